Background: an optimization exercise with open tools, aiming at a short achievable clock period and few clock cycles. Do not read the settings as production practice. At most, simulation tests tie the RTL to the original design; equivalence was not proved. The runs stand in the order in which they began. Some may have run side by side, so a run need not build on the results above it, and the first need not be the original design. The series may have gaps, and a smaller design here may also do less where the tests do not look. No functional check of the RTL was part of runs 3 and 4.

`flow/run.sh`:
```
#!/bin/bash
# synth_recipe.tcl (not shown) runs the flow's synth.tcl, then flattens the netlist and writes it again
# the make line also repeats each setting of config.mk as NAME=value (left out here)
make -C /OpenROAD-flow-scripts/flow DESIGN_CONFIG=/design/flow/config.mk WORK_HOME=/design/flow/orfs CLKGATE_MAP_FILE= SYNTH_SCRIPT=/design/flow/synth_recipe.tcl finish
```
`flow/constraint.sdc`:
```
create_clock -name core_clock -period 8.0 [get_ports {CLK}]
set_input_delay 1.6000 -clock core_clock [delete_from_list [all_inputs] [get_ports {CLK}]]
set_output_delay 1.6000 -clock core_clock [all_outputs]
set_load 0.01 [all_outputs]
```
`flow/design.v`:
```
`timescale 1ns/1ps
module dcache_way (
        input  logic        CLK,
        input  logic        nRST,
        input  logic [2:0]  idx,
        input  logic [25:0] cmp_tag,
        input  logic        wen0,
        input  logic        wen1,
        input  logic        tag_load,
        input  logic        set_valid,
        input  logic        set_dirty,
        input  logic        clr_dirty,
        input  logic        clr_valid,
        input  logic [31:0] wdata,
        output logic        st_valid,
        output logic        st_dirty,
        output logic [25:0] st_tag,
        output logic [31:0] st_data0,
        output logic [31:0] st_data1,
        output logic        st_match
);
        localparam int NUM_SETS = 8;
        logic [25:0] tag_mem [NUM_SETS];
        logic [31:0] data0_mem [NUM_SETS];
        logic [31:0] data1_mem [NUM_SETS];
        logic [NUM_SETS-1:0] valid;
        logic [NUM_SETS-1:0] dirty;
        assign st_valid = valid[idx];
        assign st_dirty = dirty[idx];
        assign st_tag = tag_mem[idx];
        assign st_data0 = data0_mem[idx];
        assign st_data1 = data1_mem[idx];
        assign st_match = (tag_mem[idx] == cmp_tag);
        always_ff @(posedge CLK or negedge nRST) begin
                if (!nRST) begin
                        valid <= '0;
                        dirty <= '0;
                end else begin
                        if (set_valid) begin
                                valid[idx] <= 1'b1;
                        end else if (clr_valid) begin
                                valid[idx] <= 1'b0;
                        end
                        if (set_dirty) begin
                                dirty[idx] <= 1'b1;
                        end else if (clr_dirty) begin
                                dirty[idx] <= 1'b0;
                        end
                end
        end
        always_ff @(posedge CLK) begin
                if (tag_load) begin
                        tag_mem[idx] <= cmp_tag;
                end
                if (wen0) begin
                        data0_mem[idx] <= wdata;
                end
                if (wen1) begin
                        data1_mem[idx] <= wdata;
                end
        end
endmodule
`timescale 1ns/1ps
module dcache_victim_sel (
        input  logic        CLK,
        input  logic        nRST,
        input  logic        w0_valid,
        input  logic        w0_dirty,
        input  logic [25:0] w0_tag,
        input  logic [31:0] w0_data0,
        input  logic [31:0] w0_data1,
        input  logic        w0_match,
        input  logic        w1_valid,
        input  logic        w1_dirty,
        input  logic [25:0] w1_tag,
        input  logic [31:0] w1_data0,
        input  logic [31:0] w1_data1,
        input  logic        w1_match,
        input  logic [2:0]  idx,
        input  logic        blk_off,
        input  logic        touch,
        output logic        hit,
        output logic        hit_way,
        output logic [31:0] hit_word,
        output logic        victim_way,
        output logic        victim_valid,
        output logic        victim_dirty,
        output logic [25:0] victim_tag
);
        logic [7:0] lru;
        logic [1:0] hit_vec;
        assign hit_vec[0] = w0_valid && w0_match;
        assign hit_vec[1] = w1_valid && w1_match;
        assign hit = |hit_vec;
        assign hit_way = hit_vec[1];
        assign hit_word = hit_way ? (blk_off ? w1_data1 : w1_data0)
                                  : (blk_off ? w0_data1 : w0_data0);
        assign victim_way = lru[idx];
        assign victim_valid = victim_way ? w1_valid : w0_valid;
        assign victim_dirty = victim_way ? w1_dirty : w0_dirty;
        assign victim_tag = victim_way ? w1_tag : w0_tag;
        always_ff @(posedge CLK or negedge nRST) begin
                if (!nRST) begin
                        lru <= '0;
                end else if (touch) begin
                        lru[idx] <= ~hit_way;
                end
        end
endmodule
`timescale 1ns/1ps
module dcache_ctrl (
        input  logic        CLK,
        input  logic        nRST,
        input  logic        cpu_read,
        input  logic        cpu_write,
        input  logic [31:0] cpu_addr,
        input  logic [31:0] cpu_wdata,
        input  logic        halt,
        output logic        dhit,
        output logic [31:0] dmemload,
        output logic        flushed,
        output logic        mem_read,
        output logic        mem_write,
        output logic [31:0] mem_addr,
        output logic [31:0] mem_wdata,
        input  logic        dwait,
        input  logic [31:0] dload,
        output logic [2:0]  idx,
        output logic [1:0]  wen0,
        output logic [1:0]  wen1,
        output logic [1:0]  tag_load,
        output logic [1:0]  set_valid,
        output logic [1:0]  set_dirty,
        output logic [1:0]  clr_dirty,
        output logic [1:0]  clr_valid,
        output logic [31:0] way_wdata,
        output logic        touch,
        input  logic        hit,
        input  logic        hit_way,
        input  logic [31:0] hit_word,
        input  logic        victim_way,
        input  logic        victim_valid,
        input  logic        victim_dirty,
        input  logic [25:0] victim_tag,
        input  logic [1:0]  way_dirty,
        input  logic [25:0] w0_tag,
        input  logic [25:0] w1_tag,
        input  logic [31:0] w0_data0,
        input  logic [31:0] w0_data1,
        input  logic [31:0] w1_data0,
        input  logic [31:0] w1_data1
);
        localparam logic [3:0] IDLE       = 4'd0;
        localparam logic [3:0] WB0        = 4'd1;
        localparam logic [3:0] WB1        = 4'd2;
        localparam logic [3:0] FILL0      = 4'd3;
        localparam logic [3:0] FILL1      = 4'd4;
        localparam logic [3:0] FLUSH_SCAN = 4'd5;
        localparam logic [3:0] FLUSH_WB0  = 4'd6;
        localparam logic [3:0] FLUSH_WB1  = 4'd7;
        localparam logic [3:0] FLUSH_DONE = 4'd8;
        logic [3:0] state, next_state;
        logic [2:0] flush_set, next_flush_set;
        logic flush_way, next_flush_way;
        logic dirty_any;
        logic dirty_way;
        logic flushing;
        logic [31:0] vic_data0, vic_data1;
        logic [25:0] fl_tag;
        logic [31:0] fl_data0, fl_data1;
        assign flushing = (state == FLUSH_SCAN) || (state == FLUSH_WB0) ||
                          (state == FLUSH_WB1) || (state == FLUSH_DONE);
        assign idx = flushing ? flush_set : cpu_addr[5:3];
        assign dmemload = hit_word;
        assign flushed = (state == FLUSH_DONE);
        assign vic_data0 = victim_way ? w1_data0 : w0_data0;
        assign vic_data1 = victim_way ? w1_data1 : w0_data1;
        assign fl_tag = flush_way ? w1_tag : w0_tag;
        assign fl_data0 = flush_way ? w1_data0 : w0_data0;
        assign fl_data1 = flush_way ? w1_data1 : w0_data1;
        assign dirty_any = |way_dirty;
        assign dirty_way = ~way_dirty[0];
        always_ff @(posedge CLK or negedge nRST) begin
                if (!nRST) begin
                        state <= IDLE;
                        flush_set <= '0;
                        flush_way <= 1'b0;
                end else begin
                        state <= next_state;
                        flush_set <= next_flush_set;
                        flush_way <= next_flush_way;
                end
        end
        always_comb begin
                next_state = state;
                next_flush_set = flush_set;
                next_flush_way = flush_way;
                dhit = 1'b0;
                touch = 1'b0;
                mem_read = 1'b0;
                mem_write = 1'b0;
                mem_addr = '0;
                mem_wdata = '0;
                wen0 = '0;
                wen1 = '0;
                tag_load = '0;
                set_valid = '0;
                set_dirty = '0;
                clr_dirty = '0;
                clr_valid = '0;
                way_wdata = '0;
                case (state)
                IDLE: begin
                        if (halt) begin
                                next_state = FLUSH_SCAN;
                                next_flush_set = '0;
                        end else if (cpu_read || cpu_write) begin
                                if (hit) begin
                                        dhit = 1'b1;
                                        touch = 1'b1;
                                        if (cpu_write) begin
                                                wen0[hit_way] = ~cpu_addr[2];
                                                wen1[hit_way] = cpu_addr[2];
                                                set_dirty[hit_way] = 1'b1;
                                                way_wdata = cpu_wdata;
                                        end
                                end else if (victim_valid && victim_dirty) begin
                                        next_state = WB0;
                                end else begin
                                        next_state = FILL0;
                                end
                        end
                end
                WB0, WB1: begin
                        mem_write = 1'b1;
                        mem_addr = {victim_tag, cpu_addr[5:3], state == WB1, 2'b00};
                        mem_wdata = (state == WB1) ? vic_data1 : vic_data0;
                        if (!dwait) begin
                                next_state = (state == WB0) ? WB1 : FILL0;
                                if (state == WB1) begin
                                        clr_dirty[victim_way] = 1'b1;
                                        clr_valid[victim_way] = 1'b1;
                                end
                        end
                end
                FILL0, FILL1: begin
                        mem_read = 1'b1;
                        mem_addr = {cpu_addr[31:6], cpu_addr[5:3], state == FILL1, 2'b00};
                        if (!dwait) begin
                                way_wdata = dload;
                                if (state == FILL0) begin
                                        wen0[victim_way] = 1'b1;
                                        next_state = FILL1;
                                end else begin
                                        wen1[victim_way] = 1'b1;
                                        tag_load[victim_way] = 1'b1;
                                        set_valid[victim_way] = 1'b1;
                                        next_state = IDLE;
                                end
                        end
                end
                FLUSH_SCAN: begin
                        if (dirty_any) begin
                                next_flush_way = dirty_way;
                                next_state = FLUSH_WB0;
                        end else if (flush_set == 3'd7) begin
                                next_state = FLUSH_DONE;
                        end else begin
                                next_flush_set = flush_set + 3'd1;
                        end
                end
                FLUSH_WB0, FLUSH_WB1: begin
                        mem_write = 1'b1;
                        mem_addr = {fl_tag, flush_set, state == FLUSH_WB1, 2'b00};
                        mem_wdata = (state == FLUSH_WB1) ? fl_data1 : fl_data0;
                        if (!dwait) begin
                                next_state = (state == FLUSH_WB0) ? FLUSH_WB1 : FLUSH_SCAN;
                                if (state == FLUSH_WB1) begin
                                        clr_dirty[flush_way] = 1'b1;
                                        clr_valid[flush_way] = 1'b1;
                                end
                        end
                end
                FLUSH_DONE: begin
                        next_state = FLUSH_DONE;
                end
                default: begin
                        next_state = IDLE;
                end
                endcase
        end
endmodule
`timescale 1ns/1ps
module dcache_top (
        input  logic        CLK,
        input  logic        nRST,
        input  logic        cpu_read,
        input  logic        cpu_write,
        input  logic [31:0] cpu_addr,
        input  logic [31:0] cpu_wdata,
        input  logic        halt,
        output logic        dhit,
        output logic        flushed,
        output logic [31:0] dmemload,
        output logic        mem_read,
        output logic        mem_write,
        output logic [31:0] mem_addr,
        output logic [31:0] mem_wdata,
        input  logic        dwait,
        input  logic [31:0] dload
);
        logic [2:0] idx;
        logic touch;
        logic [1:0] wen0, wen1, tag_load, set_valid, set_dirty, clr_dirty, clr_valid;
        logic [31:0] way_wdata;
        logic [1:0] st_valid, st_dirty, st_match;
        logic [1:0][25:0] st_tag;
        logic [1:0][31:0] st_data0;
        logic [1:0][31:0] st_data1;
        logic hit, hit_way, victim_way, victim_valid, victim_dirty;
        logic [31:0] hit_word;
        logic [25:0] victim_tag;
        dcache_ctrl u_ctrl (
                .CLK(CLK),
                .nRST(nRST),
                .cpu_read(cpu_read),
                .cpu_write(cpu_write),
                .cpu_addr(cpu_addr),
                .cpu_wdata(cpu_wdata),
                .halt(halt),
                .dhit(dhit),
                .dmemload(dmemload),
                .flushed(flushed),
                .mem_read(mem_read),
                .mem_write(mem_write),
                .mem_addr(mem_addr),
                .mem_wdata(mem_wdata),
                .dwait(dwait),
                .dload(dload),
                .idx(idx),
                .wen0(wen0),
                .wen1(wen1),
                .tag_load(tag_load),
                .set_valid(set_valid),
                .set_dirty(set_dirty),
                .clr_dirty(clr_dirty),
                .clr_valid(clr_valid),
                .way_wdata(way_wdata),
                .touch(touch),
                .hit(hit),
                .hit_way(hit_way),
                .hit_word(hit_word),
                .victim_way(victim_way),
                .victim_valid(victim_valid),
                .victim_dirty(victim_dirty),
                .victim_tag(victim_tag),
                .way_dirty(st_dirty),
                .w0_tag(st_tag[0]),
                .w1_tag(st_tag[1]),
                .w0_data0(st_data0[0]),
                .w0_data1(st_data1[0]),
                .w1_data0(st_data0[1]),
                .w1_data1(st_data1[1])
        );
        for (genvar w = 0; w < 2; w++) begin : g_way
                dcache_way u_way (
                        .CLK(CLK),
                        .nRST(nRST),
                        .idx(idx),
                        .cmp_tag(cpu_addr[31:6]),
                        .wen0(wen0[w]),
                        .wen1(wen1[w]),
                        .tag_load(tag_load[w]),
                        .set_valid(set_valid[w]),
                        .set_dirty(set_dirty[w]),
                        .clr_dirty(clr_dirty[w]),
                        .clr_valid(clr_valid[w]),
                        .wdata(way_wdata),
                        .st_valid(st_valid[w]),
                        .st_dirty(st_dirty[w]),
                        .st_tag(st_tag[w]),
                        .st_data0(st_data0[w]),
                        .st_data1(st_data1[w]),
                        .st_match(st_match[w])
                );
        end
        dcache_victim_sel u_sel (
                .CLK(CLK),
                .nRST(nRST),
                .w0_valid(st_valid[0]),
                .w0_dirty(st_dirty[0]),
                .w0_tag(st_tag[0]),
                .w0_data0(st_data0[0]),
                .w0_data1(st_data1[0]),
                .w0_match(st_match[0]),
                .w1_valid(st_valid[1]),
                .w1_dirty(st_dirty[1]),
                .w1_tag(st_tag[1]),
                .w1_data0(st_data0[1]),
                .w1_data1(st_data1[1]),
                .w1_match(st_match[1]),
                .idx(idx),
                .blk_off(cpu_addr[2]),
                .touch(touch),
                .hit(hit),
                .hit_way(hit_way),
                .hit_word(hit_word),
                .victim_way(victim_way),
                .victim_valid(victim_valid),
                .victim_dirty(victim_dirty),
                .victim_tag(victim_tag)
        );
endmodule
```
`flow/config.mk`:
```
export PLATFORM = sky130hd
export DESIGN_NAME = dcache_top
export DESIGN_NICKNAME = dcache_top
export VERILOG_FILES = /design/flow/design.v
export SDC_FILE = /design/flow/constraint.sdc
export NUM_CORES = 4
export LEC_CHECK = 0
export CAP_MARGIN = 20
export CORE_MARGIN = 2
export CORE_UTILIZATION = 40
export SETUP_SLACK_MARGIN = 0.2
export SLEW_MARGIN = 20
```
==> results of run 1 <==
## stage by stage
step,area [µm²],setup WS (ps),std cells
global placement,69400,63.3,6486
floorplan,63000,1500,4257
detailed placement,69400,8.87,6487
finish,74600,356,6783
CTS,74400,194,6771
global route,74600,210,6781
## worst min-delay path by stage
stage                 start            to  depth (start not counted)
5_1_grt        u_sel.lru[4]  u_sel.lru[4]                          1
3_5_place_dp   u_sel.lru[4]  u_sel.lru[4]                          1
4_1_cts        u_sel.lru[4]  u_sel.lru[4]                          1
2_1_floorplan  u_sel.lru[4]  u_sel.lru[4]                          1
3_3_place_gp   u_sel.lru[4]  u_sel.lru[4]                          1
6_report       u_sel.lru[4]  u_sel.lru[4]                          1
## final cells by class
type	count	area (µm²)	area share, %
flip-flops and latches	1488	44500	59.6
inverters	49	193	0.258
well taps	2058	2570	3.45
multi-input cells	2411	17600	23.6
repair buffers	497	4970	6.66
clock buffers	198	4100	5.50
diodes	3	7.51	0.0101
clock inverters	79	677	0.907
## metal layers
layer  global-route usage [%]  share of wire [%]
met5                        0             0.0084
met4                     11.3                4.8
met3                     5.66                 11
met2                     40.5                 46
met1                     35.1                 39
## logic make-up after synthesis
group	Yosys count
buffers and inverters	359
AND/OR/NAND/NOR	949
XOR/XNOR	41
multiplexers	246
other	1
adder cells (fa/ha/maj)	6
flip-flops	1488
AO/OA/AOI/OAI	1166
## flip-flops by register name (all words and copies together), names as in the netlist, named ones only
name                   flops
u_ctrl.state               4
u_ctrl.flush_set           3
u_ctrl.flush_way           1
g_way.u_way.tag_mem      416
g_way.u_way.data0_mem    512
u_sel.lru                  8
g_way.u_way.data1_mem    512
## timing repair
item / in CTS / in global routing
cloned: 2 / 0
setup buffers: 5 / 8
endpoints found under the setup margin: 36 / 34
pin swaps: 1 / 2
gates resized for setup: 14 / 23
## critical path, stage by stage (launching register included)
cell,delay (ps)
dfrtp_2,510
or4b_4,370
inv_2,150
a21oi_4,210
buf_12,360
buf_6,300
a2bb2oi_2,260
buf_4,300
o2111ai_1,220
a2111o_1,510
xnor2_1,280
nand2b_1,250
nor3_1,140
nand4_1,150
buf_4,240
a21oi_2,240
buf_4,150
clkdlybuf4s50_1,520
## cells in the mapped netlist, types with 46 or more instances
| library cell | instances |
|---|---|
| nand2_1 | 184 |
| a22o_1 | 59 |
| clkbuf_1 | 206 |
| buf_2 | 49 |
| nand3_1 | 46 |
| o22ai_1 | 55 |
| mux4_2 | 66 |
| o21ai_0 | 155 |
| a211oi_1 | 67 |
| edfxtp_1 | 1440 |
| a22oi_1 | 504 |
| nor2_1 | 339 |
| mux2i_1 | 142 |
| nor3_1 | 94 |
| a21oi_1 | 84 |
| dfrtp_1 | 48 |
| nand4_1 | 139 |
==> notes.md, run 1 <==
* Register-to-Register Path Depth at 14
* P&R area growth vs syn at 18.5%
* Reg-to-reg slack, setup at ~1800 ps
* Clock Latency Late Sink at 810 ps
* Req. time, crit path at approximately 6400 ps
* Post-synth top area share at roughly 69%
* Min Tclk post-route at 7640 ps
* Final net count at 4,709
* Ys async rst share at 3.23%
* FF-to-FF Start: u_ctrl.state[3]
* Mux contribution to synthesized area at 5.32%
* Yosys reg bits at 1,488
* CTS buffer count at 154
* Drt pass-1 iters at 7
* Clock skew at ~60 ps
* Commonest non-fill, non-tap cell in the layout: edfxtp_1
* Top FF cell, synth: edfxtp_1
* Setup TNS Final at 0 ps
* Setup crit end kind: output pin
* RSZ-0062 raised after global routing: false
* Relative slew margins at ~29%
* First-pass GRT wire length at around 300,000 µm
* Synth warn at 3
* CTS Buffer Depth at 3
* Clock Root Buffer: clkbuf_16
* WL/cell at roughly 32 µm
* DP Wirelength at 127,000 µm
* Routed vias at around 43,000
* Initial core utilization at between 40 and 50%
* Max-slew violations at 0
* Share of cells above drive strength 1 at between 15 and 20%
* CTS Sinks at about 1,500
* Core Region at ~0.16 mm²
* Antenna violations before repair at 9
* Crit-path max FO at 63
* Number of global-route vias before repair at 41,000
* Tcrit/Tclk final at a little over nine tenths
* Register area share after synthesis at just over 70%
* Yosys top cell by area: edfxtp_1
* Compound-gate portion of the synthesized area at 13.5%
* IO buf count at around 200
* Syn Inst Count at ~4,300
* Final setup viols at 0
* Die W at 401 µm
* Yosys cell types at 100
* Initial DRC Count at between 6,000 and 7,000
* Site Rows at approximately 150
* Commonest non-fill, non-tap cells in the layout: edfxtp_1, a22oi_1, nor2_1
* RR Endpoint: g_way[1].u_way.data0_mem[2][3]
* Top post-synthesis cells by area: edfxtp_1, a22oi_1, mux4_2, mux2i_1, nor2_1
* Height of the die at about 400 µm
* CP endpoint: dhit
* Number of synthesized flops with an enable pin at approximately 1,400
* XOR/XNOR share of the synthesized area at 0.570%
* Filler cells at 13,300
* Max_cap viols at 0
* # DRC at 0
* GRT Overall Usage at about a quarter
* Simple-Gate Fraction of Synth Area at 7.31%
* Startpoint Class: flop
* Critical path class: flop to output pin
* Worst endpoint data arrival time at about 6000 ps
* Worst-path clk slew at 60 ps
* Critical Path Start: u_ctrl.state[3]
* Largest net degree at the start of global routing at between 100 and 150
* Remaining global-route overflow at 0
* Final Util at ~48%
* Average size of a mapped cell at 14.8 µm²
* Adder-cell share of the synthesized area at less than 1%
* Largest family of logic cells by synthesized area: compound AO/OA/AOI/OAI gates
* Die area at between 0.15 and 0.2 mm²
* Outcome: complete, no violations
* TritonCTS clock tree: built
* Measured slew at the worst slew-check pin at between 1000 and 1500 ps
* Routed wire length at 214,000 µm
* Endpoints failing hold at 0
* I/O pins at approximately 200
* Fmax at between 0.1 and 0.15 GHz
* Via density at approximately 6.4
* Hold Path Class: flop to flop
* Post-route ant nets at 0
* Final hold slack at 480 ps
* Final GP Congestion at between 0.9 and 1
* Mapped cell area at about 0.063 mm²
* # H-tree levels at 4
* # hold bufs at CTS at 0
Testbench counts, summed over its fixed seeds: cycles 42,071.
Power of run 1 is not shown: the default activity estimate is doubtful for this run.
==> run 2: changes to the inputs <==
==> flow/design.v (replaced) <==
`timescale 1ns/1ps
module dcache_top (
        input  logic        CLK,
        input  logic        nRST,
        input  logic        cpu_read,
        input  logic        cpu_write,
        input  logic [31:0] cpu_addr,
        input  logic [31:0] cpu_wdata,
        input  logic        halt,
        output logic        dhit,
        output logic        flushed,
        output logic [31:0] dmemload,
        output logic        mem_read,
        output logic        mem_write,
        output logic [31:0] mem_addr,
        output logic [31:0] mem_wdata,
        input  logic        dwait,
        input  logic [31:0] dload
);
        logic [25:0] tag_q [16];
        logic [31:0] d0_q [16];
        logic [31:0] d1_q [16];
        logic [15:0] valid_q, dirty_q;
        logic [7:0]  lru_q;             
        localparam logic [1:0] C_IDLE = 2'd0;
        localparam logic [1:0] C_LOAD = 2'd1;   
        localparam logic [1:0] C_FLUSH = 2'd2;
        localparam logic [1:0] C_DONE = 2'd3;
        logic [1:0]  cst_q;
        logic        dhit_q;
        logic [31:0] dmemload_q;
        logic        flushed_q;
        logic        cm_hit_q, cm_miss_q, cm_store_q, cm_wd_q;
        logic [3:0]  cm_k_q;
        logic [31:0] cm_wdata_q;
        logic        mem_read_q, mem_write_q;
        logic [31:0] mem_addr_q, mem_wdata_q;
        logic        e_wb1_q;           
        logic [3:0]  e_k_q;             
        logic [25:0] e_tag_q;           
        logic        e_wd_q, e_store_q;
        logic [31:0] e_wdata_q;
        assign dhit = dhit_q;
        assign dmemload = dmemload_q;
        assign flushed = flushed_q;
        assign mem_read = mem_read_q;
        assign mem_write = mem_write_q;
        assign mem_addr = mem_addr_q;
        assign mem_wdata = mem_wdata_q;
        logic [2:0]  idx;
        logic [25:0] tg;
        logic        wd;
        logic [15:0] match;
        logic        hw0, hw1, hit_any;
        logic        e_busy, e_accept, e_finish, conflict, req, fresh;
        logic        miss_go, hit_go;
        logic        vw;
        logic [3:0]  vk;
        logic        vdirty;
        logic [31:0] rd0, rd1;
        assign idx = cpu_addr[5:3];
        assign tg = cpu_addr[31:6];
        assign wd = cpu_addr[2];
        always_comb begin
                for (int k = 0; k < 16; k++) begin
                        match[k] = valid_q[k] && (tag_q[k] == tg);
                end
        end
        always_comb begin
                hw0 = 1'b0;
                hw1 = 1'b0;
                for (int s = 0; s < 8; s++) begin
                        if (idx == 3'(s)) begin
                                hw0 = match[2*s];
                                hw1 = match[2*s+1];
                        end
                end
        end
        assign hit_any = hw0 | hw1;
        assign e_busy = mem_read_q | mem_write_q;
        assign e_accept = e_busy & ~dwait;
        assign e_finish = mem_read_q & mem_addr_q[2] & ~dwait;
        assign conflict = e_busy && (cpu_addr[31:3] == {e_tag_q, e_k_q[3:1]});
        assign fresh = (cst_q == C_IDLE) && !dhit_q;
        assign req = (cpu_read || cpu_write) && fresh;
        assign hit_go = req && hit_any && !conflict;
        assign miss_go = req && !hit_any && !conflict && (!e_busy || e_finish);
        assign vw = lru_q[idx];
        assign vk = {idx, vw};
        assign vdirty = valid_q[vk] && dirty_q[vk];
        assign rd0 = wd ? d1_q[{idx, 1'b0}] : d0_q[{idx, 1'b0}];
        assign rd1 = wd ? d1_q[{idx, 1'b1}] : d0_q[{idx, 1'b1}];
        logic        fl_any;
        logic [3:0]  fl_k;
        always_comb begin
                fl_any = 1'b0;
                fl_k = '0;
                for (int k = 15; k >= 0; k--) begin
                        if (dirty_q[k]) begin
                                fl_any = 1'b1;
                                fl_k = 4'(k);
                        end
                end
        end
        logic fl_go, fl_next;
        assign fl_go = (cst_q == C_IDLE) && !dhit_q && halt && !e_busy;
        assign fl_next = (cst_q == C_FLUSH) && mem_write_q && e_wb1_q && !dwait;
        always_ff @(posedge CLK or negedge nRST) begin
                if (!nRST) begin
                        cst_q <= C_IDLE;
                        dhit_q <= 1'b0;
                        flushed_q <= 1'b0;
                        cm_hit_q <= 1'b0;
                        cm_miss_q <= 1'b0;
                        mem_read_q <= 1'b0;
                        mem_write_q <= 1'b0;
                        valid_q <= '0;
                        dirty_q <= '0;
                        lru_q <= '0;
                end else begin
                        dhit_q <= 1'b0;
                        cm_hit_q <= hit_go;
                        cm_miss_q <= miss_go;
                        if (cm_hit_q) begin
                                lru_q[cm_k_q[3:1]] <= ~cm_k_q[0];
                                if (cm_store_q) dirty_q[cm_k_q] <= 1'b1;
                        end
                        if (cm_miss_q) begin
                                lru_q[cm_k_q[3:1]] <= ~cm_k_q[0];
                                valid_q[cm_k_q] <= 1'b1;
                                dirty_q[cm_k_q] <= cm_store_q;
                        end
                        if (e_accept) begin
                                if (mem_write_q) begin
                                        if (!e_wb1_q) begin
                                        end else if (cst_q == C_FLUSH) begin
                                                if (fl_any) begin
                                                        dirty_q[fl_k] <= 1'b0;
                                                        valid_q[fl_k] <= 1'b0;
                                                end else begin
                                                        mem_write_q <= 1'b0;
                                                        flushed_q <= 1'b1;
                                                        cst_q <= C_DONE;
                                                end
                                        end else begin
                                                mem_write_q <= 1'b0;
                                                mem_read_q <= 1'b1;
                                        end
                                end else begin
                                        if (!mem_addr_q[2]) begin
                                                if (cst_q == C_LOAD && !e_wd_q) begin
                                                        dhit_q <= 1'b1;
                                                        cst_q <= C_IDLE;
                                                end
                                        end else begin
                                                mem_read_q <= 1'b0;
                                                if (cst_q == C_LOAD) begin
                                                        dhit_q <= 1'b1;
                                                        cst_q <= C_IDLE;
                                                end
                                        end
                                end
                        end
                        if (hit_go) begin
                                dhit_q <= 1'b1;
                        end
                        if (miss_go) begin
                                mem_write_q <= vdirty;
                                mem_read_q <= !vdirty;
                                if (cpu_write) begin
                                        dhit_q <= 1'b1;
                                end else begin
                                        cst_q <= C_LOAD;
                                end
                        end
                        if (fl_go) begin
                                if (fl_any) begin
                                        mem_write_q <= 1'b1;
                                        cst_q <= C_FLUSH;
                                        dirty_q[fl_k] <= 1'b0;
                                        valid_q[fl_k] <= 1'b0;
                                end else begin
                                        flushed_q <= 1'b1;
                                        cst_q <= C_DONE;
                                end
                        end
                end
        end
        always_ff @(posedge CLK) begin
                if (fresh) begin
                        cm_k_q <= {idx, hw1};
                        cm_store_q <= cpu_write;
                        cm_wd_q <= wd;
                        cm_wdata_q <= cpu_wdata;
                        dmemload_q <= hw1 ? rd1 : rd0;
                end
                if (miss_go) begin
                        cm_k_q <= vk;
                end
                if (cst_q == C_LOAD) begin
                        dmemload_q <= dload;
                end
                if (cm_hit_q && cm_store_q) begin
                        if (cm_wd_q) d1_q[cm_k_q] <= cm_wdata_q;
                        else d0_q[cm_k_q] <= cm_wdata_q;
                end
                if (cm_miss_q) begin
                        tag_q[cm_k_q] <= e_tag_q;
                end
                if (e_accept) begin
                        if (mem_write_q) begin
                                if (!e_wb1_q) begin
                                        e_wb1_q <= 1'b1;
                                        mem_addr_q[2] <= 1'b1;
                                        mem_wdata_q <= d1_q[e_k_q];
                                end else if (cst_q == C_FLUSH) begin
                                        e_wb1_q <= 1'b0;
                                        e_k_q <= fl_k;
                                        mem_addr_q <= {tag_q[fl_k], fl_k[3:1], 3'b000};
                                        mem_wdata_q <= d0_q[fl_k];
                                end else begin
                                        mem_addr_q <= {e_tag_q, e_k_q[3:1], 3'b000};
                                end
                        end else begin
                                if (!mem_addr_q[2]) begin
                                        d0_q[e_k_q] <= (e_store_q && !e_wd_q) ? e_wdata_q : dload;
                                        mem_addr_q[2] <= 1'b1;
                                end else begin
                                        d1_q[e_k_q] <= (e_store_q && e_wd_q) ? e_wdata_q : dload;
                                end
                        end
                end
                if (miss_go) begin
                        e_k_q <= vk;
                        e_tag_q <= tg;
                        e_wd_q <= wd;
                        e_store_q <= cpu_write;
                        e_wdata_q <= cpu_wdata;
                        e_wb1_q <= 1'b0;
                        mem_addr_q <= {(vdirty ? tag_q[vk] : tg), idx, 3'b000};
                        mem_wdata_q <= d0_q[vk];
                end
                if (fl_go) begin
                        e_wb1_q <= 1'b0;
                        e_k_q <= fl_k;
                        mem_addr_q <= {tag_q[fl_k], fl_k[3:1], 3'b000};
                        mem_wdata_q <= d0_q[fl_k];
                end
        end
endmodule
--- a/flow/config.mk
+++ b/flow/config.mk
@@ -5,8 +5,9 @@
 export SDC_FILE = /design/flow/constraint.sdc
 export NUM_CORES = 4
 export LEC_CHECK = 0
+export ABC_CLOCK_PERIOD_IN_PS = 2500
 export CAP_MARGIN = 20
 export CORE_MARGIN = 2
 export CORE_UTILIZATION = 40
-export SETUP_SLACK_MARGIN = 0.2
+export SETUP_SLACK_MARGIN = 5
 export SLEW_MARGIN = 20
==> notes.md, run 2 <==
* Area of the multi-input gates at slightly below 0.05 mm²
* Register-to-Register Path Depth at 11
* Worst path max stage delay at about 400 ps
* Clock skew at ~86 ps
* TritonCTS clock tree: built
* CTS Buffer Depth at 3
* DP Wirelength at approximately 250,000 µm
* Final Util at around half
* Worst-path clk slew at 60 ps
* Crit-path max FO at 19
* # H-tree levels at 4
* Max-slew violations at 0
* Crit-path slowest cell: xnor2_2
* RSZ-0062 raised after global routing: true
* Post-route ant nets at 0
* Min Tclk post-route at between 3000 and 4000 ps
* Worst endpoint data arrival time at 4420 ps
* Measured slew at the worst slew-check pin at around 1200 ps
* Crit-path cells: buf_8 > xnor2_2 > nand4_1 > nor3_2 > nand4_1 > a31oi_4 > o21ai_4 > nand2_4 > clkinvlp_4 > buf_6 > buf_6 > a211o_4 > buf_12
* FF-to-FF Start: dirty_q[12]
* Fmax at roughly 0.26 GHz
* Cell with the most instances after synthesis: edfxtp_1
* # hold bufs at CTS at 0
* Average size of a mapped cell at ~11 µm²
* Synth warn at 1
* Critical path class: input pin to flop
* Antenna violations before repair at 27
* Initial DRC Count at approximately 14,000
* Clock Latency Late Sink at approximately 910 ps
* Biggest regs: d0_q x512, d1_q x512, tag_q x416
* Post-synth top area share at between 50% and 60%
* P&R area growth vs syn at 25.3%
* Site Rows at roughly 180
* Req. time, crit path at around 8600 ps
* Routed wire length at around 460,000 µm
* Commonest non-fill, non-tap cell in the layout: edfxtp_1
* Critical path depth at 13
* I/O pins at a little over 200
* Hold Path Class: flop to flop
* Top post-synthesis cells by area: edfxtp_1, mux4_2, nand2_1, a21oi_1, mux2i_1
* Die W at around 500 µm
* CTS Sinks at between 1,500 and 2,000
* Adder-cell share of the synthesized area at less than 1%
* Ys async rst share at 2.84%
* Drt pass-1 iters at 8
* Final setup viols at 0
* Outcome: complete, no violations
* Remaining global-route overflow at 0
* Die area at 0.244 mm²
* Number of global-route vias before repair at ~76,000
* Number of synthesized flops with an enable pin at roughly 1,600
* Compound-gate portion of the synthesized area at under 10%
* Simple-Gate Fraction of Synth Area at between 10% and 20%
* Largest net degree at the start of global routing at 114
* Share of cells above drive strength 1 at just over 30%
* Top FF cell, synth: edfxtp_1
* Endpoints failing hold at 0
* Commonest non-fill, non-tap cells in the layout: edfxtp_1, nand2_1, nor2_1
* Top post-synthesis cells by count: edfxtp_1, nand2_1, a21oi_1
* Largest family of logic cells by synthesized area: multiplexers
* Relative slew margins at approximately a fifth
* Clock Root Buffer: clkbuf_16
* Yosys reg bits at about 1,700
* XOR/XNOR share of the synthesized area at between 4 and 5%
* Via density at 6.79
* Yosys cell types at 69
* WP buf/inv at 5
* Final GP Congestion at between 0.9 and 1
* CTS buffer count at ~190
* Startpoint Class: input pin
* Mux contribution to synthesized area at between 10% and 20%
* Critical Path Start: cpu_addr[7]
* Filler cells at approximately 20,000
* Mapped cell area at between 0.09 and 0.1 mm²
* WL/cell at 38.5 µm
* Setup crit end kind: flop
* IO buf count at between 150 and 200
* Hold Crit Start: flushed_q
* WHS Path Cells at 1
* Syn Inst Count at about 8,400
* Routed vias at a little over 80,000
* First-pass GRT wire length at approximately 610,000 µm
* Core Region at 0.238 mm²
* Height of the die at 494 µm
* GRT Overall Usage at around 36%
* Crit path max-delay family: compound AO/OA/AOI/OAI gates
* Initial core utilization at about two fifths
* Final net count at a little under 9,000
* Reg area at a little over 0.05 mm²
* # DRC at 0
* Tcrit/Tclk final at a little under half
* Register area share after synthesis at 52.5%
* Max_cap viols at 0
* Yosys top cell by area: edfxtp_1
* Setup TNS Final at 0 ps
[run 2: changes by cell type in the layout (fill, tap and decap cells not counted), moves of 230 or more]
cell,previous run,this run
nand2_1,182,1228
a21oi_2,1,527
mux4_2,66,567
a22oi_1,504,8
nor2_1,298,739
o21ai_1,22,405
nand3_1,46,362
xnor2_1,20,271
a21oi_1,73,303
[run 2: cells by family (layout without fill, tap and decap cells)]
logic type / after synthesis / count (layout)
compound gates: 1650 / 1653
xor+xnor: 453 / 453
fa+ha+maj: 10 / 10
buf+inv: 850 / 1250
flops: 1689 / 1689
mux: 952 / 955
other cells: 1 / 12
simple gates: 2828 / 2844
[run 2: layout make-up]
cell class	instances	area share, %
flip-flops and latches	1689	41.9
multi-input cells	5917	40.5
repair buffers	871	8.91
clock buffers	241	4.20
well taps	3167	3.29
clock inverters	113	0.989
inverters	22	0.105
repair inverters	3	0.0218
diodes	10	0.0208
[run 2: path summary, 6_finish.rpt]
kind / endpoint / slack [ps]
max: mem_wdata_q[28] / 4180
min: flushed_q / 460
max reg2reg: mem_addr_q[10] / 4260
min reg2reg: flushed_q / 460
max in group asynchronous: dirty_q[7] / 6590
min in group asynchronous: flushed_q / 870
[run 2: routing by layer]
metal | global-route usage, % | part of all wire, %
met1 | 43.2 | 32
met2 | 55.0 | 44
met3 | 11.0 | 14
met4 | 27.6 | 9.6
met5 | 0 | 0.039
[run 2: repair_timing]
item                                    4_1_cts  5_1_grt
endpoints found under the setup margin     2414      883
pin swaps                                   108       59
resized for setup                          1175      225
cloned                                       74       22
setup buffers                               243       63
endpoints found under the hold margin         0        0
[run 2: per-stage QoR]
stage / setup WS (ps) / hold WS [ps] / cells / cell area, µm²
final: 4180 / 463 / 12000 / 120000
after global routing: 4200 / 491 / 12000 / 120000
after CTS: 4350 / 468 / 11900 / 118000
after global placement: 1090 / 455 / 11200 / 104000
after detailed placement: 1440 / 457 / 11300 / 104000
after floorplan: 3230 / 459 / 8434 / 101000
Testbench counts for the RTL of run 2, summed over its fixed seeds: cycles 43,491.
Power of run 2 is not shown: the default activity estimate is doubtful for this run.
==> run 3: changes to the inputs <==
==> flow/design.v (replaced) <==
`timescale 1ns/1ps
module dcache_top (
        input  logic        CLK,
        input  logic        nRST,
        input  logic        cpu_read,
        input  logic        cpu_write,
        input  logic [31:0] cpu_addr,
        input  logic [31:0] cpu_wdata,
        input  logic        halt,
        output logic        dhit,
        output logic        flushed,
        output logic [31:0] dmemload,
        output logic        mem_read,
        output logic        mem_write,
        output logic [31:0] mem_addr,
        output logic [31:0] mem_wdata,
        input  logic        dwait,
        input  logic [31:0] dload
);
        logic [25:0] tag_q [16];
        logic [31:0] d0_q [16];
        logic [31:0] d1_q [16];
        logic [15:0] valid_q, dirty_q;
        logic [7:0]  lru_q;             
        localparam logic [1:0] C_IDLE = 2'd0;
        localparam logic [1:0] C_LOAD = 2'd1;   
        localparam logic [1:0] C_FLUSH = 2'd2;
        localparam logic [1:0] C_DONE = 2'd3;
        logic [1:0]  cst_q;
        logic        dhit_q;
        logic [31:0] dmemload_q;
        logic        flushed_q;
        logic        cm_hit_q, cm_miss_q, cm_store_q, cm_wd_q;
        logic [3:0]  cm_k_q;
        logic [31:0] cm_wdata_q;
        logic        mem_read_q, mem_write_q;
        logic [31:0] mem_addr_q, mem_wdata_q;
        logic        e_w1_q;            
        logic [3:0]  e_k_q;             
        logic [25:0] e_tag_q;           
        logic [25:0] e_otag_q;          
        logic        e_wd_q, e_store_q;
        logic [31:0] e_wdata_q;
        assign dhit = dhit_q;
        assign dmemload = dmemload_q;
        assign flushed = flushed_q;
        assign mem_read = mem_read_q;
        assign mem_write = mem_write_q;
        assign mem_addr = mem_addr_q;
        assign mem_wdata = mem_wdata_q;
        logic [2:0]  idx;
        logic [25:0] tg;
        logic        wd;
        logic [15:0] match;
        logic        hw0, hw1, hit_any;
        logic        e_busy, e_accept, e_finish, e_free, conflict, fresh, req;
        logic        miss_go, hit_go;
        logic [3:0]  vk;
        logic        vdirty;
        logic [31:0] rd0, rd1;
        assign idx = cpu_addr[5:3];
        assign tg = cpu_addr[31:6];
        assign wd = cpu_addr[2];
        always_comb begin
                for (int k = 0; k < 16; k++) begin
                        match[k] = valid_q[k] && (tag_q[k] == tg);
                end
        end
        always_comb begin
                hw0 = 1'b0;
                hw1 = 1'b0;
                for (int s = 0; s < 8; s++) begin
                        if (idx == 3'(s)) begin
                                hw0 = match[2*s];
                                hw1 = match[2*s+1];
                        end
                end
        end
        assign hit_any = hw0 | hw1;
        assign e_busy = mem_read_q | mem_write_q;
        assign e_accept = e_busy & ~dwait;
        assign e_finish = mem_read_q & e_w1_q & ~dwait;
        assign e_free = ~e_busy | e_finish;
        assign conflict = e_busy && (cpu_addr[31:3] == {e_tag_q, e_k_q[3:1]});
        assign fresh = (cst_q == C_IDLE) && !dhit_q;
        assign req = (cpu_read || cpu_write) && fresh;
        assign hit_go = req && hit_any && !conflict;
        assign miss_go = req && !hit_any && !conflict && e_free;
        assign vk = {idx, lru_q[idx]};
        assign vdirty = valid_q[vk] && dirty_q[vk];
        assign rd0 = wd ? d1_q[{idx, 1'b0}] : d0_q[{idx, 1'b0}];
        assign rd1 = wd ? d1_q[{idx, 1'b1}] : d0_q[{idx, 1'b1}];
        logic        fl_any;
        logic [3:0]  fl_k;
        always_comb begin
                fl_any = 1'b0;
                fl_k = '0;
                for (int k = 15; k >= 0; k--) begin
                        if (dirty_q[k]) begin
                                fl_any = 1'b1;
                                fl_k = 4'(k);
                        end
                end
        end
        logic fl_go, flushing, wb_done, fl_next, fl_end;
        assign fl_go = (cst_q == C_IDLE) && !dhit_q && halt && !e_busy;
        assign flushing = (cst_q == C_FLUSH);
        assign wb_done = mem_write_q && e_w1_q && !dwait;
        assign fl_next = flushing && wb_done && fl_any;
        assign fl_end = (fl_go || (flushing && wb_done)) && !fl_any;
        logic        n_read, n_write, n_w1;
        logic [31:0] n_addr, n_wdata;
        always_comb begin
                n_read = mem_read_q;
                n_write = mem_write_q;
                n_w1 = e_w1_q;
                if (e_accept) begin
                        if (mem_write_q && !e_w1_q) begin
                                n_w1 = 1'b1;
                        end else if (mem_write_q) begin
                                n_w1 = 1'b0;
                                if (flushing) begin
                                        n_write = fl_any;
                                end else begin
                                        n_write = 1'b0;
                                        n_read = 1'b1;
                                end
                        end else if (!e_w1_q) begin
                                n_w1 = 1'b1;
                        end else begin
                                n_read = 1'b0;
                                n_w1 = 1'b0;
                        end
                end
                if (miss_go) begin
                        n_read = !vdirty;
                        n_write = vdirty;
                        n_w1 = 1'b0;
                end
                if (fl_go) begin
                        n_write = fl_any;
                        n_w1 = 1'b0;
                end
        end
        always_comb begin
                if (!e_busy || e_finish) begin
                        if (halt) begin
                                n_addr = {tag_q[fl_k], fl_k[3:1], 3'b000};
                                n_wdata = d0_q[fl_k];
                        end else begin
                                n_addr = {(vdirty ? tag_q[vk] : tg), idx, 3'b000};
                                n_wdata = d0_q[vk];
                        end
                end else if (mem_write_q && e_w1_q && !dwait) begin
                        if (flushing) begin
                                n_addr = {tag_q[fl_k], fl_k[3:1], 3'b000};
                                n_wdata = d0_q[fl_k];
                        end else begin
                                n_addr = {e_tag_q, e_k_q[3:1], 3'b000};
                                n_wdata = d0_q[e_k_q];
                        end
                end else begin
                        n_addr = {(mem_write_q ? e_otag_q : e_tag_q), e_k_q[3:1], n_w1, 2'b00};
                        n_wdata = n_w1 ? d1_q[e_k_q] : d0_q[e_k_q];
                end
        end
        always_ff @(posedge CLK or negedge nRST) begin
                if (!nRST) begin
                        cst_q <= C_IDLE;
                        dhit_q <= 1'b0;
                        flushed_q <= 1'b0;
                        cm_hit_q <= 1'b0;
                        cm_miss_q <= 1'b0;
                        mem_read_q <= 1'b0;
                        mem_write_q <= 1'b0;
                        valid_q <= '0;
                        dirty_q <= '0;
                        lru_q <= '0;
                end else begin
                        mem_read_q <= n_read;
                        mem_write_q <= n_write;
                        cm_hit_q <= hit_go;
                        cm_miss_q <= miss_go;
                        dhit_q <= hit_go || (miss_go && cpu_write) ||
                                  ((cst_q == C_LOAD) && mem_read_q && !dwait && (e_w1_q == e_wd_q));
                        if (cm_hit_q) begin
                                lru_q[cm_k_q[3:1]] <= ~cm_k_q[0];
                                if (cm_store_q) dirty_q[cm_k_q] <= 1'b1;
                        end
                        if (cm_miss_q) begin
                                lru_q[e_k_q[3:1]] <= ~e_k_q[0];
                                valid_q[e_k_q] <= 1'b1;
                                dirty_q[e_k_q] <= e_store_q;
                        end
                        if ((cst_q == C_LOAD) && mem_read_q && !dwait && (e_w1_q == e_wd_q)) begin
                                cst_q <= C_IDLE;
                        end
                        if (miss_go && !cpu_write) begin
                                cst_q <= C_LOAD;
                        end
                        if (fl_go || fl_next) begin
                                dirty_q[fl_k] <= 1'b0;
                                valid_q[fl_k] <= 1'b0;
                        end
                        if (fl_go && fl_any) begin
                                cst_q <= C_FLUSH;
                        end
                        if (fl_end) begin
                                cst_q <= C_DONE;
                                flushed_q <= 1'b1;
                        end
                end
        end
        always_ff @(posedge CLK) begin
                mem_addr_q <= n_addr;
                mem_wdata_q <= n_wdata;
                e_w1_q <= n_w1;
                dmemload_q <= (cst_q == C_LOAD) ? dload : (hw1 ? rd1 : rd0);
                cm_k_q <= {idx, hw1};
                cm_store_q <= cpu_write;
                cm_wd_q <= wd;
                cm_wdata_q <= cpu_wdata;
                if (cm_hit_q && cm_store_q) begin
                        if (cm_wd_q) d1_q[cm_k_q] <= cm_wdata_q;
                        else d0_q[cm_k_q] <= cm_wdata_q;
                end
                if (cm_miss_q) begin
                        tag_q[e_k_q] <= e_tag_q;
                end
                if (mem_read_q && !dwait) begin
                        if (!e_w1_q) d0_q[e_k_q] <= (e_store_q && !e_wd_q) ? e_wdata_q : dload;
                        else d1_q[e_k_q] <= (e_store_q && e_wd_q) ? e_wdata_q : dload;
                end
                if (fresh && e_free) begin
                        e_k_q <= vk;
                        e_tag_q <= tg;
                        e_otag_q <= tag_q[vk];
                        e_wd_q <= wd;
                        e_store_q <= cpu_write;
                        e_wdata_q <= cpu_wdata;
                end
                if (fl_go || fl_next) begin
                        e_k_q <= fl_k;
                        e_otag_q <= tag_q[fl_k];
                end
        end
endmodule
==> notes.md, run 3 <==
* RSZ-0062 raised after global routing: true
* Yosys cell types at 75
* Clock Latency Late Sink at around 900 ps
* Tcrit/Tclk final at between 50% and 60%
* Area of the multi-input gates at between 0.05 and 0.06 mm²
* Worst Hold Path EP: flushed_q
* Crit-path slowest cell: nor4_4
* Setup TNS Final at 0 ps
* # hold bufs at CTS at 0
* Number of global-route vias before repair at 78,800
* Setup crit end kind: flop
* Simple-Gate Fraction of Synth Area at under 10%
* Worst endpoint data arrival time at around 4800 ps
* Fmax at between 0.2 and 0.25 GHz
* Crit-path cells: buf_2 > buf_6 > xor2_1 > nor4_2 > nand4_1 > nor4_4 > nor4b_4 > a31oi_4 > buf_6 > buf_12 > mux2i_2 > o211ai_1
* Syn Inst Count at roughly 8,300
* Most common cell on crit path: buf_6
* Worst path max stage delay at 460 ps
* DP Wirelength at approximately 260,000 µm
* # H-tree levels at 4
* Relative slew margins at roughly 15%
* Average size of a mapped cell at 12.0 µm²
* Drt pass-1 iters at 7
* XOR/XNOR share of the synthesized area at about 4.0%
* Register-to-Register Path Depth at 10
* IO buf count at ~200
* Routed wire length at around 500,000 µm
* Top post-synthesis cells by count: edfxtp_1, nand2_1, mux4_2
* Critical Path Start: cpu_addr[19]
* I/O pins at slightly above 200
* Die W at 503 µm
* Height of the die at 503 µm
* Req. time, crit path at about 8700 ps
* Final GP Congestion at between 1 and 1.5
* Clock skew at ~100 ps
* Mux contribution to synthesized area at about 22%
* Routed vias at about 86,000
* Commonest non-fill, non-tap cell in the layout: edfxtp_1
* Cell with the most instances after synthesis: edfxtp_1
* Top post-synthesis cells by area: edfxtp_1, mux4_2, nand2_1, o21ai_0, a21oi_1
* Yosys top cell by area: edfxtp_1
* WHS Path Cells at 1
* # DRC at 0
* Largest family of logic cells by synthesized area: multiplexers
* Commonest non-fill, non-tap cells in the layout: edfxtp_1, nand2_1, mux4_2
* Hold Crit Start: flushed_q
* Largest net degree at the start of global routing at around 120
* Crit-path max FO at 11
* GRT Overall Usage at a little under two fifths
* Max_cap viols at 0
* Endpoints failing hold at 0
* CTS Buffer Depth at 3
* CTS buffer count at 192
* Hold Path Class: flop to flop
* Core Region at between 0.2 and 0.25 mm²
* Initial DRC Count at about 17,000
* Top FF cell, synth: edfxtp_1
* Via density at 7.14
* First-pass GRT wire length at around 660,000 µm
* Synth warn at 1
* Filler cells at around 21,000
* Yosys reg bits at between 1,500 and 2,000
* Post-synth top area share at 46.1%
* Max-slew violations at 0
* Initial core utilization at between 40% and 50%
* Ys async rst share at about 2.8%
* Clock Root Buffer: clkbuf_16
* Min Tclk post-route at slightly above 4000 ps
* Worst-path clk slew at approximately 60 ps
* P&R area growth vs syn at 21.8%
* TritonCTS clock tree: built
* Reg-to-reg slack, setup at slightly below 4000 ps
* Die area at roughly 0.25 mm²
* Site Rows at 183
* Remaining global-route overflow at 0
* Post-route ant nets at 0
* Antenna violations before repair at 31
* Share of cells above drive strength 1 at between 20% and 30%
* Measured slew at the worst slew-check pin at around 1300 ps
* Register area share after synthesis at between 50% and 60%
* FF-to-FF Start: e_tag_q[22]
* Number of synthesized flops with an enable pin at around 1,500
* Startpoint Class: input pin
* Reg area at around 0.05 mm²
* CTS Sinks at 1,715
* Compound-gate portion of the synthesized area at 10.6%
* Final setup viols at 0
* Outcome: complete, no violations
* Critical path class: input pin to flop
* WL/cell at between 40 and 50 µm
* Adder-cell share of the synthesized area at less than 1%
* Final net count at around 8,600
* Biggest regs: d0_q x512, d1_q x512, tag_q x416
* Mapped cell area at ~0.1 mm²
* RR Endpoint: mem_wdata_q[13]
-- run 3: cell count changes after synthesis, sizes merged, moves of 108 or more --
cell	previous run	this run
nand3	371	195
mux4	568	818
dfxtp	6	137
nor2	774	645
a21oi	836	611
xor2	81	189
nand2	1256	1104
o21ai	475	670
-- run 3: worst max path at each step --
stage,endpoint,slack [ps],depth (start not counted)
2_1_floorplan,mem_addr_q[20],3690,10
3_3_place_gp,mem_wdata_q[20],1290,11
3_5_place_dp,mem_wdata_q[24],1410,12
4_1_cts,mem_wdata_q[26],4090,13
5_1_grt,mem_wdata_q[13],4010,12
6_report,mem_wdata_q[13],3900,12
-- run 3: kinds of logic (layout without fill, tap and decap cells) --
kind of cell / count (synthesis) / count (layout)
and+or+nand+nor: 2309 / 2334
AOI/OAI and AO/OA: 1789 / 1794
DFF: 1715 / 1715
muxes: 1120 / 1122
buffers and inverters: 893 / 1186
xor gates and xnor gates: 455 / 455
adders and majority gates: 20 / 20
other: 1 / 25
-- run 3: area by class of cell --
cell class,count,share of cell area [%]
well taps,3330,3.44
repair inverters,7,0.142
clock buffers,262,4.29
clock inverters,101,1.03
inverters,21,0.0970
diodes,23,0.0475
repair buffers,795,8.19
flip-flops and latches,1715,41.3
multi-input cells,5727,41.4
-- run 3: repair_timing --
action	CTS	global route
endpoints found under the setup margin	2352	1159
resized for setup	1405	235
setup buffers	253	76
pin swaps	126	75
cloned	89	12
-- run 3: routing by layer --
metal	vias to the layer above	wire length, µm	track usage (%)
li1	32200	-	-
met1	41600	156000	45.7
met2	9237	202000	52.9
met3	2463	90200	17.4
met4	36	51300	31.1
met5	-	618	0.628
-- run 3: worst max-delay path: cells and delay by family --
kind                   cells  cell delay, ps
AND/OR/NAND/NOR            4            1320
buffers and inverters      4             930
AO/OA/AOI/OAI              2             500
multiplexers               1             240
XOR/XNOR                   1             130
-- run 3: metrics by stage --
step / area, µm² / worst slack (ps) / std cells / hold WS (ps) / utilization (%)
final: 121000 / 3900 / 12000 / 470 / 48.9
after global routing: 121000 / 4010 / 12000 / 489 / 48.8
after CTS: 119000 / 4090 / 11900 / 479 / 48.1
after detailed placement: 105000 / 1410 / 11200 / 471 / 42.3
after global placement: 105000 / 1290 / 11200 / 461 / 42.3
after floorplan: 101000 / 3690 / 8303 / 448 / -
Power of run 3 is not shown: the default activity estimate is doubtful for this run.
==> run 4: changes to the inputs <==
--- a/flow/design.v
+++ b/flow/design.v
@@ -54,7 +54,7 @@
         logic [15:0] match;
         logic        hw0, hw1, hit_any;
         logic        e_busy, e_accept, e_finish, e_free, conflict, fresh, req;
-        logic        miss_go, hit_go;
+        logic        miss_go, hit_go, avail0, fwd_ok, fwd_sel;
         logic [3:0]  vk;
         logic        vdirty;
         logic [31:0] rd0, rd1;
@@ -84,7 +84,11 @@
         assign conflict = e_busy && (cpu_addr[31:3] == {e_tag_q, e_k_q[3:1]});
         assign fresh = (cst_q == C_IDLE) && !dhit_q;
         assign req = (cpu_read || cpu_write) && fresh;
-        assign hit_go = req && hit_any && !conflict;
+        assign avail0 = conflict && mem_read_q && e_w1_q && !wd;
+        assign fwd_ok = conflict && mem_read_q && !dwait && (e_w1_q == wd) &&
+                        !(e_store_q && (e_wd_q == wd));
+        assign fwd_sel = conflict && (e_w1_q == wd);
+        assign hit_go = req && ((hit_any && !conflict) || avail0 || fwd_ok);
         assign miss_go = req && !hit_any && !conflict && e_free;
         assign vk = {idx, lru_q[idx]};
         assign vdirty = valid_q[vk] && dirty_q[vk];
@@ -142,6 +146,8 @@
                         n_w1 = 1'b0;
                 end
         end
+        logic b_w1;
+        assign b_w1 = e_w1_q | ~dwait;
         always_comb begin
                 if (!e_busy || e_finish) begin
                         if (halt) begin
@@ -160,8 +166,8 @@
                                 n_wdata = d0_q[e_k_q];
                         end
                 end else begin
-                        n_addr = {(mem_write_q ? e_otag_q : e_tag_q), e_k_q[3:1], n_w1, 2'b00};
-                        n_wdata = n_w1 ? d1_q[e_k_q] : d0_q[e_k_q];
+                        n_addr = {(mem_write_q ? e_otag_q : e_tag_q), e_k_q[3:1], b_w1, 2'b00};
+                        n_wdata = b_w1 ? d1_q[e_k_q] : d0_q[e_k_q];
                 end
         end
         always_ff @(posedge CLK or negedge nRST) begin
@@ -215,7 +221,7 @@
                 mem_addr_q <= n_addr;
                 mem_wdata_q <= n_wdata;
                 e_w1_q <= n_w1;
-                dmemload_q <= (cst_q == C_LOAD) ? dload : (hw1 ? rd1 : rd0);
+                dmemload_q <= ((cst_q == C_LOAD) || fwd_sel) ? dload : (hw1 ? rd1 : rd0);
                 cm_k_q <= {idx, hw1};
                 cm_store_q <= cpu_write;
                 cm_wd_q <= wd;
--- a/flow/config.mk
+++ b/flow/config.mk
@@ -5,7 +5,7 @@
 export SDC_FILE = /design/flow/constraint.sdc
 export NUM_CORES = 4
 export LEC_CHECK = 0
-export ABC_CLOCK_PERIOD_IN_PS = 2500
+export ABC_CLOCK_PERIOD_IN_PS = 100
 export CAP_MARGIN = 20
 export CORE_MARGIN = 2
 export CORE_UTILIZATION = 40
==> notes.md, run 4 <==
* Setup TNS Final at 0 ps
* Fmax at 0.273 GHz
* Critical Path Start: cpu_addr[3]
* Worst-path clk slew at about 60 ps
* Average size of a mapped cell at roughly 12 µm²
* Die W at between 500 and 600 µm
* Number of synthesized flops with an enable pin at 1,530
* Final Util at between 50% and 60%
* GRT Overall Usage at 41.5%
* Mapped cell area at approximately 0.10 mm²
* Worst path max stage delay at approximately 540 ps
* Syn Inst Count at 8,802
* Via density at between 7 and 8
* Height of the die at a little over 500 µm
* Top post-synthesis cells by area: edfxtp_1, mux4_2, mux2i_1, nand2_1, a21oi_1
* Clock Latency Late Sink at 920 ps
* Synth warn at 1
* RR Endpoint: mem_addr_q[18]
* Final hold slack at 491 ps
* Crit-path slowest cell: mux4_2
* Max-slew violations at 0
* Post-synth top area share at between 40% and 50%
* Final net count at approximately 9,200
* WP buf/inv at 5
* First-pass GRT wire length at slightly above 700,000 µm
* Hold Path Class: flop to flop
* Outcome: complete, no violations
* Crit-path cells: buf_16 > mux4_2 > mux2i_4 > buf_12 > mux4_2 > nand3_2 > o21ai_4 > buf_12 > buf_12 > buf_12 > nor3b_4 > a211oi_2 > a221oi_2
* Share of cells above drive strength 1 at 29.6%
* Register area share after synthesis at 49.2%
* RSZ-0062 raised after global routing: true
* Ys async rst share at 2.80%
* IO buf count at between 150 and 200
* # H-tree levels at 4
* Antenna violations before repair at between 70 and 80
* Core Region at around 0.25 mm²
* Commonest non-fill, non-tap cell in the layout: edfxtp_1
* Final setup viols at 0
* Startpoint Class: input pin
* Initial core utilization at approximately two fifths
* Min Tclk post-route at between 3000 and 4000 ps
* Top post-synthesis cells by count: edfxtp_1, nand2_1, nor2_1
* CTS Buffer Depth at 3
* Reg-to-reg slack, setup at approximately 4600 ps
* Site Rows at 184
* FF-to-FF Start: dirty_q[10]
* TritonCTS clock tree: built
* Relative slew margins at 9.84%
* Measured slew at the worst slew-check pin at around 1400 ps
* Biggest regs: d0_q x512, d1_q x512, tag_q x416
* CP endpoint: mem_addr_q[18]
* Top FF cell, synth: edfxtp_1
* Yosys cell types at 87
* # hold bufs at CTS at 0
* Most common cell on crit path: buf_12
* WL/cell at about 44 µm
* Critical path depth at 13
* Commonest non-fill, non-tap cells in the layout: edfxtp_1, nand2_1, mux4_2
* Largest net degree at the start of global routing at 67
* Setup crit end kind: flop
* Tcrit/Tclk final at a little under half
* Register-to-Register Path Depth at 12
* Yosys top cell by area: edfxtp_1
* # DRC at 0
* I/O pins at around 200
* Routed wire length at between 500,000 and 600,000 µm
* Critical path class: input pin to flop
* Crit path max-delay family: multiplexers
* Die area at ~0.26 mm²
* Yosys reg bits at roughly 1,700
* Final GP Congestion at between 1 and 1.5
* Cell with the most instances after synthesis: edfxtp_1
* Clock skew at approximately 84 ps
* Endpoints failing hold at 0
* CTS Sinks at around 1,700
* DP Wirelength at 280,000 µm
* Number of global-route vias before repair at 84,200
* Clock Root Buffer: clkbuf_16
* Initial DRC Count at between 20,000 and 25,000
* Drt pass-1 iters at 15
* Max_cap viols at 0
* Post-route ant nets at 0
* Worst endpoint data arrival time at approximately 4400 ps
* Routed vias at ~93,000
* Remaining global-route overflow at 0
* Req. time, crit path at roughly 8800 ps
* P&R area growth vs syn at 26.2%
* CTS buffer count at around 200
* Crit-path max FO at 8
[run 4: cell count changes in the layout (fill, tap and decap cells not counted), sizes merged, moves of 54 or more]
cell,delta
nor2,+110
mux2i,+189
nand2,+68
buf,+132
xor2,-97
xnor2,+102
a221oi,+54
inv,+58
mux4,-76
a21oi,+74
[run 4: timing repair]
action | 4_1_cts | 5_1_grt
setup buffers | 298 | 149
gates resized for setup | 1532 | 295
setup endpoints to repair | 2640 | 1252
pin swaps | 169 | 121
endpoints found under the hold margin | 0 | 0
gates cloned | 127 | 28
[run 4: layout make-up]
| cell class | instances | area, µm² |
|---|---|---|
| clock buffer | 249 | 5290 |
| antenna | 66 | 165 |
| fill | 21300 | 124000 |
| clock inverter | 121 | 1570 |
| sequential | 1715 | 50100 |
| timing repair inverter | 5 | 57.6 |
| multi-input combinational | 6158 | 53400 |
| inverter | 76 | 340 |
| tap | 3348 | 4190 |
| timing repair buffer | 961 | 13000 |
[run 4: cells by family after synthesis]
family          count (synthesis)  synth area share [%]
simple gates                 2496                  10.5
mux                          1219                  21.2
other cells                     1               0.00369
compound gates               1913                  11.1
xor+xnor                      460                  3.97
flops                        1715                  49.2
buf+inv                       977                  3.86
fa+ha+maj                      21                 0.259
[run 4: how the worst min path moves through the flow]
stage                          from   endpoint  slack, ps  cells past startpoint
after floorplan            cst_q[1]   cst_q[1]        470                      1
after global placement    flushed_q  flushed_q        470                      1
after detailed placement  flushed_q  flushed_q        460                      1
after CTS                 flushed_q  flushed_q        500                      1
after global routing      flushed_q  flushed_q        540                      1
final                     flushed_q  flushed_q        490                      1
[run 4: metal layers]
metal | share of wire (%) | up-vias | GRT usage (%)
met4 | 12 | 56 | 35.6
met2 | 39 | 10800 | 56.3
met5 | 0.18 | - | 2.39
met1 | 31 | 45000 | 47.4
li1 | - | 34200 | -
met3 | 18 | 3352 | 22.0
[run 4: metrics by stage]
stage	setup WS, ps	std cells	cell area (µm²)
finish	4340	12700	128000
global route	4380	12600	128000
CTS	4450	12500	125000
detailed placement	2000	11700	107000
global placement	1870	11700	107000
floorplan	3970	8803	103000
[run 4: worst reg2reg max path: stages, from the launching register on]
cell and delay [ps]:
dfrtp_2 430, or4_4 560, o21ai_4 210, buf_6 130, buf_12 120, and2_4 260, buf_12 140, buf_16 190
nand2_1 120, and3_1 200, a311oi_2 410, nor3_4 90, a221oi_2 420
Power of run 4 is not shown: the default activity estimate is doubtful for this run.
==> run 5: changes to the inputs <==
--- a/flow/design.v
+++ b/flow/design.v
@@ -1,4 +1,111 @@
 `timescale 1ns/1ps
+module dcache_way (
+        input  logic [25:0] a,
+        input  logic [25:0] b,
+        output logic        eq
+);
+        logic [26:0] aa, bb;
+        logic [8:0]  g;
+        assign aa = {1'b0, a};
+        assign bb = {1'b0, b};
+        for (genvar i = 0; i < 9; i++) begin : g_eq
+                dcache_eq3 u_eq (.a(aa[3*i +: 3]), .b(bb[3*i +: 3]), .eq(g[i]));
+        end
+        dcache_and9 u_and (.x(g), .y(eq));
+endmodule
+module dcache_eq3 (
+        input  logic [2:0] a,
+        input  logic [2:0] b,
+        output logic       eq
+);
+        assign eq = (a == b);
+endmodule
+module dcache_and9 (
+        input  logic [8:0] x,
+        output logic       y
+);
+        assign y = &x;
+endmodule
+`timescale 1ns/1ps
+module dcache_victim_sel (
+        input  logic [15:0] teq,        
+        input  logic [15:0] valid,
+        input  logic [2:0]  idx,
+        output logic [3:0]  m1,         
+        output logic        h0,         
+        output logic        h1          
+);
+        logic [7:0] dec, t0, t1, v0, v1;
+        dcache_dec3 u_dec (.idx(idx), .dec(dec));
+        for (genvar s = 0; s < 8; s++) begin : g_s
+                assign t0[s] = teq[2*s];
+                assign t1[s] = teq[2*s+1];
+                assign v0[s] = valid[2*s];
+                assign v1[s] = valid[2*s+1];
+        end
+        for (genvar c = 0; c < 4; c++) begin : g_m1
+                dcache_ao8 u_m1 (.dec(dec), .t(t1), .v(v1), .y(m1[c]));
+        end
+        dcache_ao8 u_h0 (.dec(dec), .t(t0), .v(v0), .y(h0));
+        dcache_ao8 u_h1 (.dec(dec), .t(t1), .v(v1), .y(h1));
+endmodule
+module dcache_dec3 (
+        input  logic [2:0] idx,
+        output logic [7:0] dec
+);
+        always_comb begin
+                for (int s = 0; s < 8; s++) dec[s] = (idx == 3'(s));
+        end
+endmodule
+module dcache_ao8 (
+        input  logic [7:0] dec,
+        input  logic [7:0] t,
+        input  logic [7:0] v,
+        output logic       y
+);
+        assign y = |(dec & t & v);
+endmodule
+`timescale 1ns/1ps
+module dcache_ctrl (
+        input  logic [31:0] rd0,
+        input  logic [31:0] rd1,
+        input  logic [3:0]  m1,
+        input  logic [31:0] dload,
+        input  logic        use_dload,
+        output logic [31:0] word
+);
+        for (genvar i = 0; i < 32; i++) begin : g_bit
+                assign word[i] = use_dload ? dload[i] : (m1[i / 8] ? rd1[i] : rd0[i]);
+        end
+endmodule
+module dcache_decide (
+        input  logic       h0,          
+        input  logic       h1,          
+        input  logic       cf,          
+        input  logic       req,         
+        input  logic       e_free,      
+        input  logic       af,          
+        input  logic       wr,          
+        input  logic       vdirty,      
+        input  logic       ld_done,     
+        input  logic       nr_o,        
+        input  logic       nw_o,        
+        input  logic       load_o,      
+        output logic       hit_go,
+        output logic       miss_go,
+        output logic       n_read,
+        output logic       n_write,
+        output logic       n_load,
+        output logic       n_dhit
+);
+        assign miss_go = req & e_free & ~(h0 | h1 | cf);
+        assign hit_go = req & (cf ? af : (h0 | h1));
+        assign n_read = miss_go ? ~vdirty : nr_o;
+        assign n_write = miss_go ? vdirty : nw_o;
+        assign n_load = (miss_go & ~wr) | load_o;
+        assign n_dhit = hit_go | (miss_go & wr) | ld_done;
+endmodule
+`timescale 1ns/1ps
 module dcache_top (
         input  logic        CLK,
         input  logic        nRST,
@@ -22,11 +129,8 @@
         logic [31:0] d1_q [16];
         logic [15:0] valid_q, dirty_q;
         logic [7:0]  lru_q;             
-        localparam logic [1:0] C_IDLE = 2'd0;
-        localparam logic [1:0] C_LOAD = 2'd1;   
-        localparam logic [1:0] C_FLUSH = 2'd2;
-        localparam logic [1:0] C_DONE = 2'd3;
-        logic [1:0]  cst_q;
+        logic        c_load_q;          
+        logic        c_flush_q;         
         logic        dhit_q;
         logic [31:0] dmemload_q;
         logic        flushed_q;
@@ -51,49 +155,59 @@
         logic [2:0]  idx;
         logic [25:0] tg;
         logic        wd;
-        logic [15:0] match;
         logic        hw0, hw1, hit_any;
         logic        e_busy, e_accept, e_finish, e_free, conflict, fresh, req;
-        logic        miss_go, hit_go, avail0, fwd_ok, fwd_sel;
+        logic        miss_go, hit_go, fwd_sel;
         logic [3:0]  vk;
         logic        vdirty;
         logic [31:0] rd0, rd1;
         assign idx = cpu_addr[5:3];
         assign tg = cpu_addr[31:6];
         assign wd = cpu_addr[2];
-        always_comb begin
-                for (int k = 0; k < 16; k++) begin
-                        match[k] = valid_q[k] && (tag_q[k] == tg);
-                end
-        end
-        always_comb begin
-                hw0 = 1'b0;
-                hw1 = 1'b0;
-                for (int s = 0; s < 8; s++) begin
-                        if (idx == 3'(s)) begin
-                                hw0 = match[2*s];
-                                hw1 = match[2*s+1];
-                        end
-                end
+        logic [15:0] teq;
+        logic [3:0]  m1;
+        for (genvar k = 0; k < 16; k++) begin : g_cmp
+                dcache_way u_cmp (.a(tag_q[k]), .b(tg), .eq(teq[k]));
         end
+        dcache_victim_sel u_sel (.teq(teq), .valid(valid_q), .idx(idx), .m1(m1), .h0(hw0), .h1(hw1));
         assign hit_any = hw0 | hw1;
         assign e_busy = mem_read_q | mem_write_q;
         assign e_accept = e_busy & ~dwait;
         assign e_finish = mem_read_q & e_w1_q & ~dwait;
         assign e_free = ~e_busy | e_finish;
-        assign conflict = e_busy && (cpu_addr[31:3] == {e_tag_q, e_k_q[3:1]});
-        assign fresh = (cst_q == C_IDLE) && !dhit_q;
+        logic ceq;
+        dcache_way u_ccmp (.a(e_tag_q), .b(tg), .eq(ceq));
+        assign conflict = e_busy && ceq && (idx == e_k_q[3:1]);
+        assign fresh = !c_load_q && !c_flush_q && !flushed_q && !dhit_q;
         assign req = (cpu_read || cpu_write) && fresh;
-        assign avail0 = conflict && mem_read_q && e_w1_q && !wd;
-        assign fwd_ok = conflict && mem_read_q && !dwait && (e_w1_q == wd) &&
-                        !(e_store_q && (e_wd_q == wd));
+        logic avail_w, fwd_w;
+        assign avail_w = mem_read_q && e_w1_q && !wd;
+        assign fwd_w = mem_read_q && !dwait && (e_w1_q == wd) && !(e_store_q && (e_wd_q == wd));
         assign fwd_sel = conflict && (e_w1_q == wd);
-        assign hit_go = req && ((hit_any && !conflict) || avail0 || fwd_ok);
-        assign miss_go = req && !hit_any && !conflict && e_free;
+        logic n_read, n_write, n_load, n_dhit, ld_done, nr_o, nw_o, load_o;
+        dcache_decide u_dec (.h0(hw0), .h1(hw1), .cf(conflict), .req(req), .e_free(e_free),
+                             .af(avail_w || fwd_w), .wr(cpu_write), .vdirty(vdirty),
+                             .ld_done(ld_done), .nr_o(nr_o), .nw_o(nw_o), .load_o(load_o),
+                             .hit_go(hit_go), .miss_go(miss_go), .n_read(n_read),
+                             .n_write(n_write), .n_load(n_load), .n_dhit(n_dhit));
+        logic [25:0] vs_tag [8];
+        logic [31:0] vs_d0 [8];
+        logic [7:0]  vs_dirty;
+        always_comb begin
+                for (int s = 0; s < 8; s++) begin
+                        vs_tag[s] = lru_q[s] ? tag_q[2*s+1] : tag_q[2*s];
+                        vs_d0[s] = lru_q[s] ? d0_q[2*s+1] : d0_q[2*s];
+                        vs_dirty[s] = lru_q[s] ? (valid_q[2*s+1] && dirty_q[2*s+1])
+                                               : (valid_q[2*s] && dirty_q[2*s]);
+                end
+        end
         assign vk = {idx, lru_q[idx]};
-        assign vdirty = valid_q[vk] && dirty_q[vk];
+        assign vdirty = vs_dirty[idx];
         assign rd0 = wd ? d1_q[{idx, 1'b0}] : d0_q[{idx, 1'b0}];
         assign rd1 = wd ? d1_q[{idx, 1'b1}] : d0_q[{idx, 1'b1}];
+        logic [31:0] dm_word;
+        dcache_ctrl u_word (.rd0(rd0), .rd1(rd1), .m1(m1), .dload(dload),
+                            .use_dload(c_load_q || fwd_sel), .word(dm_word));
         logic        fl_any;
         logic [3:0]  fl_k;
         always_comb begin
@@ -107,16 +221,16 @@
                 end
         end
         logic fl_go, flushing, wb_done, fl_next, fl_end;
-        assign fl_go = (cst_q == C_IDLE) && !dhit_q && halt && !e_busy;
-        assign flushing = (cst_q == C_FLUSH);
+        assign fl_go = fresh && halt && !e_busy;
+        assign flushing = c_flush_q;
         assign wb_done = mem_write_q && e_w1_q && !dwait;
         assign fl_next = flushing && wb_done && fl_any;
         assign fl_end = (fl_go || (flushing && wb_done)) && !fl_any;
-        logic        n_read, n_write, n_w1;
+        logic        n_w1;
         logic [31:0] n_addr, n_wdata;
         always_comb begin
-                n_read = mem_read_q;
-                n_write = mem_write_q;
+                nr_o = mem_read_q;
+                nw_o = mem_write_q;
                 n_w1 = e_w1_q;
                 if (e_accept) begin
                         if (mem_write_q && !e_w1_q) begin
@@ -124,28 +238,27 @@
                         end else if (mem_write_q) begin
                                 n_w1 = 1'b0;
                                 if (flushing) begin
-                                        n_write = fl_any;
+                                        nw_o = fl_any;
                                 end else begin
-                                        n_write = 1'b0;
-                                        n_read = 1'b1;
+                                        nw_o = 1'b0;
+                                        nr_o = 1'b1;
                                 end
                         end else if (!e_w1_q) begin
                                 n_w1 = 1'b1;
                         end else begin
-                                n_read = 1'b0;
+                                nr_o = 1'b0;
                                 n_w1 = 1'b0;
                         end
                 end
-                if (miss_go) begin
-                        n_read = !vdirty;
-                        n_write = vdirty;
-                        n_w1 = 1'b0;
-                end
                 if (fl_go) begin
-                        n_write = fl_any;
+                        nw_o = fl_any;
+                end
+                if (!e_busy || e_finish) begin
                         n_w1 = 1'b0;
                 end
         end
+        assign ld_done = c_load_q && mem_read_q && !dwait && (e_w1_q == e_wd_q);
+        assign load_o = c_load_q && !ld_done;
         logic b_w1;
         assign b_w1 = e_w1_q | ~dwait;
         always_comb begin
@@ -154,8 +267,8 @@
                                 n_addr = {tag_q[fl_k], fl_k[3:1], 3'b000};
                                 n_wdata = d0_q[fl_k];
                         end else begin
-                                n_addr = {(vdirty ? tag_q[vk] : tg), idx, 3'b000};
-                                n_wdata = d0_q[vk];
+                                n_addr = {(vdirty ? vs_tag[idx] : tg), idx, 3'b000};
+                                n_wdata = vs_d0[idx];
                         end
                 end else if (mem_write_q && e_w1_q && !dwait) begin
                         if (flushing) begin
@@ -172,7 +285,8 @@
         end
         always_ff @(posedge CLK or negedge nRST) begin
                 if (!nRST) begin
-                        cst_q <= C_IDLE;
+                        c_load_q <= 1'b0;
+                        c_flush_q <= 1'b0;
                         dhit_q <= 1'b0;
                         flushed_q <= 1'b0;
                         cm_hit_q <= 1'b0;
@@ -187,8 +301,8 @@
                         mem_write_q <= n_write;
                         cm_hit_q <= hit_go;
                         cm_miss_q <= miss_go;
-                        dhit_q <= hit_go || (miss_go && cpu_write) ||
-                                  ((cst_q == C_LOAD) && mem_read_q && !dwait && (e_w1_q == e_wd_q));
+                        dhit_q <= n_dhit;
+                        c_load_q <= n_load;
                         if (cm_hit_q) begin
                                 lru_q[cm_k_q[3:1]] <= ~cm_k_q[0];
                                 if (cm_store_q) dirty_q[cm_k_q] <= 1'b1;
@@ -198,21 +312,15 @@
                                 valid_q[e_k_q] <= 1'b1;
                                 dirty_q[e_k_q] <= e_store_q;
                         end
-                        if ((cst_q == C_LOAD) && mem_read_q && !dwait && (e_w1_q == e_wd_q)) begin
-                                cst_q <= C_IDLE;
-                        end
-                        if (miss_go && !cpu_write) begin
-                                cst_q <= C_LOAD;
-                        end
                         if (fl_go || fl_next) begin
                                 dirty_q[fl_k] <= 1'b0;
                                 valid_q[fl_k] <= 1'b0;
                         end
                         if (fl_go && fl_any) begin
-                                cst_q <= C_FLUSH;
+                                c_flush_q <= 1'b1;
                         end
                         if (fl_end) begin
-                                cst_q <= C_DONE;
+                                c_flush_q <= 1'b0;
                                 flushed_q <= 1'b1;
                         end
                 end
@@ -221,7 +329,7 @@
                 mem_addr_q <= n_addr;
                 mem_wdata_q <= n_wdata;
                 e_w1_q <= n_w1;
-                dmemload_q <= ((cst_q == C_LOAD) || fwd_sel) ? dload : (hw1 ? rd1 : rd0);
+                dmemload_q <= dm_word;
                 cm_k_q <= {idx, hw1};
                 cm_store_q <= cpu_write;
                 cm_wd_q <= wd;
@@ -240,7 +348,7 @@
                 if (fresh && e_free) begin
                         e_k_q <= vk;
                         e_tag_q <= tg;
-                        e_otag_q <= tag_q[vk];
+                        e_otag_q <= vs_tag[idx];
                         e_wd_q <= wd;
                         e_store_q <= cpu_write;
                         e_wdata_q <= cpu_wdata;
--- a/flow/config.mk
+++ b/flow/config.mk
@@ -11,3 +11,5 @@
 export CORE_UTILIZATION = 40
 export SETUP_SLACK_MARGIN = 5
 export SLEW_MARGIN = 20
+export SYNTH_HIERARCHICAL = 1
+export SYNTH_MINIMUM_KEEP_SIZE = 0
==> notes.md, run 5 <==
* Routed vias at around 93,000
* Crit-path max FO at 8
* Measured slew at the worst slew-check pin at approximately 1300 ps
* Crit path max-delay family: simple AND/OR/NAND/NOR gates
* First-pass GRT wire length at around 700,000 µm
* Clock skew at 110 ps
* Average size of a mapped cell at 11.6 µm²
* RSZ-0062 raised after global routing: true
* Top post-synthesis cells by count: edfxtp_1, nand2_1, mux2i_1
* Initial core utilization at 40.2%
* Initial DRC Count at 18,800
* Yosys cell types at between 90 and 100
* CTS buffer count at between 150 and 200
* Relative slew margins at 14.6%
* # H-tree levels at 4
* WP buf/inv at 4
* Number of global-route vias before repair at 85,200
* Yosys reg bits at 1,715
* GRT Overall Usage at ~38%
* Crit-path cells: buf_6 > buf_12 > buf_6 > xor2_2 > nor3_4 > nand4_1 > nor3_4 > nand3_1 > nand4_1 > buf_12 > mux2i_4 > o21ai_1
* Remaining global-route overflow at 0
* I/O pins at 202
* Die area at 0.267 mm²
* Final setup viols at 0
* Outcome: complete, no violations
* Drt pass-1 iters at 20
* Max-slew violations at 0
* Critical path class: input pin to flop
* P&R area growth vs syn at 24.4%
* Setup TNS Final at 0 ps
* Commonest non-fill, non-tap cells in the layout: edfxtp_1, nand2_1, mux2i_1
* Yosys top cell by area: edfxtp_1
* Critical path depth at 12
* Post-synth top area share at 43.6%
* Synth warn at 12
* Mapped cell area at 0.105 mm²
* Final hold slack at about 600 ps
* Worst path max stage delay at about 460 ps
* Startpoint Class: input pin
* Req. time, crit path at a little under 9000 ps
* Biggest regs: d0_q x512, d1_q x512, tag_q x416
* Area of the multi-input gates at ~0.056 mm²
* Post-route ant nets at 0
* Fmax at 0.274 GHz
* Via density at 7.04
* Clock Latency Late Sink at 960 ps
* Routed wire length at between 500,000 and 600,000 µm
* # DRC at 0
* WL/cell at 40.2 µm
* Post-route setup slack at ~4300 ps
* Final GP Congestion at 0.956
* Die W at 517 µm
* Site Rows at around 190
* Syn Inst Count at roughly 9,100
* Final net count at a little under 10,000
* Clock Root Buffer: clkbuf_16
* Endpoints failing hold at 0
* Number of synthesized flops with an enable pin at approximately 1,500
* Cell with the most instances after synthesis: edfxtp_1
* DP Wirelength at ~270,000 µm
* Cell total after placement at around 12,000
* Height of the die at 517 µm
* Setup crit end kind: flop
* Reg area at between 0.05 and 0.06 mm²
* Min Tclk post-route at 3650 ps
* Crit-path slowest cell: nor3_4
* Max_cap viols at 0
* Largest net degree at the start of global routing at 65
* # hold bufs at CTS at 0
* Hold Path Class: flop to flop
* WHS Path Cells at 1
* CTS Sinks at 1,715
* Ys async rst share at 2.80%
* IO buf count at 197
* Setup slack at placement at around 1900 ps
* Commonest non-fill, non-tap cell in the layout: edfxtp_1
* Share of cells above drive strength 1 at between 20% and 30%
* Register area share after synthesis at about 47%
* Top FF cell, synth: edfxtp_1
* Filler cells at ~22,000
* Tcrit/Tclk final at around 46%
* Worst endpoint data arrival time at about 4500 ps
* Antenna violations before repair at 34
* Layout Cells excl Fill at 13,200
* Reg-to-reg slack, setup at approximately 4600 ps
* Top post-synthesis cells by area: edfxtp_1, mux4_2, mux2i_1, xor2_1, nand2_1
* TritonCTS clock tree: built
* Core Region at between 0.2 and 0.3 mm²
* CTS Buffer Depth at 3
* Worst-path clk slew at around 70 ps
* Register-to-Register Path Depth at 12
-- run 5: layer usage --
layer  GRT usage [%]  up-vias  wire [µm]
met1            45.5    45200     174000
li1                -    35500          -
met2            51.9     9543     209000
met5            1.96        -        716
met4            29.2       30      55000
met3            17.8     2819      92400
-- run 5: area by class of cell --
type                       count  share of cell area [%]
antenna                       37                  0.0707
clock buffer                 265                    4.07
clock inverter               105                    1.10
inverter                      30                   0.144
multi-input combinational   6551                    42.9
sequential                  1715                    38.3
tap                         3515                    3.36
timing repair buffer        1020                    10.1
timing repair inverter         4                  0.0287
-- run 5: cells by family (layout without fill, tap and decap cells) --
| kind of cell | Yosys count | count (layout) | share of synthesized area (%) |
|---|---|---|---|
| other | 18 | 73 | 0.0642 |
| adder cells (fa/ha/maj) | 20 | 20 | 0.238 |
| XOR/XNOR | 476 | 476 | 3.96 |
| buffers and inverters | 898 | 1424 | 3.59 |
| flip-flops | 1715 | 1715 | 47.4 |
| AND/OR/NAND/NOR | 2384 | 2409 | 10.4 |
| multiplexers | 1687 | 1687 | 23.7 |
| AO/OA/AOI/OAI | 1904 | 1923 | 10.6 |
-- run 5: per-stage QoR --
stage | utilization [%] | instance area [µm²]
2_1_floorplan | - | 107000
3_3_place_gp | 42.5 | 111000
3_5_place_dp | 42.6 | 112000
4_1_cts | 48.6 | 127000
5_1_grt | 50.0 | 131000
6_report | 50.0 | 131000
-- run 5: worst reg2reg max path, delay by kind of cell (launching register included) --
family,cells,cell delay [ps]
DFF,1,630
buffers and inverters,3,650
AOI/OAI and AO/OA,3,400
and+or+nand+nor,5,1340
xor gates and xnor gates,1,250
-- run 5: path summary, 6_finish.rpt --
path / start / end
worst max-delay path: cpu_addr[20] / dmemload_q[26]
worst max register to register: e_tag_q[23] / dmemload_q[20]
worst min-delay path: e_tag_q[5] / tag_q[3][5]
worst min register to register: e_tag_q[5] / tag_q[3][5]
max in group asynchronous: nRST / dirty_q[7]
min in group asynchronous: nRST / cm_miss_q
-- run 5: per-module statistics from Yosys, one instance, submodules excluded, excerpt --
module	cells inside	times used
dcache_top	8220	1
dcache_ctrl	107	1
dcache_decide	10	1
dcache_dec3	8	1
dcache_ao8	10	6
dcache_eq3	4	153
dcache_and9	4	17
dcache_way	1	17
-- run 5: repair_timing --
action                                  4_1_cts  5_1_grt
resized for setup                          1339      304
pin swaps                                   140       77
cloned                                      105       30
endpoints found under the setup margin     2423      901
setup buffers                               338      147
Testbench counts for the RTL of run 5, summed over its fixed seeds: cycles 43,037.
Power of run 5 is not shown: the default activity estimate is doubtful for this run.
==> run 6: changes to the inputs <==
--- a/flow/config.mk
+++ b/flow/config.mk
@@ -5,10 +5,10 @@
 export SDC_FILE = /design/flow/constraint.sdc
 export NUM_CORES = 4
 export LEC_CHECK = 0
-export ABC_CLOCK_PERIOD_IN_PS = 100
 export CAP_MARGIN = 20
 export CORE_MARGIN = 2
-export CORE_UTILIZATION = 40
+export CORE_UTILIZATION = 55
+export PLACE_DENSITY = 0.75
 export SETUP_SLACK_MARGIN = 5
 export SLEW_MARGIN = 20
 export SYNTH_HIERARCHICAL = 1
==> notes.md, run 6 <==
* Site Rows at 160
* Outcome: aborted with a tool error
* Setup slack at placement at 2300 ps
* Remaining global-route overflow at 54
* Initial core utilization at between 50% and 60%
* Final GP Congestion at approximately 1
* Err: [ERROR GRT-0232] Routing congestion too high. Check the congestion heatmap in the GUI.
* Post-synth top area share at between 40% and 50%
* Ys async rst share at ~2.8%
* I/O pins at 202
* Fail Step: 5_1_grt
* # hold bufs at CTS at 0
* Clock Root Buffer: clkbuf_16
* Average size of a mapped cell at between 10 and 15 µm²
* Mapped cell area at 0.105 mm²
* CTS buffer count at ~190
* Top FF cell, synth: edfxtp_1
* Synth warn at 12
* Yosys cell types at 93
* Yosys reg bits at 1,715
* Height of the die at about 440 µm
* Largest net degree at the start of global routing at just under 70
* GRT Overall Usage at roughly three fifths
* Number of synthesized flops with an enable pin at 1,530
* IO buf count at ~200
* Register area share after synthesis at roughly 47%
* Cell with the most instances after synthesis: edfxtp_1
* Syn Inst Count at roughly 9,000
* Yosys top cell by area: edfxtp_1
* Top post-synthesis cells by count: edfxtp_1, nand2_1, mux2i_1
* Top post-synthesis cells by area: edfxtp_1, mux4_2, mux2i_1, xor2_1, nand2_1
* CTS Sinks at ~1,700
* DP Wirelength at approximately 250,000 µm
* Die W at 442 µm
* # H-tree levels at 4
* CTS Buffer Depth at 3
[run 6: cell families after synthesis]
kind of cell,synth area share (%)
XOR/XNOR,3.96
buffers and inverters,3.59
AND/OR/NAND/NOR,10.4
flip-flops,47.4
adder cells (fa/ha/maj),0.238
other,0.0642
AO/OA/AOI/OAI,10.6
multiplexers,23.7
[run 6: worst min path at each step]
stage                    start          to  slack, ps  cells after the start
floorplan           valid_q[8]  valid_q[8]        510                      2
global placement     flushed_q   flushed_q        500                      1
detailed placement   flushed_q   flushed_q        510                      1
CTS                  flushed_q   flushed_q        600                      1
[run 6: timing repair]
action | in CTS
endpoints found under the setup margin | 2468
pin swaps | 170
cloned | 148
setup buffers | 405
gates resized for setup | 1360
[run 6: stage by stage]
step                util (%)  hold WS, ps  cells  cell area, µm²
global placement        57.8          502  11200          110000
floorplan                  -          505   9120          107000
detailed placement      57.8          506  11200          110000
CTS                     67.0          603  12100          127000
[run 6: Yosys stat by module (local to each module, per instance), excerpt]
module	flip-flops and latches	copies in the design	cell area, µm²	cells inside
dcache_and9	0	17	25.0	4
dcache_top	1715	1	98000	8220
dcache_decide	0	1	82.6	10
dcache_ao8	0	6	63.8	10
dcache_way	0	17	3.75	1
dcache_ctrl	0	1	682	107
dcache_eq3	0	153	36.3	4
dcache_dec3	0	1	65.1	8
[run 6: metal layers]
layer	GRT usage (%)	GRT overflow
met1	62.7	1
met4	54.2	28
met5	31.7	0
met3	51.1	0
met2	72.8	25
==> run 7: changes to the inputs <==
--- a/flow/config.mk
+++ b/flow/config.mk
@@ -7,8 +7,7 @@
 export LEC_CHECK = 0
 export CAP_MARGIN = 20
 export CORE_MARGIN = 2
-export CORE_UTILIZATION = 55
-export PLACE_DENSITY = 0.75
+export CORE_UTILIZATION = 33
 export SETUP_SLACK_MARGIN = 5
 export SLEW_MARGIN = 20
 export SYNTH_HIERARCHICAL = 1
==> notes.md, run 7 <==
* Register area share after synthesis at a little under half
* TritonCTS clock tree: built
* CTS Sinks at roughly 1,700
* Antenna violations before repair at 44
* Min Tclk post-route at around 3600 ps
* Ys async rst share at ~2.8%
* Routed wire length at between 500,000 and 600,000 µm
* Fmax at between 0.2 and 0.3 GHz
* Hold Path Class: flop to flop
* Measured slew at the worst slew-check pin at approximately 1400 ps
* Commonest non-fill, non-tap cell in the layout: edfxtp_1
* # DRC at 0
* # H-tree levels at 4
* Worst endpoint data arrival time at ~4500 ps
* Height of the die at 569 µm
* Reg-to-reg slack, setup at approximately 4600 ps
* Final GP Congestion at between 0.9 and 1
* Clock skew at 148 ps
* Largest net degree at the start of global routing at roughly 130
* Max_cap viols at 0
* Average size of a mapped cell at around 12 µm²
* Top post-synthesis cells by area: edfxtp_1, mux4_2, mux2i_1, xor2_1, nand2_1
* Tcrit/Tclk final at 45.6%
* Critical path class: input pin to flop
* Setup crit end kind: flop
* Top FF cell, synth: edfxtp_1
* CTS buffer count at slightly above 200
* DP Wirelength at ~270,000 µm
* RSZ-0062 raised after global routing: true
* P&R area growth vs syn at 26.1%
* Die W at between 500 and 600 µm
* Commonest non-fill, non-tap cells in the layout: edfxtp_1, nand2_1, mux2i_1
* Routed vias at around 94,000
* GRT Overall Usage at roughly a third
* Initial core utilization at between 30 and 40%
* Cell with the most instances after synthesis: edfxtp_1
* Endpoints failing hold at 0
* Worst-path clk slew at ~60 ps
* Post-synth top area share at between 40 and 50%
* Max-slew violations at 0
* Yosys top cell by area: edfxtp_1
* Setup TNS Final at 0 ps
* Top post-synthesis cells by count: edfxtp_1, nand2_1, mux2i_1
* CTS Buffer Depth at 4
* Share of cells above drive strength 1 at ~30%
* Crit-path cells: buf_6 > buf_12 > buf_8 > buf_6 > xor2_1 > nor3_2 > nand4_1 > nor3_4 > and3_1 > a31oi_1 > nand4_1 > buf_12 > mux2i_4 > o21ai_1
* Syn Inst Count at ~9,100
* Final net count at between 9,000 and 10,000
* Startpoint Class: input pin
* Synth warn at 12
* Crit-path slowest cell: nor3_4
* Worst path max stage delay at 460 ps
* Remaining global-route overflow at 0
* Site Rows at about 210
* First-pass GRT wire length at just over 700,000 µm
* Yosys cell types at 93
* Initial DRC Count at roughly 19,000
* Relative slew margins at around 8.6%
* Filler cells at about 29,000
* Outcome: complete, no violations
* Final setup viols at 0
* Drt pass-1 iters at 22
* WL/cell at 39.7 µm
* Core Region at 0.318 mm²
* Mapped cell area at between 0.1 and 0.15 mm²
* Via density at approximately 6.8
* Clock Root Buffer: clkbuf_16
* Req. time, crit path at 8840 ps
* IO buf count at 197
* I/O pins at about 200
* Biggest regs: d0_q x512, d1_q x512, tag_q x416
* Yosys reg bits at ~1,700
* Number of global-route vias before repair at between 80,000 and 90,000
* Crit-path max FO at 8
* Post-route ant nets at 0
* Number of synthesized flops with an enable pin at 1,530
* Die area at ~0.32 mm²
* Clock Latency Late Sink at a little over 1000 ps
run 7: cell counts after synthesis:
Identical to the previous run, type by type.
run 7: path summary, 6_finish.rpt:
path / from / end / cells after the start
setup / recovery: cpu_addr[20] / dmemload_q[24] / 14
hold / removal: valid_q[8] / valid_q[8] / 2
setup reg to reg: dirty_q[9] / mem_wdata_q[2] / 9
hold reg to reg: valid_q[8] / valid_q[8] / 2
max in group asynchronous: nRST / lru_q[0] / 2
min in group asynchronous: nRST / dirty_q[2] / 2
run 7: kinds of logic (layout without fill, tap and decap cells):
| logic type | Yosys count | in the layout | synth area share (%) |
|---|---|---|---|
| mux | 1687 | 1687 | 23.7 |
| buf+inv | 898 | 1420 | 3.59 |
| fa+ha+maj | 20 | 20 | 0.238 |
| xor+xnor | 476 | 476 | 3.96 |
| compound gates | 1904 | 1921 | 10.6 |
| simple gates | 2384 | 2407 | 10.4 |
| flops | 1715 | 1715 | 47.4 |
| other cells | 18 | 81 | 0.0642 |
run 7: metal layers:
layer | part of all wire (%) | up-vias | wire length (µm) | GRT usage, %
met5 | 0.32 | - | 1790 | 2.60
met2 | 39 | 10100 | 213000 | 43.1
met4 | 10 | 56 | 55000 | 25.0
met3 | 18 | 2828 | 102000 | 16.6
li1 | - | 35600 | - | -
met1 | 33 | 45800 | 180000 | 38.5
run 7: final cells by class:
| type | instances | area (µm²) | area share, % |
|---|---|---|---|
| antenna | 45 | 113 | 0.0848 |
| clock buffer | 278 | 5650 | 4.25 |
| clock inverter | 99 | 1110 | 0.835 |
| inverter | 30 | 209 | 0.157 |
| multi-input combinational | 6547 | 56900 | 42.8 |
| sequential | 1715 | 50100 | 37.8 |
| tap | 4180 | 5230 | 3.94 |
| timing repair buffer | 1006 | 13300 | 10.0 |
| timing repair inverter | 7 | 106 | 0.0801 |
run 7: stage by stage:
stage | std cells | hold slack (ps) | instance area (µm²) | setup slack [ps] | util [%]
floorplan | 9120 | 505 | 107000 | 4330 | -
global placement | 12900 | 525 | 112000 | 1560 | 35.3
detailed placement | 12900 | 536 | 112000 | 1800 | 35.3
global route | 13900 | 611 | 133000 | 4390 | 41.7
CTS | 13700 | 576 | 128000 | 4480 | 40.3
finish | 13900 | 584 | 133000 | 4350 | 41.8
run 7: per-module statistics from Yosys (local to each module, per instance), a selection:
module	flip-flops and latches	copies in the design
dcache_ao8	0	6
dcache_dec3	0	1
dcache_top	1715	1
dcache_decide	0	1
dcache_way	0	17
dcache_and9	0	17
dcache_eq3	0	153
dcache_ctrl	0	1
run 7: worst max-delay path: cells and delay by family:
| kind | cells | cell delay [ps] |
|---|---|---|
| compound gates | 2 | 140 |
| xor+xnor | 1 | 160 |
| simple gates | 5 | 1440 |
| buf+inv | 5 | 710 |
| mux | 1 | 410 |
run 7: timing repair:
item / in CTS / in global routing
pin swaps: 125 / 162
hold buffers: 0 / 0
setup buffers: 327 / 161
resized for setup: 1397 / 493
endpoints found under the setup margin: 2409 / 627
cloned: 104 / 29
Power of run 7 is not shown: the default activity estimate is doubtful for this run.

-- static timing again, ports no longer ideal --
How much do the figures lean on ideal ports? The routed layouts below were timed once more, with nothing changed but the port constraints.
Step 1: set_driving_cell puts a clkbuf_16 on CLK and a buf_2 on each other input, an assumption about the parent block.
Step 2 times the ports against the registers' clock, not the clock port: input delays grow and output delays shrink by t, the midpoint of the rising clock arrivals with the driver on.
Three values: no drivers, after step 1, after step 2; two values: the first two.
run | t (ns) | setup WS [ns] | clock arrival spread, ns | worst data-port slew with drivers (ns)
run 1 | 0.859 | 0.356 / 0.276 / 0.446 | 0.060 / 0.060 | 0.20
run 2 | 0.974 | 4.182 / 3.925 / 2.951 | 0.088 / 0.088 | 0.53
run 3 | 0.974 | 3.896 / 3.872 / 2.898 | 0.103 / 0.102 | 0.33
run 4 | 0.992 | 4.339 / 4.164 / 3.172 | 0.092 / 0.092 | 0.43
run 5 | 1.004 | 4.348 / 4.357 / 3.353 | 0.113 / 0.113 | 0.62
run 7 | 1.050 | 4.353 / 4.373 / 3.323 | 0.154 / 0.154 | 0.43
After both steps setup and hold are still met in every run listed. The setup slack of run 2, which loses most, moves by -0.257 ns with the drivers and by -1.231 ns with both steps.
